This design comes from an exercise in tuning for small area, a short achievable clock period and few clock cycles per item on the open sky130 flow, not from production work.
Only simulation tests tie the RTL to the original design; equivalence was not proved.
Order is by start time. A run may have started before the one above it ended, and the first run may already hold edits.
Not every run is shown, and edits may drop behaviour that the tests do not exercise.

## design.v

```verilog
package lest_pkg;
  localparam logic [2:0] OP_ON        = 3'd0;
  localparam logic [2:0] OP_OFF       = 3'd1;
  localparam logic [2:0] OP_REMOVE    = 3'd2;
  localparam logic [2:0] OP_RANDOMIZE = 3'd3;
  localparam logic [2:0] OP_TICK      = 3'd4;
  localparam logic [1:0] STAT_OK     = 2'd0;
  localparam logic [1:0] STAT_BOUNDS = 2'd1;
  localparam logic [1:0] STAT_FULL   = 2'd2;
  localparam logic [1:0] ACT_NONE = 2'd0;
  localparam logic [1:0] ACT_ON   = 2'd1;
  localparam logic [1:0] ACT_OFF  = 2'd2;
  localparam logic [3:0] DAY_EVERY   = 4'd7;
  localparam logic [3:0] DAY_WEEKDAY = 4'd8;
  localparam logic [3:0] DAY_WEEKEND = 4'd9;
  localparam logic [2:0] DAY_SUNDAY  = 3'd0;
  localparam logic [2:0] DAY_MONDAY  = 3'd1;
  localparam logic [2:0] DAY_FRIDAY  = 3'd5;
  localparam logic [2:0] DAY_SATURDAY = 3'd6;
  localparam int unsigned DueW = 13;
  localparam int unsigned CmdW   = 50;
  localparam int unsigned EntryW = 32;
  typedef enum logic [2:0] {
    K_ON,
    K_OFF,
    K_REMOVE,
    K_RANDOMIZE,
    K_TICK,
    K_REPLY
  } kind_e;
  typedef struct packed {
    kind_e       kind;
    logic [1:0]  status;
    logic [7:0]  light;
    logic [3:0]  day;
    logic [10:0] minute;
    logic [7:0]  offset;
    logic [2:0]  today;
    logic [10:0] now;
  } cmd_t;
  typedef struct packed {
    logic [7:0]  light;
    logic [3:0]  day;
    logic [10:0] minute;
    logic        turns_off;
    logic [7:0]  offset;
  } entry_t;
  function automatic logic day_accepts(logic [3:0] code, logic [2:0] today);
    logic hit;
    hit = 1'b0;
    if (code == DAY_EVERY) hit = 1'b1;
    if (code == {1'b0, today}) hit = 1'b1;
    if (code == DAY_WEEKEND && (today == DAY_SATURDAY || today == DAY_SUNDAY)) hit = 1'b1;
    if (code == DAY_WEEKDAY && today >= DAY_MONDAY && today <= DAY_FRIDAY) hit = 1'b1;
    day_accepts = hit;
  endfunction
endpackage
import lest_pkg::*;
module lest_front #(
  parameter int unsigned LIGHT_COUNT = 32
) (
  input  logic              in_valid_i,
  output logic              in_stall_o,
  input  logic [2:0]        operation_i,
  input  logic [7:0]        light_id_i,
  input  logic [3:0]        day_code_i,
  input  logic [10:0]       minute_i,
  input  logic signed [7:0] random_offset_i,
  input  logic [2:0]        current_day_i,
  input  logic [10:0]       current_minute_i,
  input  logic              q_full_i,
  output logic              q_push_o,
  output lest_pkg::cmd_t    q_cmd_o
);
  logic bad_light;
  assign bad_light = {1'b0, light_id_i} >= 9'(LIGHT_COUNT);
  assign in_stall_o = q_full_i;
  assign q_push_o   = in_valid_i && !q_full_i;
  always_comb begin
    q_cmd_o        = '0;
    q_cmd_o.light  = light_id_i;
    q_cmd_o.day    = day_code_i;
    q_cmd_o.minute = minute_i;
    q_cmd_o.offset = random_offset_i;
    q_cmd_o.today  = current_day_i;
    q_cmd_o.now    = current_minute_i;
    q_cmd_o.status = STAT_OK;
    unique case (operation_i)
      OP_ON, OP_OFF: begin
        if (bad_light) begin
          q_cmd_o.kind   = K_REPLY;
          q_cmd_o.status = STAT_BOUNDS;
        end else begin
          q_cmd_o.kind = (operation_i == OP_OFF) ? K_OFF : K_ON;
        end
      end
      OP_REMOVE:    q_cmd_o.kind = K_REMOVE;
      OP_RANDOMIZE: q_cmd_o.kind = K_RANDOMIZE;
      OP_TICK:      q_cmd_o.kind = K_TICK;
      default:      q_cmd_o.kind = K_REPLY;
    endcase
  end
endmodule
import lest_pkg::*;
module lest_queue (
  input  logic           clk_i,
  input  logic           rst_ni,
  input  logic           push_i,
  input  lest_pkg::cmd_t data_i,
  output logic           full_o,
  output logic           vld_o,
  input  logic           pop_i,
  output lest_pkg::cmd_t data_o
);
  logic [lest_pkg::CmdW-1:0] slot_q [0:1];
  logic       wr_ptr_q;
  logic       rd_ptr_q;
  logic [1:0] count_q;
  assign full_o = count_q == 2'd2;
  assign vld_o  = count_q != 2'd0;
  assign data_o = slot_q[rd_ptr_q];
  always_ff @(posedge clk_i or negedge rst_ni) begin
    if (!rst_ni) begin
      wr_ptr_q <= 1'b0;
      rd_ptr_q <= 1'b0;
      count_q  <= 2'd0;
    end else begin
      if (push_i) begin
        slot_q[wr_ptr_q] <= data_i;
        wr_ptr_q         <= !wr_ptr_q;
      end
      if (pop_i) rd_ptr_q <= !rd_ptr_q;
      if (push_i && !pop_i) count_q <= count_q + 2'd1;
      else if (pop_i && !push_i) count_q <= count_q - 2'd1;
    end
  end
endmodule
import lest_pkg::*;
module lest_back #(
  parameter int unsigned TABLE_ENTRIES = 64
) (
  input  logic           clk_i,
  input  logic           rst_ni,
  input  logic           q_vld_i,
  input  lest_pkg::cmd_t q_cmd_i,
  output logic           q_pop_o,
  output logic           out_valid_o,
  input  logic           out_stall_i,
  output logic [1:0]     status_o,
  output logic [7:0]     fired_light_o,
  output logic [1:0]     action_o,
  output logic           last_o
);
  localparam int unsigned IdxW = (TABLE_ENTRIES > 1) ? $clog2(TABLE_ENTRIES) : 1;
  localparam logic [IdxW-1:0] LastIdx = IdxW'(TABLE_ENTRIES - 1);
  typedef enum logic [1:0] {
    ST_IDLE,
    ST_SCAN,
    ST_DONE
  } state_e;
  state_e                   state_q;
  lest_pkg::cmd_t                     cmd_q;
  logic [IdxW-1:0]          iss_idx_q;
  logic                     iss_act_q;
  logic [IdxW-1:0]          ev_idx_q;
  logic                     ev_vld_q;
  lest_pkg::entry_t                   rd_q;
  logic [TABLE_ENTRIES-1:0] valid_q;
  logic                     found_q;
  logic                     pend_vld_q;
  logic [7:0]               pend_light_q;
  logic [1:0]               pend_act_q;
  logic                     out_vld_q;
  logic [1:0]               out_status_q;
  logic [7:0]               out_light_q;
  logic [1:0]               out_action_q;
  logic                     out_last_q;
  logic [lest_pkg::EntryW-1:0] mem [0:TABLE_ENTRIES-1];
  logic                     out_free;
  logic                     ent_valid;
  logic                     key_hit;
  logic [DueW-1:0]          due;
  logic                     tick_hit;
  logic                     is_sched;
  logic                     free_hit;
  logic                     rand_hit;
  logic                     rem_hit;
  logic                     ev_tick;
  logic                     hold;
  logic                     adv;
  logic                     mem_we;
  lest_pkg::entry_t                   mem_wdata;
  assign out_free = !out_vld_q || !out_stall_i;
  assign ent_valid = valid_q[ev_idx_q];
  assign key_hit   = ent_valid && rd_q.light == cmd_q.light && rd_q.day == cmd_q.day
                     && rd_q.minute == cmd_q.minute;
  assign due       = {2'b00, rd_q.minute} + {{(DueW - 8){rd_q.offset[7]}}, rd_q.offset};
  assign tick_hit  = ent_valid && lest_pkg::day_accepts(rd_q.day, cmd_q.today)
                     && due == {2'b00, cmd_q.now};
  assign is_sched = cmd_q.kind == K_ON || cmd_q.kind == K_OFF;
  assign free_hit = ev_vld_q && is_sched && !found_q && !ent_valid;
  assign rand_hit = ev_vld_q && cmd_q.kind == K_RANDOMIZE && key_hit;
  assign rem_hit  = ev_vld_q && cmd_q.kind == K_REMOVE && key_hit;
  assign ev_tick  = ev_vld_q && cmd_q.kind == K_TICK && tick_hit;
  assign hold = ev_tick && pend_vld_q && !out_free;
  assign adv  = !hold;
  assign q_pop_o = state_q == ST_IDLE && q_vld_i;
  always_comb begin
    mem_we    = (free_hit || rand_hit) && state_q == ST_SCAN;
    mem_wdata = rd_q;
    if (free_hit) begin
      mem_wdata.light     = cmd_q.light;
      mem_wdata.day       = cmd_q.day;
      mem_wdata.minute    = cmd_q.minute;
      mem_wdata.turns_off = cmd_q.kind == K_OFF;
      mem_wdata.offset    = '0;
    end else begin
      mem_wdata.offset = cmd_q.offset;
    end
  end
  always_ff @(posedge clk_i) begin
    if (mem_we) mem[ev_idx_q] <= mem_wdata;
    if (state_q == ST_SCAN && iss_act_q && adv) rd_q <= mem[iss_idx_q];
  end
  always_ff @(posedge clk_i or negedge rst_ni) begin
    if (!rst_ni) begin
      state_q    <= ST_IDLE;
      iss_idx_q  <= '0;
      iss_act_q  <= 1'b0;
      ev_idx_q   <= '0;
      ev_vld_q   <= 1'b0;
      valid_q    <= '0;
      found_q    <= 1'b0;
      pend_vld_q <= 1'b0;
      out_vld_q  <= 1'b0;
    end else begin
      if (out_vld_q && !out_stall_i) out_vld_q <= 1'b0;
      unique case (state_q)
        ST_IDLE: begin
          if (q_vld_i) begin
            cmd_q      <= q_cmd_i;
            found_q    <= 1'b0;
            pend_vld_q <= 1'b0;
            iss_idx_q  <= '0;
            if (q_cmd_i.kind == K_REPLY) begin
              state_q <= ST_DONE;
            end else begin
              iss_act_q <= 1'b1;
              state_q   <= ST_SCAN;
            end
          end
        end
        ST_SCAN: begin
          if (adv) begin
            ev_vld_q <= iss_act_q;
            ev_idx_q <= iss_idx_q;
            if (iss_act_q) begin
              if (iss_idx_q == LastIdx) iss_act_q <= 1'b0;
              else iss_idx_q <= iss_idx_q + IdxW'(1);
            end
            if (!iss_act_q && !ev_vld_q) state_q <= ST_DONE;
            if (free_hit) begin
              valid_q[ev_idx_q] <= 1'b1;
              found_q           <= 1'b1;
              iss_act_q         <= 1'b0;
            end
            if (rem_hit) valid_q[ev_idx_q] <= 1'b0;
            if (ev_tick) begin
              if (pend_vld_q) begin
                out_vld_q    <= 1'b1;
                out_status_q <= STAT_OK;
                out_light_q  <= pend_light_q;
                out_action_q <= pend_act_q;
                out_last_q   <= 1'b0;
              end
              pend_vld_q   <= 1'b1;
              pend_light_q <= rd_q.light;
              pend_act_q   <= rd_q.turns_off ? ACT_OFF : ACT_ON;
            end
          end
        end
        ST_DONE: begin
          if (out_free) begin
            out_vld_q    <= 1'b1;
            out_last_q   <= 1'b1;
            out_light_q  <= '0;
            out_action_q <= ACT_NONE;
            out_status_q <= cmd_q.status;
            if (is_sched) out_status_q <= found_q ? STAT_OK : STAT_FULL;
            if (cmd_q.kind == K_TICK && pend_vld_q) begin
              out_light_q  <= pend_light_q;
              out_action_q <= pend_act_q;
            end
            pend_vld_q <= 1'b0;
            state_q    <= ST_IDLE;
          end
        end
        default: state_q <= ST_IDLE;
      endcase
    end
  end
  assign out_valid_o   = out_vld_q;
  assign status_o      = out_status_q;
  assign fired_light_o = out_light_q;
  assign action_o      = out_action_q;
  assign last_o        = out_last_q;
endmodule
import lest_pkg::*;
module light_event_schedule_table #(
  parameter int unsigned TABLE_ENTRIES = 64,
  parameter int unsigned LIGHT_COUNT   = 32
) (
  input  logic              clk_i,
  input  logic              rst_ni,
  input  logic              in_valid_i,
  output logic              in_stall_o,
  input  logic [2:0]        operation_i,
  input  logic [7:0]        light_id_i,
  input  logic [3:0]        day_code_i,
  input  logic [10:0]       minute_i,
  input  logic signed [7:0] random_offset_i,
  input  logic [2:0]        current_day_i,
  input  logic [10:0]       current_minute_i,
  output logic              out_valid_o,
  input  logic              out_stall_i,
  output logic [1:0]        status_o,
  output logic [7:0]        fired_light_o,
  output logic [1:0]        action_o,
  output logic              last_o
);
  logic q_full;
  logic q_push;
  lest_pkg::cmd_t q_wr_cmd;
  logic q_vld;
  logic q_pop;
  lest_pkg::cmd_t q_rd_cmd;
  lest_front #(
    .LIGHT_COUNT(LIGHT_COUNT)
  ) u_front (
    .in_valid_i      (in_valid_i),
    .in_stall_o      (in_stall_o),
    .operation_i     (operation_i),
    .light_id_i      (light_id_i),
    .day_code_i      (day_code_i),
    .minute_i        (minute_i),
    .random_offset_i (random_offset_i),
    .current_day_i   (current_day_i),
    .current_minute_i(current_minute_i),
    .q_full_i        (q_full),
    .q_push_o        (q_push),
    .q_cmd_o         (q_wr_cmd)
  );
  lest_queue u_queue (
    .clk_i (clk_i),
    .rst_ni(rst_ni),
    .push_i(q_push),
    .data_i(q_wr_cmd),
    .full_o(q_full),
    .vld_o (q_vld),
    .pop_i (q_pop),
    .data_o(q_rd_cmd)
  );
  lest_back #(
    .TABLE_ENTRIES(TABLE_ENTRIES)
  ) u_back (
    .clk_i        (clk_i),
    .rst_ni       (rst_ni),
    .q_vld_i      (q_vld),
    .q_cmd_i      (q_rd_cmd),
    .q_pop_o      (q_pop),
    .out_valid_o  (out_valid_o),
    .out_stall_i  (out_stall_i),
    .status_o     (status_o),
    .fired_light_o(fired_light_o),
    .action_o     (action_o),
    .last_o       (last_o)
  );
endmodule
```

## run.sh

```bash
#!/bin/bash
# synth_recipe.tcl (not shown) runs the flow's synth.tcl, then flattens the netlist and writes it again
# the make line also repeats each setting of config.mk as NAME=value (left out here)
make -C /OpenROAD-flow-scripts/flow DESIGN_CONFIG=/design/flow/config.mk WORK_HOME=/design/flow/orfs CLKGATE_MAP_FILE= SYNTH_SCRIPT=/design/flow/synth_recipe.tcl finish
```

## config.mk

```make
export PLATFORM = sky130hd
export DESIGN_NAME = light_event_schedule_table
export DESIGN_NICKNAME = light_event_schedule_table
export VERILOG_FILES = /design/flow/design.v
export SDC_FILE = /design/flow/constraint.sdc
export NUM_CORES = 4
export LEC_CHECK = 0
export CAP_MARGIN = 20
export CORE_MARGIN = 2
export CORE_UTILIZATION = 40
export SLEW_MARGIN = 20
```

## constraint.sdc

```tcl
create_clock -name core_clock -period 6.0 [get_ports {clk_i}]
set_input_delay 1.2000 -clock core_clock [delete_from_list [all_inputs] [get_ports {clk_i}]]
set_output_delay 1.2000 -clock core_clock [all_outputs]
set_load 0.01 [all_outputs]
```

==> PnR_summary.wiki, run 1 <==
{| class="wikitable"
! Metric !! Value
|-
| Type of destination of the critical path || register
|-
| Biggest fanout along the worst timing path || 31
|-
| Fmax || ~0.2 GHz
|-
| Total setup violations reported at the end of the flow || 0
|-
| Antenna violation net count after detailed routing || 0
|-
| Count of yosys warnings during synthesis || 4
|-
| Critical R2R Capture || u_back.mem[44][10]
|-
| Time the worst path needs with I/O delays and setup || 4.882 ns
|-
| Share of synthesized registers carrying an async set or reset || approximately 3.7%
|-
| Vias || ~42000
|-
| Worst slew margin relative to its limit || a little under a quarter
|-
| Count of instances resized after the clock tree is built || 0
|-
| Multiplexer fraction of the synthesized cell area || between 10% and 20%
|-
| Initial cell density of the core || just over 40%
|-
| Share of post-route cells with drive strength above 1 || between 30% and 40%
|-
| DRC viols || 0
|-
| Data arrival at the endpoint of the critical path || between 5 and 6 ns
|-
| Sum of net half-perimeters after detailed placement || roughly 140000 microns
|-
| Number of antenna violations at the first check in global routing || 18
|-
| Number of cells on the worst reg-to-reg path || 13
|-
| Post-synthesis share of cell area spent on xor and xnor gates || less than 1%
|-
| First-pass GRT wire length || 313900 microns
|-
| Core box area || between 0.2 and 0.25 sq mm
|-
| Number of clock buffers inserted by TritonCTS || around 230
|-
| Total Wirelength || 217000 microns
|-
| Number of global-route vias before repair || approximately 43000
|-
| Sequential share of the synthesized area || between 70% and 80%
|-
| Setup_tns || 0 ns
|-
| Kind of start point of the critical path || register
|-
| Result of the run || complete, no violations
|-
| Pin count of the biggest net entering global routing || 87
|-
| Max-slew violation total from the final report || 0
|-
| Post-CTS Hold Fix Bufs || 0
|-
| Synthesized cell area || between 0.09 and 0.1 sq mm
|-
| Number of standard cells after synthesis || slightly below 4000
|-
| Slack of the worst reg-to-reg path || approximately 1.1 ns
|-
| Required time reported for the critical path endpoint || around 6.5 ns
|-
| Global placer's final weighted congestion || roughly 0.84
|-
| Adder-cell share of the synthesized area || less than 1%
|-
| Post-Synthesis Mean Instance Area || 22.86 sq um
|-
| Number of synthesized flops with an enable pin || 2250
|-
| Post-route clock period utilization || 81.36%
|-
| Area added between synthesis and finish || 15.42%
|-
| Worst slew pin tran || approximately 1.1 ns
|-
| Remaining global-route overflow || 0
|-
| Critical path class || reg -> reg
|-
| Overall die height || 480.3 microns
|-
| Die boundary width || between 400 and 500 microns
|-
| Iter 0 DRT Violations || about 4600
|-
| Number of input and output port buffers inserted || 66
|-
| TritonCTS clock tree || done
|-
| First-pass iteration count of the detailed router || 5
|-
| Combinational family with the most area after synthesis || multiplexers
|-
| Final Skew || approximately 0.039 ns
|-
| Launch point of the worst path || u_back.ev_idx_q[1]
|-
| Origin of the critical flop-to-flop path || u_back.ev_idx_q[1]
|-
| Final Hold Vio Count || 0
|-
| Post-synthesis share of cell area spent on and, or, nand and nor gates || under 10%
|-
| Leading register cell type out of synthesis || edfxtp_1
|-
| Most used cells in the layout excluding fill and tap cells || edfxtp_1 (2250), mux4_2 (672), clkbuf_16 (229)
|-
| Detail-routed net length per standard cell || roughly 29 microns
|-
| Setup bufs post-CTS || 0
|-
| Worst Hold Class || in -> async
|-
| I/O pin cnt || 67
|-
| Most common library cell in the layout ignoring fill and taps || edfxtp_1
|-
| Synthesized-area fraction occupied by ao, oa, aoi and oai cells || about 1.7%
|-
| Clock transition at path regs || ~0.070 ns
|-
| Setup repair after global routing missed its margin || no
|-
| Aggregate global-route resource usage || approximately a fifth
|-
| # clock sinks || about 2300
|-
| Floorplan row count || ~170
|-
| Post-synth cell types || 70
|-
| Worst-Skew Late Latency || around 0.87 ns
|-
| Worst-case clock buffer depth || 3
|-
| Maxcap violations || 0
|-
| H-tree depth || 4
|-
| Post-synthesis sequential element count || ~2300
|-
| CTS root buf || clkbuf_16
|-
| Total Die Area || ~0.23 sq mm
|-
| Fillers || around 18000
|-
| Post-DR vias/cell || 5.679
|-
| Final net count || ~4300
|}
==> worst max-delay path by stage <==
stage,slack [ns],cells past startpoint,to
after floorplan,0.60,9,u_back.mem[0][8]
after global placement,1.23,13,u_back.mem[46][10]
after detailed placement,1.17,13,u_back.mem[44][10]
after CTS,1.14,13,u_back.mem[44][10]
after global routing,0.78,12,u_back.mem[44][9]
final,1.12,13,u_back.mem[44][10]
==> flip-flops by register name, summed over array words and instances (netlist names) <==
name	cells
u_back.out_status_q	2
u_back.ev_vld_q	1
u_back.rd_q	32
u_queue.wr_ptr_q	1
u_back.pend_vld_q	1
u_back.ev_idx_q	6
u_queue.rd_ptr_q	1
u_back.mem	2048
u_queue.count_q	2
u_back.iss_idx_q	6
u_back.cmd_q	49
u_back.out_vld_q	1
u_back.pend_act_q	2
u_back.out_action_q	2
u_back.out_light_q	8
u_back.out_last_q	1
u_back.pend_light_q	8
u_queue.slot_q	98
u_back.state_q	2
u_back.iss_act_q	1
u_back.valid_q	64
u_back.found_q	1
==> layer usage <==
metal  up-vias  routed length, microns  GRT usage (%)  part of all wire [%]
met3       256                   12870          2.740                   5.9
met4         8                    3977          4.500                   1.8
li1      17470                       -              -                     -
met2      1405                  103100          29.18                    48
met1     23090                   97010          28.04                    45
met5         -                      55              0                 0.025
==> through the flow <==
step / setup WS [ns] / cells / instance area [sq um] / utilization (%) / hold WS, ns
floorplan: 0.6048 / 3970 / 90760 / - / 0.4498
global placement: 1.230 / 7005 / 97140 / 43.15 / 0.4974
detailed placement: 1.172 / 7005 / 97140 / 43.15 / 0.5054
CTS: 1.137 / 7429 / 104700 / 46.51 / 0.1218
global route: 0.7781 / 7431 / 104700 / 46.53 / 0.1624
finish: 1.118 / 7435 / 104700 / 46.53 / 0.1827
==> cell type report <==
class	count	area [sq um]	share of cell area (%)
Sequential cell	2337	69760	66.60
Multi-Input combinational cell	1404	20700	19.76
Clock buffer	270	5884	5.618
Tap cell	2992	3744	3.574
Timing Repair Buffer	250	2885	2.754
Clock inverter	154	1675	1.599
Inverter	23	86.33	0.08242
Antenna cell	5	12.51	0.01194
==> kinds of logic (layout without fill, tap and decap cells) <==
logic type | after synthesis | in the layout
buf+inv | 229 | 697
xor+xnor | 47 | 47
fa+ha+maj | 22 | 22
simple gates | 358 | 358
mux | 768 | 768
other cells | 0 | 5
flops | 2337 | 2337
compound gates | 209 | 209
==> synthesized netlist by cell type (4+ instances only) <==
cell type  instances  area share [%]
xnor2_1           30            0.29
nor3_1            19            0.10
nand3_1           26            0.14
nand2_1           56            0.23
mux2i_1           16            0.18
nor2_1           150            0.62
o311ai_0           4           0.039
ha_1              21            0.29
o2111ai_1          4           0.039
o22ai_1            7           0.048
o22a_1             8           0.077
nand4_1            9           0.062
mux4_2           672              17
and2_1            27            0.19
or2_2              4           0.028
buf_1             48            0.20
dfrtp_1           87             2.4
a21o_1             4           0.033
mux2_2            80            0.99
clkbuf_1         145            0.60
inv_1             22           0.091
buf_2             12           0.066
nor2b_1           12           0.083
xor2_1            16            0.15
o21ai_0           19            0.10
nand2b_1           5           0.034
a2bb2oi_1         44            0.42
nor4_1             8           0.055
and3_1            11           0.076
a22oi_1           12           0.099
o211ai_1           6           0.050
a31oi_1            9           0.062
or3_1              9           0.062
edfxtp_1        2250              74
a21oi_1           59            0.33
==> critical path, cell delays in order (launching register included) <==
cell,delay [ns]
dfrtp_1,0.90
buf_4,0.36
nor4b_1,0.08
a31o_2,0.26
o311ai_0,0.43
o211ai_1,0.20
o22ai_1,0.51
nand3_1,0.30
a21oi_1,0.23
buf_4,0.23
nand2_1,0.09
buf_4,0.27
nor2_4,0.13
buf_4,0.44
Testbench counts, summed over its fixed seeds: cycles 168,179, items 3,200.
Power of run 1 is not shown: the default activity estimate is doubtful for this run.
==> inputs of run 2 (changes only) <==
==> design.v (replaced) <==
package lest_pkg;
  localparam logic [2:0] OP_ON        = 3'd0;
  localparam logic [2:0] OP_OFF       = 3'd1;
  localparam logic [2:0] OP_REMOVE    = 3'd2;
  localparam logic [2:0] OP_RANDOMIZE = 3'd3;
  localparam logic [2:0] OP_TICK      = 3'd4;
  localparam logic [1:0] STAT_OK     = 2'd0;
  localparam logic [1:0] STAT_BOUNDS = 2'd1;
  localparam logic [1:0] STAT_FULL   = 2'd2;
  localparam logic [1:0] ACT_NONE = 2'd0;
  localparam logic [1:0] ACT_ON   = 2'd1;
  localparam logic [1:0] ACT_OFF  = 2'd2;
  localparam logic [3:0] DAY_EVERY   = 4'd7;
  localparam logic [3:0] DAY_WEEKDAY = 4'd8;
  localparam logic [3:0] DAY_WEEKEND = 4'd9;
  localparam logic [2:0] DAY_SUNDAY  = 3'd0;
  localparam logic [2:0] DAY_MONDAY  = 3'd1;
  localparam logic [2:0] DAY_FRIDAY  = 3'd5;
  localparam logic [2:0] DAY_SATURDAY = 3'd6;
  localparam int unsigned CmdW = 38;
  function automatic logic day_accepts(logic [3:0] code, logic [2:0] today);
    logic hit;
    hit = 1'b0;
    if (code == DAY_EVERY) hit = 1'b1;
    if (code == {1'b0, today}) hit = 1'b1;
    if (code == DAY_WEEKEND && (today == DAY_SATURDAY || today == DAY_SUNDAY)) hit = 1'b1;
    if (code == DAY_WEEKDAY && today >= DAY_MONDAY && today <= DAY_FRIDAY) hit = 1'b1;
    day_accepts = hit;
  endfunction
endpackage
import lest_pkg::*;
module lest_front #(
  parameter int unsigned LIGHT_COUNT = 32
) (
  input  logic [2:0]              operation_i,
  input  logic [7:0]              light_id_i,
  input  logic [3:0]              day_code_i,
  input  logic [10:0]             minute_i,
  input  logic signed [7:0]       random_offset_i,
  input  logic [2:0]              current_day_i,
  input  logic [10:0]             current_minute_i,
  output logic [lest_pkg::CmdW-1:0] cmd_o
);
  logic        light_ok;
  logic        is_tick;
  logic [12:0] due;
  assign light_ok = light_id_i < 8'(LIGHT_COUNT);
  assign is_tick  = operation_i == OP_TICK;
  assign due      = {2'b00, minute_i} + {{5{random_offset_i[7]}}, random_offset_i};
  assign cmd_o[37]    = (operation_i == OP_ON || operation_i == OP_OFF) && light_ok;
  assign cmd_o[36]    = operation_i == OP_OFF;
  assign cmd_o[35]    = operation_i == OP_REMOVE && light_ok;
  assign cmd_o[34]    = operation_i == OP_RANDOMIZE && light_ok;
  assign cmd_o[33]    = is_tick;
  assign cmd_o[32]    = (operation_i == OP_ON || operation_i == OP_OFF) && !light_ok;
  assign cmd_o[31:27] = light_id_i[4:0];
  assign cmd_o[26:23] = is_tick ? {1'b0, current_day_i} : day_code_i;
  assign cmd_o[22:12] = is_tick ? current_minute_i : minute_i;
  assign cmd_o[11]    = due[12:11] == 2'b00;
  assign cmd_o[10:0]  = due[10:0];
endmodule
import lest_pkg::*;
module lest_queue (
  input  logic                      clk_i,
  input  logic                      rst_ni,
  input  logic                      push_i,
  input  logic [lest_pkg::CmdW-1:0] data_i,
  output logic                      full_o,
  output logic                      vld_o,
  input  logic                      pop_i,
  output logic [lest_pkg::CmdW-1:0] data_o
);
  logic [lest_pkg::CmdW-1:0] slot_a_q;
  logic [lest_pkg::CmdW-1:0] slot_b_q;
  logic                      vld_a_q;
  logic                      vld_b_q;
  assign full_o = vld_b_q;
  assign vld_o  = vld_a_q;
  assign data_o = slot_a_q;
  always_ff @(posedge clk_i or negedge rst_ni) begin
    if (!rst_ni) begin
      vld_a_q <= 1'b0;
      vld_b_q <= 1'b0;
    end else begin
      if (vld_b_q) begin
        if (pop_i) vld_b_q <= 1'b0;
      end else begin
        vld_a_q <= (vld_a_q && !pop_i) || push_i;
        vld_b_q <= vld_a_q && !pop_i && push_i;
      end
    end
  end
  always_ff @(posedge clk_i) begin
    if (vld_b_q) begin
      if (pop_i) slot_a_q <= slot_b_q;
    end else begin
      if (push_i && (!vld_a_q || pop_i)) slot_a_q <= data_i;
      if (push_i && vld_a_q && !pop_i) slot_b_q <= data_i;
    end
  end
endmodule
import lest_pkg::*;
module lest_back #(
  parameter int unsigned TABLE_ENTRIES = 64
) (
  input  logic                      clk_i,
  input  logic                      rst_ni,
  input  logic                      q_vld_i,
  input  logic [lest_pkg::CmdW-1:0] q_cmd_i,
  output logic                      q_pop_o,
  output logic                      out_valid_o,
  input  logic                      out_stall_i,
  output logic [1:0]                status_o,
  output logic [7:0]                fired_light_o,
  output logic [1:0]                action_o,
  output logic                      last_o
);
  localparam int unsigned N = TABLE_ENTRIES;
  logic [4:0]  a_light;
  logic [3:0]  a_day;
  logic [10:0] a_minute;
  logic        a_tick;
  assign a_tick   = q_cmd_i[33];
  assign a_light  = q_cmd_i[31:27];
  assign a_day    = q_cmd_i[26:23];
  assign a_minute = q_cmd_i[22:12];
  logic                      s2_vld_q;
  logic [lest_pkg::CmdW-1:0] cmd_q;
  logic [N-1:0]              khit_q;
  logic [N-1:0]              thit_q;
  logic        c_sched, c_off, c_rem, c_rnd, c_tick, c_bad;
  logic [4:0]  c_light;
  logic [3:0]  c_day;
  logic [10:0] c_minute;
  logic        c_dok;
  logic [10:0] c_due;
  assign c_sched  = cmd_q[37];
  assign c_off    = cmd_q[36];
  assign c_rem    = cmd_q[35];
  assign c_rnd    = cmd_q[34];
  assign c_tick   = cmd_q[33];
  assign c_bad    = cmd_q[32];
  assign c_light  = cmd_q[31:27];
  assign c_day    = cmd_q[26:23];
  assign c_minute = cmd_q[22:12];
  assign c_dok    = cmd_q[11];
  assign c_due    = cmd_q[10:0];
  logic [N-1:0] valid_q;
  logic [4:0]   light_q  [0:N-1];
  logic [3:0]   day_q    [0:N-1];
  logic [10:0]  minute_q [0:N-1];
  logic         off_q    [0:N-1];
  logic         dok_q    [0:N-1];
  logic [10:0]  due_q    [0:N-1];
  logic         out_vld_q;
  logic [1:0]   out_status_q;
  logic [4:0]   out_light_q;
  logic [1:0]   out_action_q;
  logic         out_last_q;
  logic         exec;
  logic         s2_done;
  logic         adv;
  logic [N-1:0] khit;
  logic [N-1:0] thit;
  logic         key_same;
  logic         sched_fires;
  logic         rnd_fires;
  logic [N-1:0] fire;
  logic [N-1:0] fire_below;
  logic [N-1:0] free;
  logic [N-1:0] free_below;
  logic [N-1:0] take;
  logic         full;
  logic         more;
  logic         any_fire;
  logic [4:0]   sel_light;
  logic         sel_off;
  always_comb begin
    for (int i = 0; i < N; i++) begin
      khit[i] = light_q[i] == a_light && day_q[i] == a_day && minute_q[i] == a_minute;
      thit[i] = dok_q[i] && due_q[i] == a_minute
                && lest_pkg::day_accepts(day_q[i], a_day[2:0]);
    end
  end
  assign key_same    = c_light == a_light && c_day == a_day && c_minute == a_minute;
  assign sched_fires = c_minute == a_minute && lest_pkg::day_accepts(c_day, a_day[2:0]);
  assign rnd_fires   = c_dok && c_due == a_minute && lest_pkg::day_accepts(c_day, a_day[2:0]);
  assign fire = thit_q & valid_q;
  assign free = ~valid_q;
  always_comb begin
    fire_below[0] = 1'b0;
    free_below[0] = 1'b0;
    for (int i = 1; i < N; i++) begin
      fire_below[i] = fire_below[i-1] || fire[i-1];
      free_below[i] = free_below[i-1] || free[i-1];
    end
    take = free & ~free_below;
    full = !(free_below[N-1] || free[N-1]);
    more = |(fire & fire_below);
    any_fire = fire_below[N-1] || fire[N-1];
    sel_light = '0;
    sel_off   = 1'b0;
    for (int i = 0; i < N; i++) begin
      if (fire[i] && !fire_below[i]) begin
        sel_light = sel_light | light_q[i];
        sel_off   = sel_off | off_q[i];
      end
    end
  end
  assign exec    = s2_vld_q && (!out_vld_q || !out_stall_i);
  assign s2_done = exec && !(c_tick && more);
  assign adv     = q_vld_i && (!s2_vld_q || s2_done);
  assign q_pop_o = adv;
  logic        w_dok;
  logic [10:0] w_due;
  logic [N-1:0] we_key;
  logic [N-1:0] we_due;
  assign w_dok  = c_sched || c_dok;
  assign w_due  = c_sched ? c_minute : c_due;
  assign we_key = {N{exec && c_sched}} & take;
  assign we_due = we_key | ({N{exec && c_rnd}} & khit_q);
  always_ff @(posedge clk_i) begin
    for (int i = 0; i < N; i++) begin
      if (we_key[i]) begin
        light_q[i]  <= c_light;
        day_q[i]    <= c_day;
        minute_q[i] <= c_minute;
        off_q[i]    <= c_off;
      end
      if (we_due[i]) begin
        dok_q[i]    <= w_dok;
        due_q[i]    <= w_due;
      end
    end
  end
  always_ff @(posedge clk_i) begin
    if (adv) begin
      cmd_q <= q_cmd_i;
      for (int i = 0; i < N; i++) begin
        khit_q[i] <= we_key[i] ? key_same : khit[i];
        thit_q[i] <= we_key[i] ? sched_fires : (we_due[i] ? rnd_fires : thit[i]);
      end
    end else if (exec && c_tick) begin
      thit_q <= thit_q & fire_below;
    end
  end
  always_ff @(posedge clk_i or negedge rst_ni) begin
    if (!rst_ni) begin
      valid_q   <= '0;
      s2_vld_q  <= 1'b0;
      out_vld_q <= 1'b0;
    end else begin
      if (exec) begin
        if (c_sched) valid_q <= valid_q | take;
        if (c_rem) valid_q <= valid_q & ~khit_q;
      end
      if (adv) s2_vld_q <= 1'b1;
      else if (s2_done) s2_vld_q <= 1'b0;
      if (exec) out_vld_q <= 1'b1;
      else if (!out_stall_i) out_vld_q <= 1'b0;
    end
  end
  always_ff @(posedge clk_i) begin
    if (exec) begin
      out_status_q <= c_bad ? STAT_BOUNDS : (c_sched && full) ? STAT_FULL : STAT_OK;
      out_light_q  <= c_tick ? sel_light : '0;
      out_action_q <= (c_tick && any_fire) ? (sel_off ? ACT_OFF : ACT_ON) : ACT_NONE;
      out_last_q   <= !(c_tick && more);
    end
  end
  assign out_valid_o   = out_vld_q;
  assign status_o      = out_status_q;
  assign fired_light_o = {3'b000, out_light_q};
  assign action_o      = out_action_q;
  assign last_o        = out_last_q;
endmodule
import lest_pkg::*;
module light_event_schedule_table #(
  parameter int unsigned TABLE_ENTRIES = 64,
  parameter int unsigned LIGHT_COUNT   = 32
) (
  input  logic              clk_i,
  input  logic              rst_ni,
  input  logic              in_valid_i,
  output logic              in_stall_o,
  input  logic [2:0]        operation_i,
  input  logic [7:0]        light_id_i,
  input  logic [3:0]        day_code_i,
  input  logic [10:0]       minute_i,
  input  logic signed [7:0] random_offset_i,
  input  logic [2:0]        current_day_i,
  input  logic [10:0]       current_minute_i,
  output logic              out_valid_o,
  input  logic              out_stall_i,
  output logic [1:0]        status_o,
  output logic [7:0]        fired_light_o,
  output logic [1:0]        action_o,
  output logic              last_o
);
  logic                      q_full;
  logic [lest_pkg::CmdW-1:0] q_wr_cmd;
  logic                      q_vld;
  logic                      q_pop;
  logic [lest_pkg::CmdW-1:0] q_rd_cmd;
  lest_front #(
    .LIGHT_COUNT(LIGHT_COUNT)
  ) u_front (
    .operation_i     (operation_i),
    .light_id_i      (light_id_i),
    .day_code_i      (day_code_i),
    .minute_i        (minute_i),
    .random_offset_i (random_offset_i),
    .current_day_i   (current_day_i),
    .current_minute_i(current_minute_i),
    .cmd_o           (q_wr_cmd)
  );
  assign in_stall_o = q_full;
  lest_queue u_queue (
    .clk_i (clk_i),
    .rst_ni(rst_ni),
    .push_i(in_valid_i && !q_full),
    .data_i(q_wr_cmd),
    .full_o(q_full),
    .vld_o (q_vld),
    .pop_i (q_pop),
    .data_o(q_rd_cmd)
  );
  lest_back #(
    .TABLE_ENTRIES(TABLE_ENTRIES)
  ) u_back (
    .clk_i        (clk_i),
    .rst_ni       (rst_ni),
    .q_vld_i      (q_vld),
    .q_cmd_i      (q_rd_cmd),
    .q_pop_o      (q_pop),
    .out_valid_o  (out_valid_o),
    .out_stall_i  (out_stall_i),
    .status_o     (status_o),
    .fired_light_o(fired_light_o),
    .action_o     (action_o),
    .last_o       (last_o)
  );
endmodule
==> run 2 against run 1 <==
  * Still clean on timing, DRC and antenna
  * Via count rose by 65%
  * Register-to-register slack lost 0.77 ns
  * Global-route usage up 8.8 points
  * Critical path depth shrank 1
  * Final cell count increased by 57%
  * Clock-buffer cell count rose by 25
  * Core utilization decreased by 1.3 points
  * Critical path type unchanged
  * Highest routed layer unchanged
==> PnR_summary.wiki, run 2 <==
{| class="wikitable"
! Metric !! Value
|-
| Post-Synthesis Mean Instance Area || 14.13 sq um
|-
| Leading register cell type out of synthesis || edfxtp_1
|-
| DRC viols || 0
|-
| Fmax || between 0.15 and 0.2 GHz
|-
| Detail-routed net length per standard cell || roughly 33 microns
|-
| Initial cell density of the core || between 40 and 50%
|-
| Worst Hold Class || in -> async
|-
| Placed Cells || between 10000 and 15000
|-
| Multiplexer fraction of the synthesized cell area || around 1.8%
|-
| Time the worst path needs with I/O delays and setup || around 5.7 ns
|-
| Pin count of the biggest net entering global routing || 69
|-
| TritonCTS clock tree || done
|-
| Cell taking the most area after synthesis || edfxtp_1
|-
| Kind of start point of the critical path || register
|-
| Worst slew margin relative to its limit || under 10%
|-
| Setup repair after global routing missed its margin || no
|-
| List of most frequent post-synthesis cells || edfxtp_1 (2364), xnor2_1 (1687), nand2_1 (501)
|-
| Iter 0 DRT Violations || 11320
|-
| Number of cells on the worst reg-to-reg path || 12
|-
| Post-CTS Hold Fix Bufs || 0
|-
| Count of yosys warnings during synthesis || 8
|-
| Number of clock buffers inserted by TritonCTS || 240
|-
| Slack of the worst reg-to-reg path || 0.35 ns
|-
| Worst-Skew Late Latency || 0.93 ns
|-
| # clock sinks || between 2000 and 2500
|-
| Most common library cell in the layout ignoring fill and taps || edfxtp_1
|-
| Origin of the critical flop-to-flop path || u_back.valid_q[1]
|-
| Adder-cell share of the synthesized area || less than 1%
|-
| Maxcap violations || 0
|-
| Data arrival at the endpoint of the critical path || 6.21 ns
|-
| Synthesized cell area || between 0.1 and 0.15 sq mm
|-
| Critical path class || reg -> reg
|-
| Fillers || 23790
|-
| Aggregate global-route resource usage || about 28%
|-
| H-tree depth || 4
|-
| Post-synthesis share of cell area spent on xor and xnor gates || ~16%
|-
| Launch point of the worst path || u_back.valid_q[1]
|-
| Result of the run || complete, no violations
|-
| End-of-flow core utilization || ~45%
|-
| Most common cell in the netlist || edfxtp_1
|-
| Registers with the highest flip-flop counts || u_back.due_q x704, u_back.minute_q x704, u_back.light_q x320
|-
| Final Instance Count excl. Fillers || roughly 12000
|-
| Clock transition at path regs || approximately 0.07 ns
|-
| Core box area || around 0.27 sq mm
|-
| Required time reported for the critical path endpoint || around 6.6 ns
|-
| Overall die height || around 520 microns
|-
| Post-route clock period utilization || roughly 94%
|-
| Final Skew || roughly 0.066 ns
|-
| Post-DR vias/cell || roughly 6
|-
| Number of input and output port buffers inserted || between 60 and 70
|-
| Type of destination of the critical path || register
|-
| Number of global-route vias before repair || roughly 66000
|-
| Post-synthesis share of cell area spent on and, or, nand and nor gates || between 8 and 9%
|-
| Remaining global-route overflow || 0
|-
| Most frequent cell on the critical path || nor4_4
|-
| CTS root buf || clkbuf_16
|-
| Floorplan row count || ~190
|-
| Sum of net half-perimeters after detailed placement || ~250000 microns
|-
| Antenna violation net count after detailed routing || 0
|-
| Critical-path cell list || a222oi_1, nand3_2, or3_4, nor4_4, a21oi_1, or2_1, nor4_4, nand3_1, buf_4, a22o_1, a31oi_4, buf_12
|-
| Delay of the slowest cell on the worst path || 0.90 ns
|-
| Placed cell areas || approximately 0.11 sq mm
|-
| Design Area, Final || roughly 0.12 sq mm
|-
| Sequential share of the synthesized area || about two thirds
|-
| Max-slew violation total from the final report || 0
|-
| Library cell contributing the largest single delay on the critical path || a222oi_1
|-
| Total setup violations reported at the end of the flow || 0
|-
| First-pass GRT wire length || ~530000 microns
|-
| Final net count || approximately 8000
|-
| Setup_tns || 0 ns
|-
| Register cell area after layout || 0.07269 sq mm
|-
| Critical R2R Capture || u_queue.slot_a_q[18]
|-
| Area added between synthesis and finish || 12.82%
|-
| Most used cells in the layout excluding fill and tap cells || edfxtp_1 (2364), xnor2_1 (1687), nand2_1 (501)
|-
| Synthesized-area fraction occupied by ao, oa, aoi and oai cells || 4.192%
|-
| Number of standard cells after synthesis || 7670
|-
| Worst-case clock buffer depth || 3
|-
| Area used by multi-input combinational logic || ~0.034 sq mm
|-
| Number of synthesized flops with an enable pin || roughly 2400
|-
| Yosys top cell area share || roughly two thirds
|-
| I/O pin cnt || 67
|-
| Number of antenna violations at the first check in global routing || 29
|-
| Total Wirelength || between 300000 and 400000 microns
|-
| Post-synthesis sequential element count || about 2400
|-
| Biggest fanout along the worst timing path || 38
|-
| Setup bufs post-CTS || 0
|-
| Share of synthesized registers carrying an async set or reset || 2.796%
|-
| Die boundary width || around 520 microns
|-
| Final Hold Vio Count || 0
|-
| Total Die Area || around 0.28 sq mm
|-
| Worst slew pin tran || about 1.4 ns
|-
| First-pass iteration count of the detailed router || 10
|-
| Post-synth cell types || 76
|-
| Global placer's final weighted congestion || 1.035
|-
| Share of post-route cells with drive strength above 1 || between 8 and 9%
|-
| Combinational family with the most area after synthesis || XOR/XNOR gates
|-
| Count of instances resized after the clock tree is built || 0
|-
| Vias || 69560
|-
| Main area contributors after synthesis || edfxtp_1 (66%), xnor2_1 (14%), nand4_1 (2.8%), xor2_1 (2.7%), nand2_1 (1.7%)
|}
## run 2: changes by cell type in the layout (fill, tap and decap cells not counted), moves of 114 or more
cell      before   now
nand2_1       56   501
buf_4        118   234
edfxtp_1    2250  2364
nor3_1        19   259
nand4_1        9   485
xnor2_1       30  1687
mux4_2       672     0
o21ai_0       18   287
xor2_1        16   336
nand3_1       23   245
## run 2: how the worst max path moves through the flow
| stage | slack [ns] | cells past startpoint | to |
|---|---|---|---|
| detailed placement | 0.55 | 12 | u_queue.slot_a_q[10] |
| CTS | 0.50 | 12 | u_queue.slot_a_q[18] |
| finish | 0.35 | 12 | u_queue.slot_a_q[18] |
| global route | 0.23 | 12 | u_queue.slot_a_q[18] |
| floorplan | 0.27 | 10 | u_queue.slot_a_q[0] |
| global placement | 0.68 | 12 | u_queue.slot_a_q[20] |
## run 2: kinds of logic (layout without fill, tap and decap cells)
| group | count (synthesis) | in the layout |
|---|---|---|
| simple gates | 1851 | 1851 |
| mux | 187 | 187 |
| fa+ha+maj | 15 | 15 |
| compound gates | 710 | 710 |
| other cells | 1 | 8 |
| xor+xnor | 2023 | 2023 |
| flops | 2432 | 2432 |
| buf+inv | 451 | 843 |
## run 2: critical path: cells and delay by family, from the launching register on
family          cells  cell delay [ns]
flops               1             0.47
compound gates      4             1.49
simple gates        6             2.77
buf+inv             2             0.54
## run 2: layout make-up
type / instances / area share, %
multi-input cells: 4789 / 27.91
clock buffers: 295 / 5.131
repair buffers: 324 / 2.393
inverters: 76 / 0.2395
clock inverters: 148 / 1.207
flip-flops and latches: 2432 / 59.46
diodes: 5 / 0.01023
well taps: 3570 / 3.653
## run 2: routing by layer
metal	wire (microns)	part of all wire [%]	track usage [%]
met5	61	0.016	0
met4	16550	4.2	10.80
met2	173000	44	42.03
met1	158000	41	38.79
met3	42110	11	5.453
## run 2: per-stage QoR
stage / hold WS [ns] / setup slack, ns
after floorplan: 0.4003 / 0.2658
after global placement: 0.4086 / 0.6829
after detailed placement: 0.4080 / 0.5523
after CTS: 0.2390 / 0.5045
after global routing: 0.2814 / 0.2254
final: 0.2896 / 0.3499
Testbench counts for the RTL of run 2, summed over its fixed seeds: cycles 3,536, items 3,200.
Power of run 2 is not shown: the default activity estimate is doubtful for this run.
==> inputs of run 3 (changes only) <==
--- a/design.v
+++ b/design.v
@@ -158,6 +158,11 @@
   logic [1:0]   out_action_q;
   logic         out_last_q;
   logic         exec;
+  logic         out_rdy;
+  logic         emit;
+  logic         t_emit;
+  logic         dr_vld_q;
+  logic [N-1:0] dr_q;
   logic         s2_done;
   logic         adv;
   logic [N-1:0] khit;
@@ -185,7 +190,7 @@
   assign key_same    = c_light == a_light && c_day == a_day && c_minute == a_minute;
   assign sched_fires = c_minute == a_minute && lest_pkg::day_accepts(c_day, a_day[2:0]);
   assign rnd_fires   = c_dok && c_due == a_minute && lest_pkg::day_accepts(c_day, a_day[2:0]);
-  assign fire = thit_q & valid_q;
+  assign fire = dr_vld_q ? dr_q : thit_q & valid_q;
   assign free = ~valid_q;
   always_comb begin
     fire_below[0] = 1'b0;
@@ -207,8 +212,11 @@
       end
     end
   end
-  assign exec    = s2_vld_q && (!out_vld_q || !out_stall_i);
-  assign s2_done = exec && !(c_tick && more);
+  assign out_rdy = !out_vld_q || !out_stall_i;
+  assign exec    = s2_vld_q && !dr_vld_q && out_rdy;
+  assign s2_done = exec;
+  assign emit    = exec || (dr_vld_q && out_rdy);
+  assign t_emit  = dr_vld_q || c_tick;
   assign adv     = q_vld_i && (!s2_vld_q || s2_done);
   assign q_pop_o = adv;
   logic        w_dok;
@@ -240,14 +248,16 @@
         khit_q[i] <= we_key[i] ? key_same : khit[i];
         thit_q[i] <= we_key[i] ? sched_fires : (we_due[i] ? rnd_fires : thit[i]);
       end
-    end else if (exec && c_tick) begin
-      thit_q <= thit_q & fire_below;
     end
   end
+  always_ff @(posedge clk_i) begin
+    if (emit && t_emit) dr_q <= fire & fire_below;
+  end
   always_ff @(posedge clk_i or negedge rst_ni) begin
     if (!rst_ni) begin
       valid_q   <= '0;
       s2_vld_q  <= 1'b0;
+      dr_vld_q  <= 1'b0;
       out_vld_q <= 1'b0;
     end else begin
       if (exec) begin
@@ -256,16 +266,18 @@
       end
       if (adv) s2_vld_q <= 1'b1;
       else if (s2_done) s2_vld_q <= 1'b0;
-      if (exec) out_vld_q <= 1'b1;
+      if (emit && t_emit) dr_vld_q <= more;
+      if (emit) out_vld_q <= 1'b1;
       else if (!out_stall_i) out_vld_q <= 1'b0;
     end
   end
   always_ff @(posedge clk_i) begin
-    if (exec) begin
-      out_status_q <= c_bad ? STAT_BOUNDS : (c_sched && full) ? STAT_FULL : STAT_OK;
-      out_light_q  <= c_tick ? sel_light : '0;
-      out_action_q <= (c_tick && any_fire) ? (sel_off ? ACT_OFF : ACT_ON) : ACT_NONE;
-      out_last_q   <= !(c_tick && more);
+    if (emit) begin
+      out_status_q <= dr_vld_q ? STAT_OK : c_bad ? STAT_BOUNDS
+                      : (c_sched && full) ? STAT_FULL : STAT_OK;
+      out_light_q  <= t_emit ? sel_light : '0;
+      out_action_q <= (t_emit && any_fire) ? (sel_off ? ACT_OFF : ACT_ON) : ACT_NONE;
+      out_last_q   <= !(t_emit && more);
     end
   end
   assign out_valid_o   = out_vld_q;
--- a/config.mk
+++ b/config.mk
@@ -5,7 +5,9 @@
 export SDC_FILE = /design/flow/constraint.sdc
 export NUM_CORES = 4
 export LEC_CHECK = 0
+export ABC_CLOCK_PERIOD_IN_PS = 3000
 export CAP_MARGIN = 20
 export CORE_MARGIN = 2
 export CORE_UTILIZATION = 40
+export SETUP_SLACK_MARGIN = 2.5
 export SLEW_MARGIN = 20
==> run 3 against run 2 <==
  * Non-clock buffer count up 112
  * Sequential share of layout area is 1.8 points lower
  * Worst hold slack better by 0.12 ns
  * Global-route usage increased by 0.61 points
  * Die area grew 2.2%
  * Clock skew shrank 0.0074 ns
  * Maximum frequency is 39% higher
  * Critical path type unchanged
  * Critical endpoint is now u_back.out_light_q[3]
  * Largest cell class unchanged
  * Highest routed layer unchanged
==> PnR_summary.wiki, run 3 <==
{| class="wikitable"
! Metric !! Value
|-
| Worst slew margin relative to its limit || roughly 17%
|-
| Count of yosys warnings during synthesis || 8
|-
| Result of the run || complete, no violations
|-
| Total Die Area || roughly 0.28 sq mm
|-
| Post-synth cell types || 84
|-
| Post-route worst setup slack || approximately 1.9 ns
|-
| Number of input and output port buffers inserted || between 60 and 70
|-
| Initial cell density of the core || 40.14%
|-
| Number of antenna violations at the first check in global routing || 41
|-
| Data arrival at the endpoint of the critical path || 4.65 ns
|-
| Number of standard cells after synthesis || roughly 7800
|-
| List of most frequent post-synthesis cells || edfxtp_1 (2427), xnor2_1 (1343), xor2_1 (681)
|-
| Clock transition at path regs || roughly 0.060 ns
|-
| Final Skew || 0.05885 ns
|-
| Worst slew pin tran || 1.241 ns
|-
| Post-synthesis sequential element count || approximately 2500
|-
| Share of post-route cells with drive strength above 1 || 14.07%
|-
| Busiest layer in global routing || met2
|-
| Number of clock buffers inserted by TritonCTS || ~270
|-
| Biggest fanout along the worst timing path || 11
|-
| Post-DR vias/cell || ~6
|-
| Total setup violations reported at the end of the flow || 0
|-
| First-pass iteration count of the detailed router || 6
|-
| Registers with the highest flip-flop counts || u_back.due_q x704, u_back.minute_q x704, u_back.light_q x320
|-
| Setup_tns || 0 ns
|-
| Antenna violation net count after detailed routing || 0
|-
| Time the worst path needs with I/O delays and setup || just over 4 ns
|-
| TritonCTS clock tree || done
|-
| Fillers || ~24000
|-
| Area added between synthesis and finish || 16.80%
|-
| Type of destination of the critical path || register
|-
| Required time reported for the critical path endpoint || 6.59 ns
|-
| Leading register cell type out of synthesis || edfxtp_1
|-
| Worst-case clock buffer depth || 4
|-
| Final Hold Vio Count || 0
|-
| Fmax || 0.2458 GHz
|-
| Main area contributors after synthesis || edfxtp_1 (66%), xnor2_1 (11%), xor2_1 (5.4%), nand4_1 (2.0%), nor4_1 (1.6%)
|-
| Post-route clock period utilization || roughly two thirds
|-
| Most used cells in the layout excluding fill and tap cells || edfxtp_1 (2427), xnor2_1 (1343), xor2_1 (681)
|-
| Core box area || around 0.28 sq mm
|-
| Post-Synthesis Mean Instance Area || 14.12 sq um
|-
| Global placer's final weighted congestion || 0.9585
|-
| Worst-Skew Late Latency || 0.88 ns
|-
| Remaining global-route overflow || 0
|-
| Yosys top cell area share || around 66%
|-
| Floorplan row count || between 150 and 200
|-
| Max-slew violation total from the final report || 0
|-
| Setup repair after global routing missed its margin || yes
|-
| Number of synthesized flops with an enable pin || around 2400
|-
| Die boundary width || between 500 and 600 microns
|-
| First-pass GRT wire length || 555800 microns
|-
| Critical path class || reg -> reg
|-
| I/O pin cnt || 67
|-
| Vias || approximately 73000
|-
| Met3 Track Usage GR || between 5 and 6%
|-
| Iter 0 DRT Violations || 12180
|-
| Number of global-route vias before repair || roughly 70000
|-
| Total Wirelength || just over 400000 microns
|-
| Most common library cell in the layout ignoring fill and taps || edfxtp_1
|-
| End-of-flow core utilization || 46.88%
|-
| Share of synthesized registers carrying an async set or reset || approximately 2.8%
|-
| Final net count || between 8000 and 9000
|-
| # clock sinks || around 2500
|-
| Sum of net half-perimeters after detailed placement || ~230000 microns
|-
| Worst Hold Class || reg -> reg
|-
| Sequential share of the synthesized area || between 60 and 70%
|-
| CTS root buf || clkbuf_16
|-
| Post-Place Setup Slack || 0.3165 ns
|-
| Pin count of the biggest net entering global routing || ~100
|-
| Maxcap violations || 0
|-
| Detail-routed net length per standard cell || ~34 microns
|-
| Met2 track utilization from global routing || approximately 43%
|-
| Cell taking the most area after synthesis || edfxtp_1
|-
| Met1 Use GR || 39.71%
|-
| Synthesized cell area || 0.1108 sq mm
|-
| Overall die height || 530.3 microns
|-
| Most common cell in the netlist || edfxtp_1
|-
| Kind of start point of the critical path || register
|-
| Aggregate global-route resource usage || between 20% and 30%
|-
| H-tree depth || 5
|-
| DRC viols || 0
|}
-- run 3: changes by cell type in the layout (fill, tap and decap cells not counted), sizes merged, moves of 68 or more --
cell,before,now
nor4,49,298
a21oi,60,315
nor2,142,277
xor2,336,681
o21ai,304,125
buf,261,367
nor3,266,135
clkinvlp,12,80
xnor2,1687,1343
nand4,486,349
-- run 3: worst max-delay path, cell delays in order (launching register included) --
cell	delay (ns)
dfrtp_4	0.52
buf_6	0.16
buf_16	0.16
nand3b_1	0.30
nand4_1	0.24
buf_4	0.17
nor4_4	0.05
buf_4	0.16
and2_4	0.17
nand3_4	0.12
nor4_1	0.08
buf_4	0.19
a222oi_1	0.46
nand4_1	0.44
nor3_4	0.40
a31oi_1	0.13
-- run 3: logic make-up after synthesis --
group | synth area share [%]
adders and majority gates | 0.1988
and+or+nand+nor | 9.392
buffers and inverters | 1.581
other | 0.003385
xor gates and xnor gates | 16.00
AOI/OAI and AO/OA | 4.225
DFF | 67.35
muxes | 1.253
-- run 3: timing repair --
action                                  4_1_cts  5_1_grt
cloned                                       32       31
hold buffers                                  0        0
pin swaps                                    65       32
endpoints found under the hold margin         0        0
setup buffers                                86       46
gates resized for setup                     315      104
endpoints found under the setup margin     2103      923
-- run 3: final timing paths --
check	startpoint	endpoint	slack (ns)	cells past startpoint
max	u_back.dr_vld_q	u_back.out_light_q[3]	1.93	15
min	u_queue.slot_a_q[5]	u_back.cmd_q[5]	0.41	0
max reg2reg	u_back.dr_vld_q	u_back.out_light_q[3]	1.93	15
min reg2reg	u_queue.slot_a_q[5]	u_back.cmd_q[5]	0.41	0
max in group asynchronous	rst_ni	u_back.valid_q[25]	4.36	2
min in group asynchronous	rst_ni	u_queue.vld_a_q	0.47	1
-- run 3: area by class of cell --
| class | instances | area, sq um | share of cell area, % |
|---|---|---|---|
| antenna | 15 | 37.54 | 0.02901 |
| clock buffer | 345 | 7361 | 5.689 |
| clock inverter | 132 | 1211 | 0.9360 |
| inverter | 79 | 412.9 | 0.3191 |
| multi-input combinational | 4916 | 36310 | 28.06 |
| sequential | 2496 | 74630 | 57.67 |
| tap | 3705 | 4636 | 3.583 |
| timing repair buffer | 436 | 4527 | 3.498 |
| timing repair inverter | 39 | 277.8 | 0.2147 |
-- run 3: through the flow --
step,area (sq um),instances,hold WS (ns)
after floorplan,111000,7850,0.4003
after global placement,117100,11470,0.4028
final,129400,12160,0.4143
after detailed placement,117200,11470,0.4045
after global routing,129400,12150,0.4201
after CTS,128200,12070,0.4129
-- run 3: layer usage --
layer,wire length [microns],vias to the layer above,part of all wire (%)
li1,-,29960,-
met5,71,-,0.017
met2,182000,4853,45
met1,162400,37610,40
met3,46560,804,11
met4,17490,10,4.3
Testbench counts for the RTL of run 3, summed over its fixed seeds: cycles 3,536, items 3,200.
Power of run 3 is not shown: the default activity estimate is doubtful for this run.
==> inputs of run 4 (changes only) <==
--- a/design.v
+++ b/design.v
@@ -176,6 +176,14 @@
   logic [N-1:0] free_below;
   logic [N-1:0] take;
   logic         full;
+  logic [N-1:0] take_q;
+  logic         full_q;
+  logic [N-1:0] valid_d;
+  always_comb begin
+    valid_d = valid_q;
+    if (exec && c_sched) valid_d = valid_d | take_q;
+    if (exec && c_rem) valid_d = valid_d & ~khit_q;
+  end
   logic         more;
   logic         any_fire;
   logic [4:0]   sel_light;
@@ -191,24 +199,53 @@
   assign sched_fires = c_minute == a_minute && lest_pkg::day_accepts(c_day, a_day[2:0]);
   assign rnd_fires   = c_dok && c_due == a_minute && lest_pkg::day_accepts(c_day, a_day[2:0]);
   assign fire = dr_vld_q ? dr_q : thit_q & valid_q;
-  assign free = ~valid_q;
+  assign free = ~valid_d;
+  localparam int unsigned GS = 8;
+  localparam int unsigned NG = N / GS;
+  logic [NG-1:0] g_any, g_more, g_free, g_below, g_fbelow;
+  logic [4:0]    g_light [0:NG-1];
+  logic [NG-1:0] g_off;
+  logic [N-1:0]  l_below, l_fbelow;
   always_comb begin
-    fire_below[0] = 1'b0;
-    free_below[0] = 1'b0;
-    for (int i = 1; i < N; i++) begin
-      fire_below[i] = fire_below[i-1] || fire[i-1];
-      free_below[i] = free_below[i-1] || free[i-1];
-    end
-    take = free & ~free_below;
-    full = !(free_below[N-1] || free[N-1]);
-    more = |(fire & fire_below);
-    any_fire = fire_below[N-1] || fire[N-1];
+    for (int g = 0; g < NG; g++) begin
+      l_below[g*GS]  = 1'b0;
+      l_fbelow[g*GS] = 1'b0;
+      for (int k = 1; k < GS; k++) begin
+        l_below[g*GS+k]  = l_below[g*GS+k-1] || fire[g*GS+k-1];
+        l_fbelow[g*GS+k] = l_fbelow[g*GS+k-1] || free[g*GS+k-1];
+      end
+      g_any[g]  = |fire[g*GS +: GS];
+      g_free[g] = |free[g*GS +: GS];
+      g_more[g] = |(fire[g*GS +: GS] & l_below[g*GS +: GS]);
+      g_light[g] = '0;
+      g_off[g]   = 1'b0;
+      for (int k = 0; k < GS; k++) begin
+        if (fire[g*GS+k] && !l_below[g*GS+k]) begin
+          g_light[g] = g_light[g] | light_q[g*GS+k];
+          g_off[g]   = g_off[g] | off_q[g*GS+k];
+        end
+      end
+    end
+    g_below[0]  = 1'b0;
+    g_fbelow[0] = 1'b0;
+    for (int g = 1; g < NG; g++) begin
+      g_below[g]  = g_below[g-1] || g_any[g-1];
+      g_fbelow[g] = g_fbelow[g-1] || g_free[g-1];
+    end
+    for (int i = 0; i < N; i++) begin
+      fire_below[i] = g_below[i/GS] || l_below[i];
+      free_below[i] = g_fbelow[i/GS] || l_fbelow[i];
+    end
+    take     = free & ~free_below;
+    full     = !(|g_free);
+    more     = (|g_more) || (|(g_any & g_below));
+    any_fire = |g_any;
     sel_light = '0;
     sel_off   = 1'b0;
-    for (int i = 0; i < N; i++) begin
-      if (fire[i] && !fire_below[i]) begin
-        sel_light = sel_light | light_q[i];
-        sel_off   = sel_off | off_q[i];
+    for (int g = 0; g < NG; g++) begin
+      if (g_any[g] && !g_below[g]) begin
+        sel_light = sel_light | g_light[g];
+        sel_off   = sel_off | g_off[g];
       end
     end
   end
@@ -225,7 +262,7 @@
   logic [N-1:0] we_due;
   assign w_dok  = c_sched || c_dok;
   assign w_due  = c_sched ? c_minute : c_due;
-  assign we_key = {N{exec && c_sched}} & take;
+  assign we_key = {N{exec && c_sched}} & take_q;
   assign we_due = we_key | ({N{exec && c_rnd}} & khit_q);
   always_ff @(posedge clk_i) begin
     for (int i = 0; i < N; i++) begin
@@ -256,14 +293,15 @@
   always_ff @(posedge clk_i or negedge rst_ni) begin
     if (!rst_ni) begin
       valid_q   <= '0;
+      take_q    <= N'(1);
+      full_q    <= 1'b0;
       s2_vld_q  <= 1'b0;
       dr_vld_q  <= 1'b0;
       out_vld_q <= 1'b0;
     end else begin
-      if (exec) begin
-        if (c_sched) valid_q <= valid_q | take;
-        if (c_rem) valid_q <= valid_q & ~khit_q;
-      end
+      valid_q <= valid_d;
+      take_q  <= take;
+      full_q  <= full;
       if (adv) s2_vld_q <= 1'b1;
       else if (s2_done) s2_vld_q <= 1'b0;
       if (emit && t_emit) dr_vld_q <= more;
@@ -274,7 +312,7 @@
   always_ff @(posedge clk_i) begin
     if (emit) begin
       out_status_q <= dr_vld_q ? STAT_OK : c_bad ? STAT_BOUNDS
-                      : (c_sched && full) ? STAT_FULL : STAT_OK;
+                      : (c_sched && full_q) ? STAT_FULL : STAT_OK;
       out_light_q  <= t_emit ? sel_light : '0;
       out_action_q <= (t_emit && any_fire) ? (sel_off ? ACT_OFF : ACT_ON) : ACT_NONE;
       out_last_q   <= !(t_emit && more);
--- a/config.mk
+++ b/config.mk
@@ -5,9 +5,8 @@
 export SDC_FILE = /design/flow/constraint.sdc
 export NUM_CORES = 4
 export LEC_CHECK = 0
-export ABC_CLOCK_PERIOD_IN_PS = 3000
 export CAP_MARGIN = 20
 export CORE_MARGIN = 2
 export CORE_UTILIZATION = 40
-export SETUP_SLACK_MARGIN = 2.5
+export SETUP_SLACK_MARGIN = 3.0
 export SLEW_MARGIN = 20
==> run 4 against run 3 <==
  * Still clean
  * Global-route usage is 0.87 points lower
  * Area after synthesis is 1.4% higher
  * Die area is 1.4% higher
  * Cell area is 2.3% higher
  * Worst setup slack better by 0.56 ns
  * First-iteration DRC count is 1.5% lower
  * Flip-flop and latch count is 65 higher
  * Routed wire length is 1.1% lower
  * Maximum frequency is 16% higher
  * Core utilization is 0.49 points higher
  * Clock skew hardly changed
  * Synthesized cell count is 0.43% lower
  * Critical path type unchanged
  * Critical endpoint is now u_back.out_light_q[4]
==> PnR_summary.wiki, run 4 <==
{| class="wikitable"
! Metric !! Value
|-
| Result of the run || complete, no violations
|-
| Clock transition at path regs || about 0.060 ns
|-
| Worst slew margin relative to its limit || between 20% and 30%
|-
| Synthesized cell area || 0.1124 sq mm
|-
| Setup_tns || 0 ns
|-
| Main area contributors after synthesis || edfxtp_1 (65%), xnor2_1 (13%), dfrtp_1 (3.0%), nand4_1 (2.5%), xor2_1 (2.3%)
|-
| DRC viols || 0
|-
| Iter 0 DRT Violations || approximately 12000
|-
| Setup repair after global routing missed its margin || yes
|-
| Worst-case clock buffer depth || 4
|-
| Number of clock buffers inserted by TritonCTS || 275
|-
| Total Die Area || ~0.29 sq mm
|-
| Global placer's final weighted congestion || 0.9292
|-
| Post-synthesis sequential element count || between 2000 and 3000
|-
| Pin count of the biggest net entering global routing || between 80 and 90
|-
| I/O pin cnt || 67
|-
| Kind of start point of the critical path || register
|-
| Detail-routed net length per standard cell || about 33 microns
|-
| Total setup violations reported at the end of the flow || 0
|-
| Maxcap violations || 0
|-
| Area added between synthesis and finish || 17.77%
|-
| TritonCTS clock tree || done
|-
| Slack of the worst reg-to-reg path || around 2.5 ns
|-
| Number of cells on the worst reg-to-reg path || 11
|-
| Aggregate global-route resource usage || a little over a quarter
|-
| Data arrival at the endpoint of the critical path || a little over 4 ns
|-
| Initial cell density of the core || 40.22%
|-
| Time the worst path needs with I/O delays and setup || 3.513 ns
|-
| Worst-Skew Late Latency || roughly 0.89 ns
|-
| Vias || 74120
|-
| Post-synth cell types || 101
|-
| Worst Hold Class || in -> async
|-
| Most common library cell in the layout ignoring fill and taps || edfxtp_1
|-
| Origin of the critical flop-to-flop path || u_back.dr_vld_q
|-
| Leading register cell type out of synthesis || edfxtp_1
|-
| # clock sinks || 2561
|-
| Post-CTS Hold Fix Bufs || 0
|-
| Registers with the highest flip-flop counts || u_back.due_q x704, u_back.minute_q x704, u_back.light_q x320
|-
| Post-Synthesis Mean Instance Area || around 14 sq um
|-
| Number of synthesized flops with an enable pin || 2427
|-
| Critical path class || reg -> reg
|-
| Library cell contributing the largest single delay on the critical path || a222oi_1
|-
| Fmax || between 0.2 and 0.3 GHz
|-
| Core box area || approximately 0.28 sq mm
|-
| Buffer and inverter count on the worst path || 3
|-
| Overall die height || approximately 530 microns
|-
| First-pass GRT wire length || about 550000 microns
|-
| Worst slew pin tran || 1.155 ns
|-
| Die boundary width || between 500 and 600 microns
|-
| Max-slew violation total from the final report || 0
|-
| Critical R2R Capture || u_back.out_light_q[4]
|-
| CTS root buf || clkbuf_16
|-
| Biggest fanout along the worst timing path || 7
|-
| Final net count || roughly 8300
|-
| Yosys top cell area share || approximately 65%
|-
| H-tree depth || 5
|-
| Share of synthesized registers carrying an async set or reset || approximately 5.2%
|-
| Remaining global-route overflow || 0
|-
| Count of yosys warnings during synthesis || 9
|-
| Number of input and output port buffers inserted || 63
|-
| Delay of the slowest cell on the worst path || between 0.6 and 0.7 ns
|-
| Most common cell in the netlist || edfxtp_1
|-
| Share of post-route cells with drive strength above 1 || about 15%
|-
| Post-route clock period utilization || around 59%
|-
| Number of global-route vias before repair || between 70000 and 80000
|-
| Total Wirelength || roughly 400000 microns
|-
| Number of standard cells after synthesis || 7814
|-
| Gate family responsible for the most delay along the worst path || simple AND/OR/NAND/NOR gates
|-
| Critical-path cell list || buf_12, buf_12, buf_16, nand3b_1, and2_4, nor4b_2, nor2b_4, a222oi_1, a21oi_4, nor4_4, a41oi_1
|-
| Required time reported for the critical path endpoint || 6.58 ns
|-
| Post-DR vias/cell || slightly above 6
|-
| Most used cells in the layout excluding fill and tap cells || edfxtp_1 (2427), xnor2_1 (1721), nand4_1 (441)
|-
| Final Skew || 0.05846 ns
|-
| Cell taking the most area after synthesis || edfxtp_1
|-
| Type of destination of the critical path || register
|-
| Number of antenna violations at the first check in global routing || between 40 and 50
|-
| Sequential share of the synthesized area || ~68%
|-
| Floorplan row count || roughly 190
|-
| Most frequent cell on the critical path || buf_12
|-
| Antenna violation net count after detailed routing || 0
|-
| Fillers || between 20000 and 25000
|-
| First-pass iteration count of the detailed router || 8
|-
| Final Hold Vio Count || 0
|-
| Sum of net half-perimeters after detailed placement || between 200000 and 250000 microns
|-
| List of most frequent post-synthesis cells || edfxtp_1 (2427), xnor2_1 (1721), nand4_1 (441)
|}
run 4: cell count changes after synthesis, sizes merged, moves of 64 or more:
cell	previous run	this run
nor4	298	121
or4	8	73
xor2	681	301
mux2i	79	10
dfrtp	69	133
nand4	349	445
xnor2	1343	1721
a21oi	315	233
run 4: timing repair:
action | CTS | global route
setup buffers | 135 | 78
endpoints found under the setup margin | 2501 | 262
resized for setup | 363 | 200
gates cloned | 24 | 11
pin swaps | 83 | 56
run 4: worst reg2reg max path: cells and delay by family, from the launching register on:
family	cells	cell delay, ns
AO/OA/AOI/OAI	3	1.03
buffers and inverters	3	0.42
flip-flops	1	0.51
AND/OR/NAND/NOR	5	1.26
run 4: cells by family after synthesis:
group                    synth area share (%)
adder cells (fa/ha/maj)                0.1693
flip-flops                              67.85
XOR/XNOR                                15.76
buffers and inverters                   1.718
other                                0.003337
AND/OR/NAND/NOR                         8.687
multiplexers                           0.6002
AO/OA/AOI/OAI                           5.213
run 4: cell type report:
| type | instances | area [sq um] | area share (%) |
|---|---|---|---|
| antenna | 16 | 40.04 | 0.03026 |
| clock buffer | 357 | 7421 | 5.608 |
| multi-input combinational | 4781 | 36610 | 27.67 |
| sequential | 2561 | 76240 | 57.61 |
| inverter | 126 | 598.1 | 0.4519 |
| clock inverter | 120 | 1077 | 0.8141 |
| timing repair buffer | 511 | 5640 | 4.262 |
| tap | 3724 | 4659 | 3.521 |
| timing repair inverter | 7 | 41.29 | 0.03120 |
run 4: how the worst max path moves through the flow:
stage / endpoint / from / slack, ns / cells past startpoint
2_1_floorplan: u_back.full_q / out_stall_i / 2.57 / 11
3_3_place_gp: u_back.full_q / out_stall_i / 0.58 / 12
4_1_cts: u_back.out_last_q / u_back.dr_vld_q / 2.59 / 10
6_report: u_back.out_light_q[4] / u_back.dr_vld_q / 2.49 / 11
3_5_place_dp: u_back.full_q / out_stall_i / 0.50 / 12
5_1_grt: u_back.take_q[62] / u_back.dr_vld_q / 2.41 / 13
run 4: layer usage:
metal | up-vias | part of all wire, % | track usage, %
li1 | 30200 | - | -
met3 | 1011 | 12 | 5.456
met4 | 20 | 5.1 | 11.72
met5 | - | 0.028 | 0
met1 | 37910 | 38 | 36.80
met2 | 4989 | 45 | 43.08
run 4: metrics by stage:
stage,util [%],area [sq um],hold slack [ns],std cells,worst slack (ns)
floorplan,-,112800,0.4003,7816,2.572
global placement,42.53,118800,0.4037,11460,0.5780
detailed placement,42.53,118800,0.4056,11460,0.4982
CTS,46.71,130500,0.3965,12100,2.593
global route,47.35,132300,0.4252,12190,2.411
finish,47.37,132300,0.3905,12200,2.487
Testbench counts for the RTL of run 4, summed over its fixed seeds: cycles 3,536, items 3,200.
Power of run 4 is not shown: the default activity estimate is doubtful for this run.
==> inputs of run 5 (changes only) <==
--- a/config.mk
+++ b/config.mk
@@ -7,6 +7,8 @@
 export LEC_CHECK = 0
 export CAP_MARGIN = 20
 export CORE_MARGIN = 2
-export CORE_UTILIZATION = 40
+export CORE_UTILIZATION = 60
+export CTS_CLUSTER_DIAMETER = 100
+export CTS_CLUSTER_SIZE = 24
 export SETUP_SLACK_MARGIN = 3.0
 export SLEW_MARGIN = 20
==> run 5 against run 4 <==
  * Still clean
  * Via count down 0.28%
  * Die area down 33%
  * Final cell count down 13%
  * Register-to-register slack about the same
  * Clock-buffer cell count down 194
  * Routed wire length down 1.5%
  * Worst hold slack worse by 0.13 ns
==> PnR_summary.wiki, run 5 <==
{| class="wikitable"
! Metric !! Value
|-
| Placed Cells || 10240
|-
| Share of synthesized registers carrying an async set or reset || 5.232%
|-
| Synthesized cell area || 0.1124 sq mm
|-
| CTS root buf || clkbuf_16
|-
| DRC viols || 0
|-
| Final Skew || between 0.03 and 0.04 ns
|-
| Initial cell density of the core || about three fifths
|-
| Number of standard cells after synthesis || around 8000
|-
| Biggest fanout along the worst timing path || 18
|-
| Antenna violation net count after detailed routing || 0
|-
| Result of the run || complete, no violations
|-
| Post-DR vias/cell || 6.927
|-
| Floorplan row count || ~160
|-
| Iter 0 DRT Violations || 13480
|-
| Sum of net half-perimeters after detailed placement || 226700 microns
|-
| Library cell contributing the largest single delay on the critical path || dfrtp_4
|-
| First-pass GRT wire length || roughly 540000 microns
|-
| Setup repair after global routing missed its margin || yes
|-
| Post-CTS Hold Fix Bufs || 0
|-
| Area added between synthesis and finish || 11.68%
|-
| Overall die height || between 400 and 500 microns
|-
| Total Die Area || roughly 0.19 sq mm
|-
| Registers with the highest flip-flop counts || u_back.due_q x704, u_back.minute_q x704, u_back.light_q x320
|-
| Clock transition at path regs || between 0.1 and 0.15 ns
|-
| Aggregate global-route resource usage || between 40% and 50%
|-
| Leading register cell type out of synthesis || edfxtp_1
|-
| Maxcap violations || 0
|-
| Pin count of the biggest net entering global routing || 94
|-
| Origin of the critical flop-to-flop path || u_back.dr_vld_q
|-
| Most common cell in the netlist || edfxtp_1
|-
| Max-slew violation total from the final report || 0
|-
| Remaining global-route overflow || 0
|-
| Total setup violations reported at the end of the flow || 0
|-
| Required time reported for the critical path endpoint || 6.75 ns
|-
| Vias || about 74000
|-
| Final Instance Count excl. Fillers || 10670
|-
| Critical path class || reg -> reg
|-
| Total Wirelength || ~400000 microns
|-
| Data arrival at the endpoint of the critical path || around 4.3 ns
|-
| Share of post-route cells with drive strength above 1 || roughly an eighth
|-
| Number of global-route vias before repair || just under 70000
|-
| Slack of the worst reg-to-reg path || around 2.5 ns
|-
| Final Hold Vio Count || 0
|-
| List of most frequent post-synthesis cells || edfxtp_1 (2427), xnor2_1 (1721), nand4_1 (441)
|-
| Sequential share of the synthesized area || around two thirds
|-
| Number of input and output port buffers inserted || 63
|-
| Count of yosys warnings during synthesis || 9
|-
| Detail-routed net length per standard cell || 37.30 microns
|-
| H-tree depth || 3
|-
| Number of clock buffers inserted by TritonCTS || around 120
|-
| Time the worst path needs with I/O delays and setup || roughly 3.5 ns
|-
| Core box area || 0.1858 sq mm
|-
| Main area contributors after synthesis || edfxtp_1 (65%), xnor2_1 (13%), dfrtp_1 (3.0%), nand4_1 (2.5%), xor2_1 (2.3%)
|-
| Critical-path cell list || buf_12, nor2b_4, buf_12, and3_4, buf_16, nand2_1, clkinvlp_4, o21ai_0, nor4_2, nand3_2, or3_4, nor4_2
|-
| Buffer and inverter count on the worst path || 4
|-
| Worst slew margin relative to its limit || between 10% and 20%
|-
| Gate family responsible for the most delay along the worst path || simple AND/OR/NAND/NOR gates
|-
| # clock sinks || around 2600
|-
| TritonCTS clock tree || done
|-
| I/O pin cnt || 67
|-
| Delay of the slowest cell on the worst path || 0.51 ns
|-
| Post-route clock period utilization || 58.69%
|-
| Critical R2R Capture || u_back.take_q[62]
|-
| Worst slew pin tran || 1.222 ns
|-
| Final net count || roughly 8200
|-
| Worst-case clock buffer depth || 3
|-
| Kind of start point of the critical path || register
|-
| Post-synthesis sequential element count || ~2600
|-
| Number of antenna violations at the first check in global routing || 25
|-
| Type of destination of the critical path || register
|-
| Post-synth cell types || 101
|-
| Die boundary width || between 400 and 500 microns
|-
| First-pass iteration count of the detailed router || 9
|-
| Post-Synthesis Mean Instance Area || between 10 and 15 sq um
|-
| End-of-flow core utilization || around two thirds
|-
| Number of cells on the worst reg-to-reg path || 12
|-
| Yosys top cell area share || 64.86%
|-
| Global placer's final weighted congestion || roughly 1
|-
| Cell taking the most area after synthesis || edfxtp_1
|-
| Fmax || 0.2840 GHz
|-
| Worst Hold Class || in -> async
|-
| Worst-Skew Late Latency || around 0.85 ns
|-
| Most common library cell in the layout ignoring fill and taps || edfxtp_1
|-
| Most used cells in the layout excluding fill and tap cells || edfxtp_1 (2427), xnor2_1 (1721), nand4_1 (441)
|-
| Number of synthesized flops with an enable pin || 2427
|-
| Setup_tns || 0 ns
|}
## run 5: cell types whose count changed in the layout (fill, tap and decap cells not counted), sizes merged, moves of 2 or more
| cell | before | now |
|---|---|---|
| clkinvlp | 44 | 30 |
| buf | 439 | 456 |
| nand2 | 397 | 395 |
| dlymetal6s2s | 2 | 0 |
| clkdlybuf4s50 | 47 | 49 |
| clkinv | 87 | 3 |
| clkbuf | 363 | 175 |
| bufbuf | 11 | 9 |
| bufinv | 17 | 0 |
## run 5: worst max-delay path by stage
| stage | startpoint | to | cells after the start |
|---|---|---|---|
| global route | u_back.dr_vld_q | u_back.take_q[62] | 11 |
| CTS | u_back.dr_vld_q | u_back.take_q[62] | 11 |
| finish | u_back.dr_vld_q | u_back.take_q[62] | 12 |
| global placement | out_stall_i | u_back.take_q[41] | 11 |
| detailed placement | out_stall_i | u_back.take_q[36] | 11 |
| floorplan | out_stall_i | u_back.full_q | 11 |
## run 5: layout make-up
| class | instances | area, sq um |
|---|---|---|
| inverters | 126 | 583.1 |
| flip-flops and latches | 2561 | 76240 |
| clock inverters | 9 | 90.09 |
| repair inverters | 4 | 20.02 |
| well taps | 2480 | 3103 |
| repair buffers | 531 | 5650 |
| fillers | 13010 | 60350 |
| diodes | 15 | 37.54 |
| multi-input cells | 4781 | 36640 |
| clock buffers | 163 | 3122 |
## run 5: metal layers
metal | track usage [%] | share of wire [%] | vias up
li1 | - | - | 29710
met1 | 57.66 | 37 | 37310
met2 | 58.40 | 43 | 5779
met3 | 11.29 | 15 | 1096
met4 | 16.89 | 5.6 | 16
met5 | 0 | 0.029 | -
## run 5: cell families (layout without fill, tap and decap cells)
| group | after synthesis | in the layout | synth area share (%) |
|---|---|---|---|
| adder cells (fa/ha/maj) | 15 | 15 | 0.1693 |
| AND/OR/NAND/NOR | 1807 | 1811 | 8.687 |
| multiplexers | 61 | 61 | 0.6002 |
| other | 1 | 18 | 0.003337 |
| XOR/XNOR | 2022 | 2022 | 15.76 |
| buffers and inverters | 478 | 833 | 1.718 |
| AO/OA/AOI/OAI | 869 | 869 | 5.213 |
| flip-flops | 2561 | 2561 | 67.85 |
## run 5: per-stage QoR
stage	worst slack (ns)	hold WS, ns	cell area [sq um]
final	2.479	0.2585	125500
after global routing	2.483	0.2572	125400
after CTS	2.643	0.2319	123800
after detailed placement	0.5337	0.4052	117300
after global placement	0.6736	0.4015	117200
after floorplan	2.572	0.4003	112800
## run 5: repair_timing
item,4_1_cts,5_1_grt
endpoints found under the setup margin,1887,252
setup buffers,143,69
pin swaps,81,89
cloned,23,13
gates resized for setup,377,196
Power of run 5 is not shown: the default activity estimate is doubtful for this run.
==> inputs of run 6 (changes only) <==
--- a/design.v
+++ b/design.v
@@ -126,8 +126,7 @@
   assign a_minute = q_cmd_i[22:12];
   logic                      s2_vld_q;
   logic [lest_pkg::CmdW-1:0] cmd_q;
-  logic [N-1:0]              khit_q;
-  logic [N-1:0]              thit_q;
+  logic [N-1:0]              hit_q;
   logic        c_sched, c_off, c_rem, c_rnd, c_tick, c_bad;
   logic [4:0]  c_light;
   logic [3:0]  c_day;
@@ -181,8 +180,8 @@
   logic [N-1:0] valid_d;
   always_comb begin
     valid_d = valid_q;
-    if (exec && c_sched) valid_d = valid_d | take_q;
-    if (exec && c_rem) valid_d = valid_d & ~khit_q;
+    if (c_sched) valid_d = valid_q | take_q;
+    if (c_rem) valid_d = valid_q & ~hit_q;
   end
   logic         more;
   logic         any_fire;
@@ -198,7 +197,7 @@
   assign key_same    = c_light == a_light && c_day == a_day && c_minute == a_minute;
   assign sched_fires = c_minute == a_minute && lest_pkg::day_accepts(c_day, a_day[2:0]);
   assign rnd_fires   = c_dok && c_due == a_minute && lest_pkg::day_accepts(c_day, a_day[2:0]);
-  assign fire = dr_vld_q ? dr_q : thit_q & valid_q;
+  assign fire = dr_vld_q ? dr_q : hit_q & valid_q;
   assign free = ~valid_d;
   localparam int unsigned GS = 8;
   localparam int unsigned NG = N / GS;
@@ -263,7 +262,7 @@
   assign w_dok  = c_sched || c_dok;
   assign w_due  = c_sched ? c_minute : c_due;
   assign we_key = {N{exec && c_sched}} & take_q;
-  assign we_due = we_key | ({N{exec && c_rnd}} & khit_q);
+  assign we_due = we_key | ({N{exec && c_rnd}} & hit_q);
   always_ff @(posedge clk_i) begin
     for (int i = 0; i < N; i++) begin
       if (we_key[i]) begin
@@ -282,8 +281,8 @@
     if (adv) begin
       cmd_q <= q_cmd_i;
       for (int i = 0; i < N; i++) begin
-        khit_q[i] <= we_key[i] ? key_same : khit[i];
-        thit_q[i] <= we_key[i] ? sched_fires : (we_due[i] ? rnd_fires : thit[i]);
+        if (a_tick) hit_q[i] <= we_key[i] ? sched_fires : (we_due[i] ? rnd_fires : thit[i]);
+        else hit_q[i] <= we_key[i] ? key_same : khit[i];
       end
     end
   end
@@ -299,9 +298,11 @@
       dr_vld_q  <= 1'b0;
       out_vld_q <= 1'b0;
     end else begin
-      valid_q <= valid_d;
-      take_q  <= take;
-      full_q  <= full;
+      if (exec) begin
+        valid_q <= valid_d;
+        take_q  <= take;
+        full_q  <= full;
+      end
       if (adv) s2_vld_q <= 1'b1;
       else if (s2_done) s2_vld_q <= 1'b0;
       if (emit && t_emit) dr_vld_q <= more;
--- a/config.mk
+++ b/config.mk
@@ -7,7 +7,7 @@
 export LEC_CHECK = 0
 export CAP_MARGIN = 20
 export CORE_MARGIN = 2
-export CORE_UTILIZATION = 60
+export CORE_UTILIZATION = 40
 export CTS_CLUSTER_DIAMETER = 100
 export CTS_CLUSTER_SIZE = 24
 export SETUP_SLACK_MARGIN = 3.0
==> run 6 against run 5 <==
  * Still clean
  * Register-to-register slack better by 0.13 ns
  * Critical path depth is 2 lower
  * Global-route usage is 12 points lower
  * Clock-buffer cell count is 49 higher
  * Area after synthesis is 0.34% higher
  * Cell area is 1.8% higher
  * Die area is 50% higher
  * Via count is 1.2% higher
  * Maximum frequency is 4.0% higher
  * Final cell count is 14% higher
  * Worst setup slack better by 0.13 ns
  * Synthesized cell count is 3.7% higher
  * Critical endpoint is now u_back.out_last_q
==> PnR_summary.wiki, run 6 <==
{| class="wikitable"
! Metric !! Value
|-
| Result of the run || complete, no violations
|-
| Library cell contributing the largest single delay on the critical path || or4_4
|-
| Count of yosys warnings during synthesis || 9
|-
| Worst slew margin relative to its limit || a little over 20%
|-
| Placed Cells || between 10000 and 15000
|-
| Most frequent cell on the critical path || a2111o_1
|-
| Yosys top cell area share || 62.94%
|-
| Critical-path cell list || buf_12, buf_16, and2_4, a2111o_1, or4_4, o21ai_4, o221ai_4, a2111o_1, nor3_2, a21o_1
|-
| Area added between synthesis and finish || 13.33%
|-
| Design Area, Final || ~0.13 sq mm
|-
| TritonCTS clock tree || done
|-
| Most used cells in the layout excluding fill and tap cells || edfxtp_1 (2363), xnor2_1 (1335), xor2_1 (686)
|-
| Aggregate global-route resource usage || approximately 28%
|-
| Floorplan row count || about 190
|-
| Worst slew pin tran || around 1.2 ns
|-
| Setup repair after global routing missed its margin || yes
|-
| Total Wirelength || about 420000 microns
|-
| Worst-Skew Late Latency || about 0.87 ns
|-
| Final net count || approximately 8400
|-
| List of most frequent post-synthesis cells || edfxtp_1 (2363), xnor2_1 (1337), xor2_1 (686)
|-
| H-tree depth || 3
|-
| Number of global-route vias before repair || roughly 70000
|-
| Final Instance Count excl. Fillers || approximately 12000
|-
| Setup_tns || 0 ns
|-
| Worst Hold Class || in -> async
|-
| Sum of net half-perimeters after detailed placement || roughly 220000 microns
|-
| Antenna violation net count after detailed routing || 0
|-
| Post-DR vias/cell || between 6 and 7
|-
| Maxcap violations || 0
|-
| Number of cells on the worst reg-to-reg path || 10
|-
| Post-Synthesis Mean Instance Area || approximately 14 sq um
|-
| Kind of start point of the critical path || register
|-
| Leading register cell type out of synthesis || edfxtp_1
|-
| First-pass iteration count of the detailed router || 7
|-
| Die boundary width || approximately 530 microns
|-
| Synthesized cell area || between 0.1 and 0.15 sq mm
|-
| Main area contributors after synthesis || edfxtp_1 (63%), xnor2_1 (10%), xor2_1 (5.3%), dfrtp_1 (3.0%), nand2_1 (2.0%)
|-
| Worst-case clock buffer depth || 3
|-
| First-pass GRT wire length || about 560000 microns
|-
| Iter 0 DRT Violations || ~13000
|-
| Number of antenna violations at the first check in global routing || 36
|-
| Most common cell in the netlist || edfxtp_1
|-
| Critical R2R Capture || u_back.out_last_q
|-
| Share of synthesized registers carrying an async set or reset || 5.366%
|-
| Number of standard cells after synthesis || just over 8000
|-
| Pin count of the biggest net entering global routing || slightly above 70
|-
| Post-synthesis sequential element count || about 2500
|-
| Delay of the slowest cell on the worst path || ~0.59 ns
|-
| DRC viols || 0
|-
| Core box area || between 0.2 and 0.3 sq mm
|-
| Fmax || slightly below 0.3 GHz
|-
| Initial cell density of the core || approximately two fifths
|-
| Total setup violations reported at the end of the flow || 0
|-
| Post-route clock period utilization || about 56%
|-
| Sequential share of the synthesized area || about two thirds
|-
| # clock sinks || between 2000 and 2500
|-
| Biggest fanout along the worst timing path || 18
|-
| Number of synthesized flops with an enable pin || between 2000 and 2500
|-
| CTS root buf || clkbuf_16
|-
| Total Die Area || roughly 0.29 sq mm
|-
| Most common library cell in the layout ignoring fill and taps || edfxtp_1
|-
| Clock transition at path regs || roughly 0.11 ns
|-
| Critical path class || reg -> reg
|-
| Global placer's final weighted congestion || 1.006
|-
| Detail-routed net length per standard cell || 34.51 microns
|-
| Number of input and output port buffers inserted || 63
|-
| Vias || roughly 75000
|-
| Slack of the worst reg-to-reg path || roughly 2.6 ns
|-
| Placed cell areas || between 0.1 and 0.15 sq mm
|-
| Buffer and inverter count on the worst path || 2
|-
| Number of clock buffers inserted by TritonCTS || 117
|-
| Post-synth cell types || 87
|-
| Data arrival at the endpoint of the critical path || ~4.1 ns
|-
| Final Hold Vio Count || 0
|-
| Time the worst path needs with I/O delays and setup || approximately 3.4 ns
|-
| Required time reported for the critical path endpoint || about 6.8 ns
|-
| Max-slew violation total from the final report || 0
|-
| Origin of the critical flop-to-flop path || u_back.dr_vld_q
|-
| I/O pin cnt || 67
|-
| Cell taking the most area after synthesis || edfxtp_1
|-
| Type of destination of the critical path || register
|-
| Share of post-route cells with drive strength above 1 || between 10% and 20%
|-
| Final Skew || between 0.06 and 0.07 ns
|-
| Registers with the highest flip-flop counts || u_back.due_q x704, u_back.minute_q x704, u_back.light_q x320
|-
| Remaining global-route overflow || 0
|-
| Overall die height || between 500 and 600 microns
|-
| Gate family responsible for the most delay along the worst path || compound AO/OA/AOI/OAI gates
|}
-- run 6: cell count changes after synthesis, moves of 80 or more --
cell | previous run | this run
xor2_1 | 301 | 686
xnor2_1 | 1721 | 1337
nand2_1 | 394 | 590
nand4_1 | 441 | 292
o21ai_0 | 92 | 199
nor3_1 | 92 | 172
-- run 6: metal layers --
layer	track usage, %	part of all wire (%)	vias up
met3	5.738	13	958
met2	42.81	44	5274
met5	0	0.024	-
met1	38.68	38	38220
li1	-	-	30340
met4	12.59	5.7	16
-- run 6: what timing repair did --
item	4_1_cts	5_1_grt
setup buffers	117	72
resized for setup	306	265
gates cloned	27	31
hold buffers	0	0
endpoints found under the setup margin	2506	868
pin swaps	54	101
hold endpoints to repair	0	0
-- run 6: how the worst max path moves through the flow --
stage / from / end / slack, ns / depth (start not counted)
after floorplan: u_back.dr_vld_q / u_back.dr_q[10] / 2.82 / 12
after global placement: u_back.dr_vld_q / u_back.out_light_q[4] / 1.17 / 9
final: u_back.dr_vld_q / u_back.out_last_q / 2.61 / 10
after CTS: u_back.dr_vld_q / u_back.out_last_q / 2.69 / 10
after detailed placement: u_back.dr_vld_q / u_back.out_light_q[4] / 1.14 / 9
after global routing: u_back.dr_vld_q / u_back.out_light_q[2] / 2.56 / 12
-- run 6: layout make-up --
class	count	area, sq um
multi-input combinational	5088	38520
clock buffer	212	3403
tap	3724	4659
timing repair buffer	474	5841
clock inverter	12	146.4
antenna	4	10.01
timing repair inverter	18	115.1
sequential	2497	74320
inverter	144	770.7
fill	24440	152100
-- run 6: kinds of logic (layout without fill, tap and decap cells) --
kind of cell	after synthesis	after routing	share of synthesized area (%)
AOI/OAI and AO/OA	930	930	5.285
xor gates and xnor gates	2023	2023	15.72
adders and majority gates	14	14	0.1598
buffers and inverters	525	860	1.855
DFF	2497	2497	65.91
muxes	182	182	2.318
other	1	7	0.003326
and+or+nand+nor	1933	1936	8.753
-- run 6: worst register-to-register path, stage by stage (launching register included) --
cell and delay [ns]:
dfrtp_4 0.56, buf_12 0.16, buf_16 0.17, and2_4 0.18, a2111o_1 0.45, or4_4 0.59
o21ai_4 0.28, o221ai_4 0.19, a2111o_1 0.39, nor3_2 0.17, a21o_1 0.14
-- run 6: per-stage QoR --
stage / hold slack (ns) / utilization, % / setup slack, ns
final: 0.3373 / 45.66 / 2.613
after detailed placement: 0.4045 / 42.51 / 1.141
after global routing: 0.3632 / 45.65 / 2.559
after floorplan: 0.4003 / - / 2.816
after CTS: 0.3116 / 44.87 / 2.695
after global placement: 0.4039 / 42.51 / 1.169
Testbench counts for the RTL of run 6, summed over its fixed seeds: cycles 3,536, items 3,200.
Power of run 6 is not shown: the default activity estimate is doubtful for this run.
==> inputs of run 7 (changes only) <==
--- a/design.v
+++ b/design.v
@@ -70,33 +70,20 @@
   input  logic                      pop_i,
   output logic [lest_pkg::CmdW-1:0] data_o
 );
-  logic [lest_pkg::CmdW-1:0] slot_a_q;
-  logic [lest_pkg::CmdW-1:0] slot_b_q;
-  logic                      vld_a_q;
-  logic                      vld_b_q;
-  assign full_o = vld_b_q;
-  assign vld_o  = vld_a_q;
-  assign data_o = slot_a_q;
+  logic [lest_pkg::CmdW-1:0] slot_q;
+  logic                      vld_q;
+  assign full_o = vld_q && !pop_i;
+  assign vld_o  = vld_q;
+  assign data_o = slot_q;
   always_ff @(posedge clk_i or negedge rst_ni) begin
     if (!rst_ni) begin
-      vld_a_q <= 1'b0;
-      vld_b_q <= 1'b0;
+      vld_q <= 1'b0;
     end else begin
-      if (vld_b_q) begin
-        if (pop_i) vld_b_q <= 1'b0;
-      end else begin
-        vld_a_q <= (vld_a_q && !pop_i) || push_i;
-        vld_b_q <= vld_a_q && !pop_i && push_i;
-      end
+      vld_q <= push_i || (vld_q && !pop_i);
     end
   end
   always_ff @(posedge clk_i) begin
-    if (vld_b_q) begin
-      if (pop_i) slot_a_q <= slot_b_q;
-    end else begin
-      if (push_i && (!vld_a_q || pop_i)) slot_a_q <= data_i;
-      if (push_i && vld_a_q && !pop_i) slot_b_q <= data_i;
-    end
+    if (push_i) slot_q <= data_i;
   end
 endmodule
 import lest_pkg::*;
--- a/config.mk
+++ b/config.mk
@@ -7,8 +7,8 @@
 export LEC_CHECK = 0
 export CAP_MARGIN = 20
 export CORE_MARGIN = 2
-export CORE_UTILIZATION = 40
-export CTS_CLUSTER_DIAMETER = 100
-export CTS_CLUSTER_SIZE = 24
+export CORE_UTILIZATION = 60
+export CTS_CLUSTER_DIAMETER = 90
+export CTS_CLUSTER_SIZE = 22
 export SETUP_SLACK_MARGIN = 3.0
 export SLEW_MARGIN = 20
==> run 7 against run 6 <==
  * Still clean on timing, DRC and antenna
  * Flip-flop and latch count fell by 39
  * Clock skew fell by 0.036 ns
  * Sequential share of layout area rose by 0.40 points
  * Via count barely moved
  * Area after synthesis fell by 1.4%
  * Non-clock buffer count fell by 16
  * Die area fell by 34%
==> PnR_summary.wiki, run 7 <==
{| class="wikitable"
! Metric !! Value
|-
| Result of the run || complete, no violations
|-
| Aggregate global-route resource usage || 40.83%
|-
| Fmax || 0.2757 GHz
|-
| Sequential share of the synthesized area || between 60 and 70%
|-
| Overall die height || roughly 430 microns
|-
| Total setup violations reported at the end of the flow || 0
|-
| Post-route clock period utilization || 60.45%
|-
| Vias || 74870
|-
| Final net count || around 8300
|-
| Number of cells on the worst reg-to-reg path || 12
|-
| Most common library cell in the layout ignoring fill and taps || edfxtp_1
|-
| Critical-path cell list || buf_12, buf_8, nand3b_1, nand4_4, buf_4, o41ai_2, buf_4, o21ai_0, nor4b_4, o2111ai_2, a211oi_2, or2_1
|-
| Leading register cell type out of synthesis || edfxtp_1
|-
| Worst slew pin tran || 1.224 ns
|-
| Number of global-route vias before repair || about 68000
|-
| Total Wirelength || around 400000 microns
|-
| Final Skew || 0.02789 ns
|-
| Count of yosys warnings during synthesis || 9
|-
| Critical path class || reg -> reg
|-
| Number of standard cells after synthesis || just under 8000
|-
| H-tree depth || 4
|-
| Antenna violation net count after detailed routing || 0
|-
| Detail-routed net length per standard cell || around 37 microns
|-
| Critical R2R Capture || u_back.out_last_q
|-
| Cell taking the most area after synthesis || edfxtp_1
|-
| Delay of the slowest cell on the worst path || about 0.59 ns
|-
| Slack of the worst reg-to-reg path || approximately 2.4 ns
|-
| Sum of net half-perimeters after detailed placement || 215500 microns
|-
| I/O pin cnt || 67
|-
| CTS root buf || clkbuf_16
|-
| Biggest fanout along the worst timing path || 8
|-
| Post-Synthesis Mean Instance Area || approximately 14 sq um
|-
| Worst slew margin relative to its limit || between 10% and 20%
|-
| Pin count of the biggest net entering global routing || 71
|-
| Share of synthesized registers carrying an async set or reset || 5.411%
|-
| Final Hold Vio Count || 0
|-
| Library cell contributing the largest single delay on the critical path || dfrtp_4
|-
| Worst-case clock buffer depth || 3
|-
| Maxcap violations || 0
|-
| Clock transition at path regs || approximately 0.10 ns
|-
| Worst setup path endpoint || u_back.out_last_q
|-
| Yosys top cell area share || 62.79%
|-
| Number of synthesized flops with an enable pin || 2325
|-
| Number of antenna violations at the first check in global routing || 27
|-
| Type of destination of the critical path || register
|-
| DRC viols || 0
|-
| Setup_tns || 0 ns
|-
| TritonCTS clock tree || done
|-
| Required time reported for the critical path endpoint || around 6.7 ns
|-
| Total Die Area || around 0.19 sq mm
|-
| Area used by multi-input combinational logic || 0.03794 sq mm
|-
| Launch point of the worst path || u_back.dr_vld_q
|-
| Global placer's final weighted congestion || roughly 1.0
|-
| Post-DR vias/cell || roughly 6.9
|-
| Worst Hold Class || in -> async
|-
| List of most frequent post-synthesis cells || edfxtp_1 (2325), xnor2_1 (1337), xor2_1 (685)
|-
| Floorplan row count || ~160
|-
| Origin of the critical flop-to-flop path || u_back.dr_vld_q
|-
| Placed cell areas || ~0.12 sq mm
|-
| Worst-Skew Late Latency || ~0.84 ns
|-
| Remaining global-route overflow || 0
|-
| Core box area || 0.1848 sq mm
|-
| Die boundary width || approximately 430 microns
|-
| Synthesized cell area || between 0.1 and 0.15 sq mm
|-
| Kind of start point of the critical path || register
|-
| Design Area, Final || ~0.12 sq mm
|-
| Time the worst path needs with I/O delays and setup || approximately 3.6 ns
|-
| Iter 0 DRT Violations || between 10000 and 15000
|-
| # clock sinks || roughly 2500
|-
| Post-synthesis sequential element count || ~2500
|-
| Initial cell density of the core || 60.16%
|-
| Most common cell in the netlist || edfxtp_1
|-
| Area added between synthesis and finish || 12.34%
|-
| Fillers || 13130
|-
| Number of input and output port buffers inserted || 63
|-
| Data arrival at the endpoint of the critical path || 4.34 ns
|-
| Register cell area after layout || between 0.07 and 0.08 sq mm
|-
| Most used cells in the layout excluding fill and tap cells || edfxtp_1 (2325), xnor2_1 (1335), xor2_1 (685)
|-
| Number of clock buffers inserted by TritonCTS || around 130
|-
| Max-slew violation total from the final report || 0
|-
| First-pass iteration count of the detailed router || 7
|-
| Post-synth cell types || 99
|-
| Share of post-route cells with drive strength above 1 || between 10 and 15%
|-
| Registers with the highest flip-flop counts || u_back.due_q x704, u_back.minute_q x704, u_back.light_q x320
|-
| Most frequent cell on the critical path || buf_4
|-
| Main area contributors after synthesis || edfxtp_1 (63%), xnor2_1 (11%), xor2_1 (5.4%), dfrtp_1 (3.0%), nand2_1 (1.8%)
|-
| Setup repair after global routing missed its margin || yes
|-
| First-pass GRT wire length || 530400 microns
|}
[run 7: changes by cell type after synthesis, moves of 18 or more]
cell,change
nand2_1,-50
nor2_1,-48
edfxtp_1,-38
buf_2,+30
clkbuf_1,-30
mux2_2,-29
a31oi_1,+22
buf_1,-21
a22o_1,+18
[run 7: cell type report]
type | instances | area share [%]
sequential | 2458 | 58.56
multi-input combinational | 4981 | 30.37
timing repair buffer | 458 | 4.262
clock buffer | 186 | 2.968
tap | 2480 | 2.484
inverter | 153 | 0.6571
timing repair inverter | 97 | 0.5189
clock inverter | 17 | 0.1472
antenna | 15 | 0.03005
[run 7: kinds of logic after synthesis]
group	after synthesis	share of synthesized area [%]
other cells	1	0.003372
flops	2458	65.78
mux	156	2.095
xor+xnor	2022	15.93
fa+ha+maj	15	0.1710
buf+inv	519	1.925
compound gates	938	5.393
simple gates	1842	8.703
[run 7: worst min path at each step]
| stage | start | end | slack (ns) |
|---|---|---|---|
| 6_report | rst_ni | u_back.take_q[1] | 0.28 |
| 5_1_grt | rst_ni | u_back.take_q[2] | 0.30 |
| 4_1_cts | rst_ni | u_back.valid_q[3] | 0.28 |
| 3_5_place_dp | u_queue.slot_q[35] | u_back.cmd_q[35] | 0.41 |
| 3_3_place_gp | u_queue.slot_q[7] | u_back.cmd_q[7] | 0.40 |
| 2_1_floorplan | u_queue.slot_q[0] | u_back.cmd_q[0] | 0.40 |
[run 7: timing repair]
action / in CTS / in global routing
cloned: 36 / 89
pin swaps: 52 / 63
endpoints found under the hold margin: 0 / 0
endpoints found under the setup margin: 2771 / 1818
setup buffers: 116 / 85
resized for setup: 387 / 293
hold buffers: 0 / 0
[run 7: worst max-delay path, delay by kind of cell (launching register included)]
kind	cells	cell delay, ns
buffers and inverters	4	0.73
and+or+nand+nor	4	1.02
AOI/OAI and AO/OA	4	1.16
DFF	1	0.59
[run 7: routing by layer]
metal / track usage (%) / part of all wire, % / wire length (microns)
met5: 0 / 0.027 / 108
met4: 18.27 / 5.5 / 21660
met3: 9.247 / 13 / 52830
met2: 62.07 / 45 / 177200
met1: 56.66 / 37 / 144700
[run 7: per-stage QoR]
stage	std cells	worst slack, ns	util [%]	hold slack, ns
detailed placement	10300	1.072	62.40	0.4052
CTS	10660	2.476	66.19	0.2792
global route	10830	2.401	67.56	0.2969
floorplan	7953	2.277	-	0.4003
global placement	10300	1.171	62.40	0.4023
finish	10850	2.373	67.58	0.2819
Testbench counts for the RTL of run 7, summed over its fixed seeds: cycles 3,536, items 3,200.
Power of run 7 is not shown: the default activity estimate is doubtful for this run.
==> inputs of run 8 (changes only) <==
--- a/design.v
+++ b/design.v
@@ -156,8 +156,7 @@
   logic         key_same;
   logic         sched_fires;
   logic         rnd_fires;
-  logic [N-1:0] fire;
-  logic [N-1:0] fire_below;
+  logic [N-1:0] fire_rest;
   logic [N-1:0] free;
   logic [N-1:0] free_below;
   logic [N-1:0] take;
@@ -184,57 +183,59 @@
   assign key_same    = c_light == a_light && c_day == a_day && c_minute == a_minute;
   assign sched_fires = c_minute == a_minute && lest_pkg::day_accepts(c_day, a_day[2:0]);
   assign rnd_fires   = c_dok && c_due == a_minute && lest_pkg::day_accepts(c_day, a_day[2:0]);
-  assign fire = dr_vld_q ? dr_q : hit_q & valid_q;
   assign free = ~valid_d;
   localparam int unsigned GS = 8;
   localparam int unsigned NG = N / GS;
-  logic [NG-1:0] g_any, g_more, g_free, g_below, g_fbelow;
-  logic [4:0]    g_light [0:NG-1];
-  logic [NG-1:0] g_off;
-  logic [N-1:0]  l_below, l_fbelow;
+  logic [NG-1:0] g_free, g_fbelow;
+  logic [N-1:0]  l_fbelow;
   always_comb begin
     for (int g = 0; g < NG; g++) begin
-      l_below[g*GS]  = 1'b0;
       l_fbelow[g*GS] = 1'b0;
-      for (int k = 1; k < GS; k++) begin
-        l_below[g*GS+k]  = l_below[g*GS+k-1] || fire[g*GS+k-1];
-        l_fbelow[g*GS+k] = l_fbelow[g*GS+k-1] || free[g*GS+k-1];
-      end
-      g_any[g]  = |fire[g*GS +: GS];
+      for (int k = 1; k < GS; k++) l_fbelow[g*GS+k] = l_fbelow[g*GS+k-1] || free[g*GS+k-1];
       g_free[g] = |free[g*GS +: GS];
-      g_more[g] = |(fire[g*GS +: GS] & l_below[g*GS +: GS]);
-      g_light[g] = '0;
-      g_off[g]   = 1'b0;
-      for (int k = 0; k < GS; k++) begin
-        if (fire[g*GS+k] && !l_below[g*GS+k]) begin
-          g_light[g] = g_light[g] | light_q[g*GS+k];
-          g_off[g]   = g_off[g] | off_q[g*GS+k];
-        end
-      end
     end
-    g_below[0]  = 1'b0;
     g_fbelow[0] = 1'b0;
-    for (int g = 1; g < NG; g++) begin
-      g_below[g]  = g_below[g-1] || g_any[g-1];
-      g_fbelow[g] = g_fbelow[g-1] || g_free[g-1];
-    end
+    for (int g = 1; g < NG; g++) g_fbelow[g] = g_fbelow[g-1] || g_free[g-1];
+    for (int i = 0; i < N; i++) free_below[i] = g_fbelow[i/GS] || l_fbelow[i];
+    take = free & ~free_below;
+    full = !(|g_free);
+  end
+  logic [5*N-1:0] light_flat;
+  logic [N-1:0]   off_flat;
+  logic [N-1:0]   rest_a, rest_b;
+  logic           more_a, more_b, any_a, any_b, off_a, off_b;
+  logic [4:0]     light_a, light_b;
+  always_comb begin
     for (int i = 0; i < N; i++) begin
-      fire_below[i] = g_below[i/GS] || l_below[i];
-      free_below[i] = g_fbelow[i/GS] || l_fbelow[i];
-    end
-    take     = free & ~free_below;
-    full     = !(|g_free);
-    more     = (|g_more) || (|(g_any & g_below));
-    any_fire = |g_any;
-    sel_light = '0;
-    sel_off   = 1'b0;
-    for (int g = 0; g < NG; g++) begin
-      if (g_any[g] && !g_below[g]) begin
-        sel_light = sel_light | g_light[g];
-        sel_off   = sel_off | g_off[g];
-      end
+      light_flat[5*i +: 5] = light_q[i];
+      off_flat[i]          = off_q[i];
     end
   end
+  lest_pick #(.N(N)) u_pick_a (
+    .vec_i  (hit_q & valid_q),
+    .light_i(light_flat),
+    .off_i  (off_flat),
+    .rest_o (rest_a),
+    .more_o (more_a),
+    .any_o  (any_a),
+    .light_o(light_a),
+    .off_o  (off_a)
+  );
+  lest_pick #(.N(N)) u_pick_b (
+    .vec_i  (dr_q),
+    .light_i(light_flat),
+    .off_i  (off_flat),
+    .rest_o (rest_b),
+    .more_o (more_b),
+    .any_o  (any_b),
+    .light_o(light_b),
+    .off_o  (off_b)
+  );
+  assign more      = dr_vld_q ? more_b : more_a;
+  assign any_fire  = dr_vld_q ? any_b : any_a;
+  assign sel_light = dr_vld_q ? light_b : light_a;
+  assign sel_off   = dr_vld_q ? off_b : off_a;
+  assign fire_rest = dr_vld_q ? rest_b : rest_a;
   assign out_rdy = !out_vld_q || !out_stall_i;
   assign exec    = s2_vld_q && !dr_vld_q && out_rdy;
   assign s2_done = exec;
@@ -274,7 +275,7 @@
     end
   end
   always_ff @(posedge clk_i) begin
-    if (emit && t_emit) dr_q <= fire & fire_below;
+    if (emit && t_emit) dr_q <= fire_rest;
   end
   always_ff @(posedge clk_i or negedge rst_ni) begin
     if (!rst_ni) begin
@@ -312,6 +313,54 @@
   assign action_o      = out_action_q;
   assign last_o        = out_last_q;
 endmodule
+module lest_pick #(
+  parameter int unsigned N = 64
+) (
+  input  logic [N-1:0]   vec_i,
+  input  logic [5*N-1:0] light_i,
+  input  logic [N-1:0]   off_i,
+  output logic [N-1:0]   rest_o,
+  output logic           more_o,
+  output logic           any_o,
+  output logic [4:0]     light_o,
+  output logic           off_o
+);
+  localparam int unsigned GS = 8;
+  localparam int unsigned NG = N / GS;
+  logic [NG-1:0] g_any, g_more, g_below;
+  logic [4:0]    g_light [0:NG-1];
+  logic [NG-1:0] g_off;
+  logic [N-1:0]  l_below;
+  always_comb begin
+    for (int g = 0; g < NG; g++) begin
+      l_below[g*GS] = 1'b0;
+      for (int k = 1; k < GS; k++) l_below[g*GS+k] = l_below[g*GS+k-1] || vec_i[g*GS+k-1];
+      g_any[g]   = |vec_i[g*GS +: GS];
+      g_more[g]  = |(vec_i[g*GS +: GS] & l_below[g*GS +: GS]);
+      g_light[g] = '0;
+      g_off[g]   = 1'b0;
+      for (int k = 0; k < GS; k++) begin
+        if (vec_i[g*GS+k] && !l_below[g*GS+k]) begin
+          g_light[g] = g_light[g] | light_i[5*(g*GS+k) +: 5];
+          g_off[g]   = g_off[g] | off_i[g*GS+k];
+        end
+      end
+    end
+    g_below[0] = 1'b0;
+    for (int g = 1; g < NG; g++) g_below[g] = g_below[g-1] || g_any[g-1];
+    for (int i = 0; i < N; i++) rest_o[i] = vec_i[i] && (g_below[i/GS] || l_below[i]);
+    more_o  = (|g_more) || (|(g_any & g_below));
+    any_o   = |g_any;
+    light_o = '0;
+    off_o   = 1'b0;
+    for (int g = 0; g < NG; g++) begin
+      if (g_any[g] && !g_below[g]) begin
+        light_o = light_o | g_light[g];
+        off_o   = off_o | g_off[g];
+      end
+    end
+  end
+endmodule
 import lest_pkg::*;
 module light_event_schedule_table #(
   parameter int unsigned TABLE_ENTRIES = 64,
==> run 8 against run 7 <==
  * Still clean on timing, DRC and antenna
  * Clock skew up 0.0098 ns
  * Area after synthesis up 3.9%
  * Final cell count is 8.3% higher
  * Synthesized cell count grew 13%
  * First-iteration DRC count increased by 18%
  * Routed wire length up 12%
  * Clock-buffer cell count up 34
  * Via count increased by 12%
  * Cell area is 3.1% higher
  * Core utilization down 0.49 points
  * Critical path type unchanged
==> PnR_summary.wiki, run 8 <==
{| class="wikitable"
! Metric !! Value
|-
| Result of the run || complete, no violations
|-
| Worst slew margin relative to its limit || 17.18%
|-
| Total Wirelength || ~440000 microns
|-
| Kind of start point of the critical path || register
|-
| Global placer's final weighted congestion || 1.057
|-
| Main area contributors after synthesis || edfxtp_1 (60%), xor2_1 (10%), xnor2_1 (5.3%), dfrtp_1 (2.9%), nand2_1 (2.0%)
|-
| Leading register cell type out of synthesis || edfxtp_1
|-
| Share of post-route cells with drive strength above 1 || a little under an eighth
|-
| Critical path class || reg -> reg
|-
| Worst Hold Class || in -> async
|-
| Post-CTS Hold Fix Bufs || 0
|-
| End-of-flow core utilization || 67.09%
|-
| Total Die Area || 0.1961 sq mm
|-
| Area used by multi-input combinational logic || 0.04233 sq mm
|-
| Pin count of the biggest net entering global routing || 126
|-
| Time the worst path needs with I/O delays and setup || 3.379 ns
|-
| First-pass GRT wire length || ~600000 microns
|-
| Number of clock buffers inserted by TritonCTS || ~130
|-
| Sequential share of the synthesized area || between 60 and 70%
|-
| Most used cells in the layout excluding fill and tap cells || edfxtp_1 (2325), xor2_1 (1326), xnor2_1 (698)
|-
| Type of destination of the critical path || register
|-
| Cell taking the most area after synthesis || edfxtp_1
|-
| Maxcap violations || 0
|-
| H-tree depth || 4
|-
| Post-route clock period utilization || around 56%
|-
| Yosys top cell area share || 60.43%
|-
| Required time reported for the critical path endpoint || around 6.6 ns
|-
| Core box area || 0.1920 sq mm
|-
| Register cell area after layout || 0.07316 sq mm
|-
| Area added between synthesis and finish || 11.48%
|-
| Post-synthesis sequential element count || between 2000 and 2500
|-
| Aggregate global-route resource usage || 44.19%
|-
| Worst-case clock buffer depth || 3
|-
| CTS root buf || clkbuf_16
|-
| Fillers || 13660
|-
| Final Hold Vio Count || 0
|-
| Critical-path cell list || a222oi_1, nand4_1, buf_6, nand4_1, buf_6, a31oi_4, a2111oi_4, o211ai_1, o311a_1
|-
| Die boundary width || roughly 440 microns
|-
| Number of global-route vias before repair || ~77000
|-
| Detail-routed net length per standard cell || 37.77 microns
|-
| Biggest fanout along the worst timing path || 4
|-
| Number of synthesized flops with an enable pin || 2325
|-
| Library cell contributing the largest single delay on the critical path || a222oi_1
|-
| Max-slew violation total from the final report || 0
|-
| Post-Synthesis Mean Instance Area || ~13 sq um
|-
| Worst slew pin tran || roughly 1.2 ns
|-
| Antenna violation net count after detailed routing || 0
|-
| DRC viols || 0
|-
| Delay of the slowest cell on the worst path || 0.62 ns
|-
| Remaining global-route overflow || 0
|-
| Fmax || 0.2959 GHz
|-
| Post-synth cell types || 90
|-
| Most common cell in the netlist || edfxtp_1
|-
| Iter 0 DRT Violations || approximately 16000
|-
| Synthesized cell area || around 0.12 sq mm
|-
| Overall die height || ~440 microns
|-
| Setup_tns || 0 ns
|-
| Data arrival at the endpoint of the critical path || between 3 and 4 ns
|-
| Share of synthesized registers carrying an async set or reset || around 5.4%
|-
| Initial cell density of the core || 60.18%
|-
| Worst-Skew Late Latency || roughly 0.86 ns
|-
| Registers with the highest flip-flop counts || u_back.due_q x704, u_back.minute_q x704, u_back.light_q x320
|-
| Post-DR vias/cell || between 7 and 8
|-
| Setup repair after global routing missed its margin || yes
|-
| Clock transition at path regs || 0.09 ns
|-
| Number of input and output port buffers inserted || 63
|-
| Number of standard cells after synthesis || roughly 9000
|-
| Final Skew || 0.03770 ns
|-
| Vias || ~84000
|-
| Count of yosys warnings during synthesis || 10
|-
| TritonCTS clock tree || done
|-
| Number of antenna violations at the first check in global routing || 34
|-
| Total setup violations reported at the end of the flow || 0
|-
| Final Instance Count excl. Fillers || 11750
|-
| # clock sinks || ~2500
|-
| Final net count || ~9200
|-
| Most common library cell in the layout ignoring fill and taps || edfxtp_1
|-
| Floorplan row count || 161
|-
| Sum of net half-perimeters after detailed placement || around 250000 microns
|-
| First-pass iteration count of the detailed router || 10
|-
| List of most frequent post-synthesis cells || edfxtp_1 (2325), xor2_1 (1326), xnor2_1 (700)
|-
| Placed Cells || roughly 11000
|-
| I/O pin cnt || 67
|}
-- run 8: cell count changes after synthesis, moves of 83 or more --
cell	change
nor2_1	+185
xnor2_1	-637
o21ai_0	+95
xor2_1	+641
clkbuf_1	+196
nor4_1	+192
nand4_1	-83
-- run 8: path summary, 6_finish.rpt --
path                       slack (ns)                    end  cells past startpoint               from
setup / recovery                 2.62  u_back.out_light_q[0]                      9   u_back.hit_q[30]
hold / removal                   0.31     u_back.valid_q[60]                      1             rst_ni
setup reg to reg                 2.62  u_back.out_light_q[0]                      9   u_back.hit_q[30]
hold reg to reg                  0.43        u_back.cmd_q[8]                      0  u_queue.slot_q[8]
max in group asynchronous        4.70        u_back.s2_vld_q                      2             rst_ni
min in group core_clock          0.43        u_back.cmd_q[8]                      0  u_queue.slot_q[8]
-- run 8: cells by family (layout without fill, tap and decap cells) --
kind of cell / after synthesis / in the layout / synth area share, %
AOI/OAI and AO/OA: 1410 / 1410 / 8.100
muxes: 104 / 104 / 0.9714
adders and majority gates: 17 / 17 / 0.1819
xor gates and xnor gates: 2026 / 2026 / 15.36
buffers and inverters: 656 / 906 / 2.179
other: 1 / 17 / 0.003246
DFF: 2458 / 2458 / 63.31
and+or+nand+nor: 2281 / 2285 / 9.894
-- run 8: metal layers --
| metal | vias up | GRT usage, % | routed length [microns] |
|---|---|---|---|
| met5 | - | 0 | 120 |
| li1 | 33670 | - | - |
| met2 | 6968 | 66.15 | 194800 |
| met1 | 41550 | 59.43 | 154700 |
| met4 | 18 | 25.39 | 30700 |
| met3 | 1457 | 10.65 | 63500 |
-- run 8: through the flow --
step,hold WS [ns],setup WS (ns),instance area (sq um)
2_1_floorplan,0.4003,2.118,116400
3_3_place_gp,0.4045,1.347,120200
3_5_place_dp,0.4045,1.246,120200
4_1_cts,0.3121,2.763,127100
5_1_grt,0.3557,2.676,128800
6_report,0.3110,2.621,128800
-- run 8: critical path: cells and delay by family, from the launching register on --
kind            cells  cell delay, ns
compound gates      5            1.94
simple gates        2            0.30
flops               1            0.53
buf+inv             2            0.33
-- run 8: what timing repair did --
action	4_1_cts	5_1_grt
gates cloned	13	11
pin swaps	43	57
endpoints found under the setup margin	399	159
setup buffers	168	84
resized for setup	271	212
-- run 8: layout make-up --
class / count / share of cell area, %
Sequential cell: 2458 / 56.80
Multi-Input combinational cell: 5845 / 32.86
Timing Repair Buffer: 503 / 4.057
Clock buffer: 220 / 2.919
Tap cell: 2526 / 2.454
Inverter: 158 / 0.6392
Clock inverter: 20 / 0.2215
Antenna cell: 14 / 0.02720
Timing Repair inverter: 5 / 0.01943
Testbench counts for the RTL of run 8, summed over its fixed seeds: cycles 3,536, items 3,200.
Power of run 8 is not shown: the default activity estimate is doubtful for this run.
==> inputs of run 9 (changes only) <==
--- a/design.v
+++ b/design.v
@@ -70,20 +70,33 @@
   input  logic                      pop_i,
   output logic [lest_pkg::CmdW-1:0] data_o
 );
-  logic [lest_pkg::CmdW-1:0] slot_q;
-  logic                      vld_q;
-  assign full_o = vld_q && !pop_i;
-  assign vld_o  = vld_q;
-  assign data_o = slot_q;
+  logic [lest_pkg::CmdW-1:0] slot_a_q;
+  logic [lest_pkg::CmdW-1:0] slot_b_q;
+  logic                      vld_a_q;
+  logic                      vld_b_q;
+  assign full_o = vld_b_q;
+  assign vld_o  = vld_a_q;
+  assign data_o = slot_a_q;
   always_ff @(posedge clk_i or negedge rst_ni) begin
     if (!rst_ni) begin
-      vld_q <= 1'b0;
+      vld_a_q <= 1'b0;
+      vld_b_q <= 1'b0;
     end else begin
-      vld_q <= push_i || (vld_q && !pop_i);
+      if (vld_b_q) begin
+        if (pop_i) vld_b_q <= 1'b0;
+      end else begin
+        vld_a_q <= (vld_a_q && !pop_i) || push_i;
+        vld_b_q <= vld_a_q && !pop_i && push_i;
+      end
     end
   end
   always_ff @(posedge clk_i) begin
-    if (push_i) slot_q <= data_i;
+    if (vld_b_q) begin
+      if (pop_i) slot_a_q <= slot_b_q;
+    end else begin
+      if (push_i && (!vld_a_q || pop_i)) slot_a_q <= data_i;
+      if (push_i && vld_a_q && !pop_i) slot_b_q <= data_i;
+    end
   end
 endmodule
 import lest_pkg::*;
--- a/config.mk
+++ b/config.mk
@@ -7,8 +7,8 @@
 export LEC_CHECK = 0
 export CAP_MARGIN = 20
 export CORE_MARGIN = 2
-export CORE_UTILIZATION = 60
-export CTS_CLUSTER_DIAMETER = 90
-export CTS_CLUSTER_SIZE = 22
-export SETUP_SLACK_MARGIN = 3.0
+export CORE_UTILIZATION = 40
+export CTS_CLUSTER_DIAMETER = 100
+export CTS_CLUSTER_SIZE = 24
+export SETUP_SLACK_MARGIN = 3.3
 export SLEW_MARGIN = 20
==> run 9 against run 8 <==
  * Critical path depth fell by 2
  * Clock-buffer cell count is 30 lower
  * Area after synthesis increased by 1.3%
  * Non-clock buffer count grew 223
  * Still clean
  * Final cell count increased by 14%
  * Register-to-register slack worse by 0.04 ns
  * Cell area up 5.6%
  * Clock skew rose by 0.034 ns
  * Critical path type unchanged
  * Maximum frequency shrank 1.2%
  * Core utilization decreased by 20 points
  * Highest routed layer unchanged
  * Worst setup slack worse by 0.043 ns
==> PnR_summary.wiki, run 9 <==
{| class="wikitable"
! Metric !! Value
|-
| Result of the run || complete, no violations
|-
| Clock transition at path regs || approximately 0.11 ns
|-
| Worst hold slack after final layout || 0.2721 ns
|-
| Sum of net half-perimeters after detailed placement || 272400 microns
|-
| Wire length on met3 || around 58000 microns
|-
| Post-Route M1 WL || around 180000 microns
|-
| Kind of start point of the critical path || register
|-
| Worst-case clock buffer depth || 3
|-
| I/O pin cnt || 67
|-
| Total Die Area || a little under 0.3 sq mm
|-
| Final net count || around 9400
|-
| Main area contributors after synthesis || edfxtp_1 (61%), xnor2_1 (12%), xor2_1 (3.2%), dfrtp_1 (2.8%), nand4_1 (2.1%)
|-
| Highest layer used for signal routing || met5
|-
| Buffer and inverter count on the worst path || 0
|-
| Cell taking the most area after synthesis || edfxtp_1
|-
| Number of antenna violations at the first check in global routing || 49
|-
| Antenna violation net count after detailed routing || 0
|-
| Origin of the critical flop-to-flop path || u_back.dr_q[22]
|-
| Register cell area after layout || ~0.074 sq mm
|-
| Aggregate global-route resource usage || between 30% and 40%
|-
| Delay of the slowest cell on the worst path || roughly 0.94 ns
|-
| Vias || ~85000
|-
| Critical-path cell list || mux2_2, mux2i_1, o21ai_0, a31oi_1, o22ai_2, o41ai_1, a41oi_1
|-
| Post-route clock period utilization || a little under three fifths
|-
| Data arrival at the endpoint of the critical path || roughly 4.1 ns
|-
| Setup_tns || 0 ns
|-
| Iter 0 DRT Violations || between 15000 and 20000
|-
| Setup repair after global routing missed its margin || yes
|-
| Registers with the highest flip-flop counts || u_back.due_q x704, u_back.minute_q x704, u_back.light_q x320
|-
| Overall die height || 544.9 microns
|-
| List of most frequent post-synthesis cells || edfxtp_1 (2363), xnor2_1 (1590), nand2_1 (604)
|-
| Global placer's final weighted congestion || ~1.1
|-
| Most common cell in the netlist || edfxtp_1
|-
| Critical path depth in cells || 7
|-
| Design Area, Final || 0.1360 sq mm
|-
| Fillers || approximately 25000
|-
| Area added between synthesis and finish || 16.20%
|-
| Type of destination of the critical path || register
|-
| Floorplan row count || slightly below 200
|-
| Worst slew margin relative to its limit || around 17%
|-
| Max-slew violation total from the final report || 0
|-
| TritonCTS clock tree || done
|-
| Required time reported for the critical path endpoint || 6.62 ns
|-
| Critical path class || reg -> reg
|-
| Initial cell density of the core || about two fifths
|-
| Number of cells on the worst reg-to-reg path || 7
|-
| Final Hold Vio Count || 0
|-
| Count of yosys warnings during synthesis || 10
|-
| Post-synthesis sequential element count || 2497
|-
| Worst slew pin tran || around 1.2 ns
|-
| Final Skew || a little over 0.07 ns
|-
| Core box area || around 0.29 sq mm
|-
| Most used cells in the layout excluding fill and tap cells || edfxtp_1 (2363), xnor2_1 (1587), nand2_1 (504)
|-
| Share of post-route cells with drive strength above 1 || 16.27%
|-
| Total Wirelength || ~490000 microns
|-
| Time the worst path needs with I/O delays and setup || 3.422 ns
|-
| Number of synthesized flops with an enable pin || 2363
|-
| First-pass GRT wire length || approximately 650000 microns
|-
| DRC viols || 0
|-
| Maxcap violations || 0
|-
| Synthesized cell area || around 0.12 sq mm
|-
| Gate family responsible for the most delay along the worst path || compound AO/OA/AOI/OAI gates
|-
| Number of input and output port buffers inserted || 63
|-
| Fmax || between 0.2 and 0.3 GHz
|-
| Post-Synthesis Mean Instance Area || about 13 sq um
|-
| First-pass iteration count of the detailed router || 10
|-
| Worst-Skew Late Latency || roughly 0.91 ns
|-
| Yosys top cell area share || about three fifths
|-
| Leading register cell type out of synthesis || edfxtp_1
|-
| Library cell contributing the largest single delay on the critical path || a31oi_1
|-
| Routed length on met2 || between 200000 and 250000 microns
|-
| Number of global-route vias before repair || 79340
|-
| Share of synthesized registers carrying an async set or reset || roughly 5.4%
|-
| Pin count of the biggest net entering global routing || 103
|-
| Post-DR vias/cell || 6.380
|-
| Placed cell areas || roughly 0.12 sq mm
|-
| Number of clock buffers inserted by TritonCTS || approximately 120
|-
| Die boundary width || 544.9 microns
|-
| Biggest fanout along the worst timing path || 13
|-
| Number of standard cells after synthesis || 8949
|-
| Post-synth cell types || 86
|-
| Detail-routed net length per standard cell || 36.42 microns
|-
| Worst Hold Class || in -> async
|-
| Critical R2R Capture || u_back.out_light_q[4]
|-
| Area used by multi-input combinational logic || roughly 0.044 sq mm
|-
| H-tree depth || 3
|-
| Sequential share of the synthesized area || a little under two thirds
|-
| # clock sinks || 2497
|-
| Slack of the worst reg-to-reg path || between 2 and 3 ns
|-
| Remaining global-route overflow || 0
|-
| Total setup violations reported at the end of the flow || 0
|-
| CTS root buf || clkbuf_16
|-
| Most common library cell in the layout ignoring fill and taps || edfxtp_1
|}
==> run 9: cell count changes in the layout (fill, tap and decap cells not counted), moves of 95 or more <==
cell     previous run  this run
nor4_1            324       128
nand4_1           202       393
nor3_2            129        22
buf_4             327       422
xor2_1           1326       431
xnor2_1           698      1587
==> run 9: cells by family (layout without fill, tap and decap cells) <==
group           Yosys count  in the layout  share of synthesized area (%)
compound gates         1402           1402                          8.222
simple gates           2222           2233                          9.628
mux                     135            135                          1.214
fa+ha+maj                14             14                         0.1539
xor+xnor               2024           2024                          15.15
flops                  2497           2497                          63.49
buf+inv                 654           1125                          2.138
other cells               1             24                       0.003204
==> run 9: stage by stage <==
stage                     instances  util (%)  setup slack [ns]
after floorplan                8951         -             2.677
after global placement        12620     42.28             1.621
after detailed placement      12620     42.28             1.592
after CTS                     13170     45.69             2.749
after global routing          13330     46.70             2.702
final                         13350     46.72             2.578
==> run 9: final cells by class <==
| class | count | share of cell area (%) |
|---|---|---|
| sequential | 2497 | 54.65 |
| multi-input combinational | 5811 | 32.14 |
| timing repair buffer | 726 | 6.206 |
| tap | 3900 | 3.588 |
| clock buffer | 190 | 2.471 |
| inverter | 157 | 0.6100 |
| clock inverter | 21 | 0.1518 |
| timing repair inverter | 31 | 0.1435 |
| antenna | 21 | 0.03864 |
==> run 9: how the worst max path moves through the flow <==
stage                                start                      to  slack, ns
after floorplan                out_stall_i         u_back.dr_q[10]       2.68
after global placement    u_back.hit_q[12]   u_back.out_light_q[0]       1.62
after detailed placement  u_back.cmd_q[37]       u_back.take_q[37]       1.59
after CTS                   u_back.dr_q[1]   u_back.out_light_q[1]       2.75
after global routing       u_back.dr_q[19]  u_back.out_action_q[1]       2.70
final                      u_back.dr_q[22]   u_back.out_light_q[4]       2.58
==> run 9: timing repair <==
item / CTS / global route
setup endpoints to repair: 2861 / 1634
gates cloned: 73 / 9
hold buffers: 0 / 0
setup buffers: 262 / 156
resized for setup: 677 / 298
pin swaps: 108 / 128
==> run 9: metal layers <==
layer | GRT usage, % | up-vias
li1 | - | 34250
met1 | 41.54 | 43530
met2 | 48.50 | 6111
met3 | 7.031 | 1282
met4 | 18.04 | 32
met5 | 0.2435 | -
==> run 9: worst reg2reg max path, cell delays in order (launching register included) <==
cell      delay, ns
edfxtp_1       0.77
mux2_2         0.41
mux2i_1        0.19
o21ai_0        0.13
a31oi_1        0.94
o22ai_2        0.24
o41ai_1        0.42
a41oi_1        0.08
Testbench counts for the RTL of run 9, summed over its fixed seeds: cycles 3,536, items 3,200.
Power of run 9 is not shown: the default activity estimate is doubtful for this run.

## separate check: timing with driven ports
How much do the figures lean on ideal ports? The routed layouts below were timed once more, with nothing changed but the port constraints. Step 1 (the two cells are an assumption about what drives the block):
set clk [get_ports {clk_i}]
set_driving_cell -lib_cell sky130_fd_sc_hd__clkbuf_16 $clk
set_driving_cell -lib_cell sky130_fd_sc_hd__buf_2 [delete_from_list [all_inputs] $clk]
Step 2 moves the port delays by t, midway between the first and last clock arrival at a register: inputs arrive t later, outputs are due t later. That takes back most of the time a late clock gives input paths. a / b / c = ideal ports / drivers / drivers and shift; a / b = the first two.
| run | t (ns) | setup slack, ns | worst setup path after step 2 | slew at the worst register clock pin (ns) | worst data-port slew with drivers (ns) |
|---|---|---|---|---|---|
| run 1 | 0.940 | 1.118 / 1.118 / 1.118 | register to register | 0.07 / 0.07 | 0.08 |
| run 2 | 0.990 | 0.350 / 0.350 / 0.350 | register to register | 0.07 / 0.07 | 0.04 |
| run 3 | 0.950 | 1.931 / 1.931 / 1.583 | input to register | 0.07 / 0.07 | 0.09 |
| run 4 | 0.959 | 2.487 / 2.487 / 1.628 | input to register | 0.07 / 0.07 | 0.04 |
| run 5 | 0.919 | 2.479 / 2.479 / 1.694 | input to register | 0.12 / 0.12 | 0.05 |
| run 6 | 0.929 | 2.613 / 2.613 / 2.008 | input to register | 0.11 / 0.11 | 0.05 |
| run 7 | 0.925 | 2.373 / 2.373 / 2.163 | input to register | 0.10 / 0.10 | 0.12 |
| run 8 | 0.938 | 2.621 / 2.621 / 2.125 | input to register | 0.10 / 0.10 | 0.10 |
| run 9 | 0.957 | 2.578 / 2.578 / 2.375 | input to register | 0.11 / 0.11 | 0.25 |
After both steps setup and hold are still met in every run listed. For run 4, which loses most, drivers alone change the setup slack by 0.000 ns; drivers and shift together by -0.859 ns.
